Context: an optimization exercise on an open-source flow, tuned for small area, a short achievable clock period and few clock cycles per item. The choices shown serve that exercise and are no tape-out recipe. Only simulation tests tie the RTL to the original design; equivalence was not proved. Runs are listed by start time; runs that overlapped did not see each other's results, and the first one shown may already differ from the original design. The series may have gaps, and a smaller design here may also do less where the tests do not look.

$ cat design.v
`default_nettype none
package plr_pkg;
  localparam int POS_W     = 5;
  localparam int VAL_W     = 32;
  localparam int CNT_OUT_W = 5;
  localparam int DEPTH_DEF = 16;
  typedef enum logic {
    CMD_INSERT = 1'b0,
    CMD_REMOVE = 1'b1
  } cmd_t;
  typedef enum logic [2:0] {
    S_IDLE,
    S_RD,
    S_WR,
    S_PUT,
    S_DONE
  } state_t;
endpackage
`default_nettype wire
`default_nettype none
module plr_ram #(
  parameter int WIDTH = 32,
  parameter int DEPTH = 16
) (
  input  logic                     clk,
  input  logic                     wr_en,
  input  logic [$clog2(DEPTH)-1:0] wr_addr,
  input  logic [WIDTH-1:0]         wr_data,
  input  logic                     rd_en,
  input  logic [$clog2(DEPTH)-1:0] rd_addr,
  output logic [WIDTH-1:0]         rd_data
);
  logic [WIDTH-1:0] mem_r [DEPTH];
  always_ff @(posedge clk) begin
    if (wr_en) begin
      mem_r[wr_addr] <= wr_data;
    end
    if (rd_en) begin
      rd_data <= mem_r[rd_addr];
    end
  end
endmodule
`default_nettype wire
`default_nettype none
module positional_list_insert_remove_top #(
  parameter int DEPTH = plr_pkg::DEPTH_DEF
) (
  input  logic                                clk,
  input  logic                                rst_n,
  input  logic                                in_valid,
  output logic                                in_ready,
  input  logic                                in_command,
  input  logic [plr_pkg::POS_W-1:0]           in_position,
  input  logic signed [plr_pkg::VAL_W-1:0]    in_new_value,
  output logic                                out_valid,
  input  logic                                out_ready,
  output logic                                out_success,
  output logic signed [plr_pkg::VAL_W-1:0]    out_removed_value,
  output logic [plr_pkg::CNT_OUT_W-1:0]       out_entry_count
);
  localparam int ADDR_W = $clog2(DEPTH);
  localparam int CNT_W  = $clog2(DEPTH + 1);
  localparam int CMP_W  = (CNT_W > plr_pkg::POS_W) ? CNT_W : plr_pkg::POS_W;
  plr_pkg::state_t                state_r, state_nxt;
  plr_pkg::cmd_t                  cmd_r, cmd_nxt;
  logic [ADDR_W-1:0]     pos_r, pos_nxt;
  logic [ADDR_W-1:0]     idx_r, idx_nxt;
  logic [plr_pkg::VAL_W-1:0]      val_r, val_nxt;
  logic [plr_pkg::VAL_W-1:0]      taken_r, taken_nxt;
  logic                  ok_r, ok_nxt;
  logic [CNT_W-1:0]      count_r, count_nxt;
  logic                  out_valid_r, out_valid_nxt;
  logic                  out_success_r, out_success_nxt;
  logic [plr_pkg::VAL_W-1:0]      out_removed_r, out_removed_nxt;
  logic [plr_pkg::CNT_OUT_W-1:0]  out_count_r, out_count_nxt;
  logic                  ram_wr_en;
  logic [ADDR_W-1:0]     ram_wr_addr;
  logic [plr_pkg::VAL_W-1:0]      ram_wr_data;
  logic                  ram_rd_en;
  logic [ADDR_W-1:0]     ram_rd_addr;
  logic [plr_pkg::VAL_W-1:0]      ram_rd_data;
  logic [CMP_W-1:0]      in_pos_ext, cnt_ext, idx_ext, pos_ext;
  logic                  ins_ok, rem_ok;
  plr_ram #(
    .WIDTH (plr_pkg::VAL_W),
    .DEPTH (DEPTH)
  ) u_ram (
    .clk     (clk),
    .wr_en   (ram_wr_en),
    .wr_addr (ram_wr_addr),
    .wr_data (ram_wr_data),
    .rd_en   (ram_rd_en),
    .rd_addr (ram_rd_addr),
    .rd_data (ram_rd_data)
  );
  assign in_pos_ext = CMP_W'(in_position);
  assign cnt_ext    = CMP_W'(count_r);
  assign idx_ext    = CMP_W'(idx_r);
  assign pos_ext    = CMP_W'(pos_r);
  assign ins_ok     = (in_pos_ext <= cnt_ext) && (cnt_ext < CMP_W'(DEPTH));
  assign rem_ok     = in_pos_ext < cnt_ext;
  always_ff @(posedge clk) begin
    if (!rst_n) begin
      state_r     <= plr_pkg::S_IDLE;
      count_r     <= '0;
      out_valid_r <= 1'b0;
    end else begin
      state_r     <= state_nxt;
      count_r     <= count_nxt;
      out_valid_r <= out_valid_nxt;
    end
  end
  always_ff @(posedge clk) begin
    cmd_r         <= cmd_nxt;
    pos_r         <= pos_nxt;
    idx_r         <= idx_nxt;
    val_r         <= val_nxt;
    taken_r       <= taken_nxt;
    ok_r          <= ok_nxt;
    out_success_r <= out_success_nxt;
    out_removed_r <= out_removed_nxt;
    out_count_r   <= out_count_nxt;
  end
  always_comb begin
    state_nxt       = state_r;
    cmd_nxt         = cmd_r;
    pos_nxt         = pos_r;
    idx_nxt         = idx_r;
    val_nxt         = val_r;
    taken_nxt       = taken_r;
    ok_nxt          = ok_r;
    count_nxt       = count_r;
    out_valid_nxt   = out_valid_r;
    out_success_nxt = out_success_r;
    out_removed_nxt = out_removed_r;
    out_count_nxt   = out_count_r;
    ram_wr_en       = 1'b0;
    ram_wr_addr     = idx_r;
    ram_wr_data     = ram_rd_data;
    ram_rd_en       = 1'b0;
    ram_rd_addr     = idx_r;
    if (out_valid_r && out_ready) begin
      out_valid_nxt = 1'b0;
    end
    unique case (state_r)
      plr_pkg::S_IDLE: begin
        if (in_valid) begin
          cmd_nxt   = plr_pkg::cmd_t'(in_command);
          pos_nxt   = ADDR_W'(in_pos_ext);
          val_nxt   = in_new_value;
          taken_nxt = '0;
          ok_nxt    = 1'b0;
          state_nxt = plr_pkg::S_DONE;
          if (plr_pkg::cmd_t'(in_command) == plr_pkg::CMD_INSERT) begin
            if (ins_ok) begin
              ok_nxt    = 1'b1;
              idx_nxt   = ADDR_W'(cnt_ext);
              state_nxt = (cnt_ext > in_pos_ext) ? plr_pkg::S_RD : plr_pkg::S_PUT;
            end
          end else if (rem_ok) begin
            ok_nxt    = 1'b1;
            idx_nxt   = ADDR_W'(in_pos_ext);
            state_nxt = plr_pkg::S_RD;
          end
        end
      end
      plr_pkg::S_RD: begin
        ram_rd_en   = 1'b1;
        ram_rd_addr = (cmd_r == plr_pkg::CMD_INSERT) ? idx_r - ADDR_W'(1) : idx_r;
        state_nxt   = plr_pkg::S_WR;
      end
      plr_pkg::S_WR: begin
        if (cmd_r == plr_pkg::CMD_INSERT) begin
          ram_wr_en   = 1'b1;
          ram_wr_addr = idx_r;
          idx_nxt     = idx_r - ADDR_W'(1);
          state_nxt   = (idx_ext - CMP_W'(1) > pos_ext) ? plr_pkg::S_RD : plr_pkg::S_PUT;
        end else begin
          if (idx_r == pos_r) begin
            taken_nxt = ram_rd_data;
          end else begin
            ram_wr_en   = 1'b1;
            ram_wr_addr = idx_r - ADDR_W'(1);
          end
          if (idx_ext + CMP_W'(1) < cnt_ext) begin
            idx_nxt   = idx_r + ADDR_W'(1);
            state_nxt = plr_pkg::S_RD;
          end else begin
            count_nxt = count_r - CNT_W'(1);
            state_nxt = plr_pkg::S_DONE;
          end
        end
      end
      plr_pkg::S_PUT: begin
        ram_wr_en   = 1'b1;
        ram_wr_addr = pos_r;
        ram_wr_data = val_r;
        count_nxt   = count_r + CNT_W'(1);
        state_nxt   = plr_pkg::S_DONE;
      end
      plr_pkg::S_DONE: begin
        if (!out_valid_r || out_ready) begin
          out_valid_nxt   = 1'b1;
          out_success_nxt = ok_r;
          out_removed_nxt = taken_r;
          out_count_nxt   = plr_pkg::CNT_OUT_W'(count_r);
          state_nxt       = plr_pkg::S_IDLE;
        end
      end
      default: begin
        state_nxt = plr_pkg::S_IDLE;
      end
    endcase
  end
  assign in_ready          = (state_r == plr_pkg::S_IDLE);
  assign out_valid         = out_valid_r;
  assign out_success       = out_success_r;
  assign out_removed_value = out_removed_r;
  assign out_entry_count   = out_count_r;
endmodule
`default_nettype wire
$ cat run.sh
#!/bin/bash
# synth_recipe.tcl (not shown) runs the flow's synth.tcl, then flattens the netlist and writes it again
# the make line also repeats each setting of config.mk as NAME=value (left out here)
make -C /OpenROAD-flow-scripts/flow DESIGN_CONFIG=/design/flow/config.mk WORK_HOME=/design/flow/orfs CLKGATE_MAP_FILE= SYNTH_SCRIPT=/design/flow/synth_recipe.tcl finish
$ cat config.mk
export PLATFORM = sky130hd
export DESIGN_NAME = positional_list_insert_remove_top
export DESIGN_NICKNAME = positional_list_insert_remove_top
export VERILOG_FILES = /design/flow/design.v
export SDC_FILE = /design/flow/constraint.sdc
export NUM_CORES = 4
export LEC_CHECK = 0
export CAP_MARGIN = 20
export CORE_MARGIN = 2
export CORE_UTILIZATION = 40
export SLEW_MARGIN = 20
$ cat constraint.sdc
create_clock -name core_clock -period 5.0 [get_ports {clk}]
set_input_delay 1.0000 -clock core_clock [delete_from_list [all_inputs] [get_ports {clk}]]
set_output_delay 1.0000 -clock core_clock [all_outputs]
set_load 0.01 [all_outputs]
==> results of run 1 <==
-- worst register-to-register path, stage by stage (launching register included) --
cell and delay, ns:
edfxtp_1 0.73, xor2_1 0.24, o41ai_1 0.76, o32ai_2 0.22
nor3_1 0.33, nand2b_1 0.31, nor2_4 0.87
-- routing by layer --
metal | share of wire [%] | up-vias | wire length, um
li1 | - | 6500 | -
met5 | 0 | - | 0
met2 | 47 | 391 | 28700
met3 | 4.9 | 71 | 2990
met4 | 1.6 | 0 | 968
met1 | 46 | 7244 | 28300
-- placed cells by master, fill, tap and decap left out, types with 4 or more instances in the layout --
master             n
edfxtp_1         656
nand2_1          242
mux2i_1          138
o211ai_1         128
clkdlybuf4s50_1   81
mux2_2            80
clkbuf_16         75
mux2_1            48
nand4_1           35
buf_4             34
and3_1            33
inv_1             20
ha_1              20
nor2_4            16
clkinv_1          14
a21oi_1           12
clkinv_2          12
clkbuf_1          10
bufinv_16          9
nor3_1             8
xnor2_1            8
nor2b_1            8
dfxtp_1            8
o21ai_0            7
buf_12             7
nor2_1             5
nand3_1            5
xor2_1             5
a21o_1             4
and2_1             4
o21a_1             4
-- registers in the layout, indices dropped and copies added, names as in the netlist --
name / flops
u_ram.rd_data: 32
ok_r: 1
pos_r: 4
taken_r: 32
out_valid_r: 1
out_count_r: 5
count_r: 5
u_ram.mem_r: 512
val_r: 32
cmd_r: 1
state_r: 3
idx_r: 4
out_success_r: 1
out_removed_r: 32
-- area by class of cell --
type	instances	area (sq um)	area share, %
multi-input combinational	854	6460	20.8
tap	864	1080	3.48
sequential	665	19900	63.9
clock buffer	85	1910	6.16
timing repair buffer	123	1230	3.97
inverter	22	82.6	0.266
clock inverter	40	439	1.41
-- cells by family (layout without fill, tap and decap cells) --
| kind of cell | Yosys count | after routing |
|---|---|---|
| compound gates | 177 | 177 |
| fa+ha+maj | 21 | 21 |
| buf+inv | 113 | 270 |
| mux | 269 | 269 |
| simple gates | 374 | 374 |
| flops | 665 | 665 |
| xor+xnor | 13 | 13 |
-- metrics by stage --
step / hold WS [ns] / utilization, % / area, sq um / std cells
3_5_place_dp: 0.405 / 43.6 / 28700 / 2528
5_1_grt: 0.423 / 47.1 / 31100 / 2653
4_1_cts: 0.421 / 47.1 / 31100 / 2653
2_1_floorplan: 0.400 / - / 26800 / 1632
3_3_place_gp: 0.404 / 43.5 / 28700 / 2527
6_report: 0.414 / 47.1 / 31100 / 2653
-- synth_stat cells, drive strengths merged, types with 3 or more instances --
cell / count / share of area (%)
dfxtp: 9 / 0.67
nand4: 35 / 0.82
mux2i: 140 / 5.2
xnor2: 8 / 0.26
a21o: 4 / 0.11
o211ai: 128 / 3.6
mux2: 129 / 5.4
xor2: 5 / 0.16
o21ai: 8 / 0.16
nand3: 5 / 0.094
o41ai: 3 / 0.098
buf: 55 / 1.5
nor2: 22 / 0.31
nor2b: 8 / 0.19
edfxtp: 656 / 74
and2: 6 / 0.14
nand2b: 3 / 0.070
clkbuf: 36 / 0.51
nand2: 242 / 3.4
ha: 20 / 0.94
o211a: 3 / 0.11
nor3: 9 / 0.17
and3: 33 / 0.77
a21oi: 13 / 0.24
o21a: 4 / 0.11
inv: 22 / 0.31
-- final timing paths --
kind	slack, ns	to	depth (start not counted)
worst min register to register	0.41	out_removed_r[6]	0
worst min-delay path	0.41	out_removed_r[6]	0
worst max-delay path	1.12	u_ram.mem_r[4][15]	6
worst max register to register	1.12	u_ram.mem_r[4][15]	6
==> flow_summary.yaml, run 1 <==
outcome:
  run_status: "finished clean"
synth:
  synth.area.mux_share_pct: 10.7
  syn_nets: 1695
  synth-simple-area-share_pct: 6.33
  synth.distinct_cells: 56
  synth_comb_area_leader: "multiplexers"
  synth_adder_area_share_pct: 1.01
  synth-seq-cells: 665
  synth-seq-area-share_pct: 74.3
  synth-main-ff-cell: "edfxtp_1"
  synth_compound_gate_area_share_pct: 4.93
  synth_warnings: 2
  synth-edff-count: 656
  synth_xor_area_share_pct: 0.426
  postSynthCellCount: 1632
  syn-cell-area_sq_um: 26800
  synth-async-reset-ratio_pct: 0
  average_instance_area_after_synthesis_sq_um: 16.4
timing:
  report.final.slew_viol_count: 0
  timing.final.setup_violations: 0
  finalCriticalPeriod_ns: 3.88
  rsz0062_at_grt: "false"
  post_route_clock_period_utilization_pct: 77.6
  worst_slew_margin_rel_pct: 28.4
  final.setup.tns_ns: 0
  transition_time_at_the_pin_with_the_least_slew_margin_ns: 1.07
  clock.fmax_mhz: 258
  final_critical_path_setup_slack_ns: 1.12
  hold_viol_final: 0
  worst_clock_skew_ns: 0.0203
grt:
  overflow: 0
  globalRouteMet1Util_pct: 25.3
  global_route.usage.met3_pct: 2.53
  global_route.usage.total_pct: 17.7
  globalRoute.busiestLayer: "met2"
  first_pass_grt_wire_length_mm: 92.5
  antenna_violations_before_repair: 1
  vias_in_the_first_global_route: 14600
  grt_util_met2_pct: 28.2
  grt_start_max_net_pins: 214
worst_hold_path:
  worst_hold_check_path_type: "reg -> reg"
  hold_path.startpoint: "taken_r[6]"
die:
  placement_rows: 94
  floorplan.die.height_um: 263
  core_area_sq_um: 66000
  floorplan.die.width_um: 263
  floorplan.die_area_sq_um: 69000
  initial_core_util_pct: 40.6
  io-pin-count: 82
setup_path:
  crit_path_start: "idx_r[3]"
  worst-path-buf-inv: 0
  critical_path_arrival_ns: 4.09
  critical-path-top-delay-family: "simple AND/OR/NAND/NOR gates"
  worstReg2RegStart: "idx_r[3]"
  critPathMaxFanout: 32
  critPathRequiredTime_ns: 5.21
  timing.setup.critical_path_class: "reg -> reg"
  slowest_stage: "nor2_4"
  critical_path.cell_chain: "xor2_1, o41ai_1, o32ai_2, nor3_1, nand2b_1, nor2_4"
  crit_path_start_kind: "register"
  end_kind: "register"
  critPathMaxStageDelay_ns: 0.87
routing:
  routed_wire_length_per_instance_um: 23.0
  drt_iter0_markers: 1200
  final_antenna_net_count: 0
  firstDrtPassIters: 5
  avgViaCountPerCell: 5.35
  count_of_vias_placed_by_the_detailed_router: 14200
  sum_of_routed_wire_length_over_all_layers_mm: 60.9
  post-route-drc-count: 0
clock_network:
  clkSinkCount: 665
  clk_pin_slew_ns: 0.06
  tritoncts.num_buffers: 70
  cts_post_setup_buffers_inserted: 0
  clock-root-buffer: "clkbuf_16"
  cts-resized-gates: 0
  clkLatencyLatePin_ns: 0.60
  clock_tree.buffer_depth: 3
  cts_tree: "done"
  postCtsHoldBufs: 0
  cts_htree_levels: 3
placement:
  hpwl_mm: 35.4
  numPortBuffers: 81
  gp_congestion: 0.818
  dpl_worst_slack_ns: 1.18
finish:
  antenna_cells_inserted: 0
  final.fill_count: 5559
  area.growth.synth_to_final_pct: 16.2
  net_total_in_the_final_layout: 1799
  fraction_of_final_layout_cells_sized_beyond_drive_strength_1_pct: 14.4
run:
  maxCapViolations: 0
Testbench counts, summed over its fixed seeds: cycles 42,635, items 4,000.
Power of run 1 is not shown: the default activity estimate is doubtful for this run.
==> run 2, diff against run 1 <==
==> design.v (replaced) <==
`default_nettype none
package plr_pkg;
  localparam int POS_W     = 5;
  localparam int VAL_W     = 32;
  localparam int CNT_OUT_W = 5;
  localparam int DEPTH_DEF = 16;
endpackage
`default_nettype wire
`default_nettype none
module plr_ram #(
  parameter int WIDTH = 32,
  parameter int DEPTH = 16
) (
  input  logic                     clk,
  input  logic                     wr_en,
  input  logic [$clog2(DEPTH)-1:0] wr_addr,
  input  logic [WIDTH-1:0]         wr_data,
  input  logic                     rd_en,
  input  logic [$clog2(DEPTH)-1:0] rd_addr,
  output logic [WIDTH-1:0]         rd_data
);
  logic [WIDTH-1:0] mem_r [DEPTH];
  always_ff @(posedge clk) begin
    if (wr_en) begin
      mem_r[wr_addr] <= wr_data;
    end
    if (rd_en) begin
      rd_data <= mem_r[rd_addr];
    end
  end
endmodule
`default_nettype wire
`default_nettype none
module positional_list_insert_remove_top (
  input  logic                                clk,
  input  logic                                rst_n,
  input  logic                                in_valid,
  output logic                                in_ready,
  input  logic                                in_command,
  input  logic [plr_pkg::POS_W-1:0]           in_position,
  input  logic signed [plr_pkg::VAL_W-1:0]    in_new_value,
  output logic                                out_valid,
  input  logic                                out_ready,
  output logic                                out_success,
  output logic signed [plr_pkg::VAL_W-1:0]    out_removed_value,
  output logic [plr_pkg::CNT_OUT_W-1:0]       out_entry_count
);
  localparam int D  = plr_pkg::DEPTH_DEF;
  localparam int W  = plr_pkg::VAL_W;
  localparam int CW = plr_pkg::CNT_OUT_W;
  logic          in_ready_r;
  logic          ir_v, ir_cmd;
  logic [D-1:0]  ir_ge;
  logic [W-1:0]  ir_val;
  logic [W-1:0]  ent [D];
  logic [D-1:0]  live;           
  logic [CW-1:0] count;
  logic          out_v, out_s;
  logic [W-1:0]  out_rv;
  logic [CW-1:0] out_c;
  logic          sk_v, sk_s;
  logic [W-1:0]  sk_rv;
  logic [CW-1:0] sk_c;
  logic [D-1:0] in_ge;
  always_comb begin
    for (int i = 0; i < D; i++) in_ge[i] = (in_position <= 5'(i));
  end
  logic          ex, ex_ins, ex_rem;
  logic          ins_ok, rem_ok;
  logic [D-1:0]  ge_lo;          
  logic [D-1:0]  eq;
  logic [W-1:0]  rv;
  logic [CW-1:0] new_count;
  assign ex     = ir_v & ~sk_v;
  assign ex_ins = ex & ~ir_cmd & ~live[D-1];
  assign ex_rem = ex & ir_cmd;
  assign ge_lo  = {ir_ge[D-2:0], 1'b0};
  assign eq     = ir_ge & ~ge_lo;
  assign ins_ok = ex_ins & (&(ir_ge | live));
  assign rem_ok = ex_rem & (|(ir_ge & live));
  always_comb begin
    rv = '0;
    for (int i = 0; i < D; i++)
      if (ex_rem & eq[i] & live[i]) rv = rv | ent[i];
  end
  always_comb begin
    new_count = count;
    if (ins_ok) new_count = count + CW'(1);
    if (rem_ok) new_count = count - CW'(1);
  end
  always_ff @(posedge clk) begin
    for (int i = 0; i < D; i++) begin
      if (ex_ins & eq[i])
        ent[i] <= ir_val;
      else if (ex_ins & ge_lo[i])
        ent[i] <= ent[(i + D - 1) % D];
      else if (ex_rem & ir_ge[i] & (i != D - 1))
        ent[i] <= ent[(i + 1) % D];
    end
  end
  always_ff @(posedge clk) begin
    if (!rst_n) begin
      in_ready_r <= 1'b1;
      ir_v       <= 1'b0;
      count      <= '0;
      live       <= '0;
      out_v      <= 1'b0;
      sk_v       <= 1'b0;
    end else begin
      in_ready_r <= ~((in_ready_r ? in_valid : ir_v & sk_v) &
                      (sk_v ? ~out_ready : ex & out_v & ~out_ready));
      if (in_ready_r) ir_v <= in_valid;
      count <= new_count;
      if (ins_ok) live <= {live[D-2:0], 1'b1};
      if (rem_ok) live <= {1'b0, live[D-1:1]};
      out_v <= sk_v | ex | (out_v & ~out_ready);
      sk_v  <= sk_v ? ~out_ready : ex & out_v & ~out_ready;
    end
  end
  always_ff @(posedge clk) begin
    if (in_ready_r) begin
      ir_cmd <= in_command;
      ir_ge  <= in_ge;
      ir_val <= in_new_value;
    end
    if (!out_v || out_ready) begin
      out_s  <= sk_v ? sk_s  : (ins_ok | rem_ok);
      out_rv <= sk_v ? sk_rv : rv;
      out_c  <= sk_v ? sk_c  : new_count;
    end
    if (!sk_v) begin
      sk_s  <= ins_ok | rem_ok;
      sk_rv <= rv;
      sk_c  <= new_count;
    end
  end
  assign in_ready          = in_ready_r;
  assign out_valid         = out_v;
  assign out_success       = out_s;
  assign out_removed_value = out_rv;
  assign out_entry_count   = out_c;
endmodule
`default_nettype wire
==> run 2 against run 1 <==
Effect of this change:
- worst setup slack improved by 0.26 ns
- first-iteration DRC count increased to 3.1 times the previous value
- clock-buffer cell count increased by 15
- maximum frequency increased by 7.3%
- die area increased by 26%
- sequential cell count decreased by 3
- register-to-register slack improved by 0.26 ns
- final cell count increased by 60%
- global-route usage increased by 9.7 points
- critical path type unchanged
- largest cell class unchanged
==> flow_summary.yaml, run 2 <==
outcome:
  run_status: "finished clean"
clock_network:
  cts_htree_levels: 3
  clock-root-buffer: "clkbuf_16"
  clkSinkCount: 662
  clock_tree.buffer_depth: 3
  cts_tree: "done"
  cts_post_setup_buffers_inserted: 0
  cts-resized-gates: 0
  clk_pin_slew_ns: 0.06
  clkLatencyLatePin_ns: 0.63
  tritoncts.num_buffers: 76
  postCtsHoldBufs: 0
finish:
  multi_input_area_sq_um: 13800
  number_of_flip_flops_in_the_largest_register: 512
  top_register: "ent"
  layout.area.seq_sq_um: 19300
  mostFrequentLayoutCell: "edfxtp_1"
  area.growth.synth_to_final_pct: 13.4
  fraction_of_final_layout_cells_sized_beyond_drive_strength_1_pct: 10.2
  net_total_in_the_final_layout: 3102
  antenna_cells_inserted: 0
  final.fill_count: 7651
  layout_common_cells: "edfxtp_1, nand2_1, o21ai_0, mux2i_1, a22oi_1"
synth:
  synth_warnings: 2
  synth.distinct_cells: 47
  synth_common_cells: "edfxtp_1, nand2_1, o21ai_0"
  synth-seq-cells: 662
  post_synth_main_area_contributors: "edfxtp_1, mux2i_1, a22oi_1, nand2_1, o21ai_0"
  synth_top_area_cell: "edfxtp_1"
  synth-async-reset-ratio_pct: 0
  syn-cell-area_sq_um: 33900
  average_instance_area_after_synthesis_sq_um: 11.0
  synth-edff-count: 599
  postSynthCellCount: 3081
  synth_most_common_cell: "edfxtp_1"
  syn_nets: 3125
  synth_largest_type_area_fraction_pct: 53.1
  synth-seq-area-share_pct: 56.8
  synth-main-ff-cell: "edfxtp_1"
grt:
  grt_util_met2_pct: 44.3
  grt_start_max_net_pins: 69
  first_pass_grt_wire_length_mm: 176
  overflow: 0
  globalRouteMet1Util_pct: 35.6
  global_route.usage.total_pct: 27.3
  globalRoute.busiestLayer: "met2"
  vias_in_the_first_global_route: 26000
  antenna_violations_before_repair: 1
  global_route.usage.met3_pct: 5.57
setup_path:
  slowest_stage: "nor2_4"
  critical_path.cell_chain: "nand2b_1, nor3_2, buf_4, nand2_2, nor2_4, buf_12, o21ai_0"
  critical-path-top-delay-family: "simple AND/OR/NAND/NOR gates"
  critPathRequiredTime_ns: 5.37
  critical_path_arrival_ns: 3.98
  worst-path-buf-inv: 2
  timing.setup.critical_path_class: "reg -> reg"
  end_kind: "register"
  critPathMaxStageDelay_ns: 0.90
  crit_path_start_kind: "register"
  regToRegSetupSlack_ns: 1.38
  reg2reg_depth: 7
  timing.critical_path.depth: 7
  critPathMaxFanout: 42
timing:
  post_route_clock_period_utilization_pct: 72.3
  worst_slew_margin_rel_pct: 30.4
  final.setup.tns_ns: 0
  clock.fmax_mhz: 277
  rsz0062_at_grt: "false"
  report.final.slew_viol_count: 0
  hold_viol_final: 0
  worst_clock_skew_ns: 0.0209
  transition_time_at_the_pin_with_the_least_slew_margin_ns: 1.04
  timing.final.setup_violations: 0
  finalCriticalPeriod_ns: 3.62
routing:
  avgViaCountPerCell: 6.25
  sum_of_routed_wire_length_over_all_layers_mm: 120
  final_antenna_net_count: 0
  post-route-drc-count: 0
  count_of_vias_placed_by_the_detailed_router: 26600
  firstDrtPassIters: 6
  routed_wire_length_per_instance_um: 28.2
  drt_iter0_markers: 3666
die:
  floorplan.die.width_um: 295
  placement_rows: 106
  initial_core_util_pct: 40.4
  floorplan.die.height_um: 295
  core_area_sq_um: 83800
  floorplan.die_area_sq_um: 87100
  io-pin-count: 82
placement:
  gp_congestion: 0.891
  numPortBuffers: 81
  hpwl_mm: 71.7
run:
  maxCapViolations: 0
worst_hold_path:
  worst_hold_check_path_type: "reg -> reg"
  whs_path_depth: 2
[run 2: final timing paths]
kind | start | end
hold reg to reg | sk_c[3] | sk_c[3]
setup reg to reg | sk_v | ent[9][14]
setup / recovery | sk_v | ent[9][14]
hold / removal | sk_c[3] | sk_c[3]
[run 2: through the flow]
step	cells	area, sq um	hold slack, ns	util, %	worst slack (ns)
after floorplan	3081	33900	0.419	-	0.645
after detailed placement	4114	36000	0.444	43.0	1.47
final	4256	38400	0.456	45.8	1.38
after global routing	4256	38400	0.484	45.8	1.26
after CTS	4256	38400	0.462	45.8	1.43
after global placement	4113	36000	0.446	42.9	1.49
[run 2: tightest hold or removal path: cells and delay by family, from the launching register on]
| kind | cells | cell delay (ns) |
|---|---|---|
| AOI/OAI and AO/OA | 1 | 0.07 |
| DFF | 1 | 0.30 |
| and+or+nand+nor | 1 | 0.04 |
[run 2: cell families (layout without fill, tap and decap cells)]
kind of cell | count (synthesis) | in the layout | share of synthesized area, %
AO/OA/AOI/OAI | 886 | 886 | 15.7
AND/OR/NAND/NOR | 771 | 771 | 9.53
flip-flops | 662 | 662 | 56.8
multiplexers | 481 | 481 | 14.4
buffers and inverters | 276 | 317 | 3.37
XOR/XNOR | 3 | 3 | 0.0776
adder cells (fa/ha/maj) | 2 | 2 | 0.0738
[run 2: final cells by class]
cell class              instances  area share, %
clock inverters                42          0.902
repair buffers                158           3.76
multi-input cells            2143           36.0
well taps                    1134           3.69
flip-flops and latches        662           50.1
inverters                      17          0.166
clock buffers                 100           5.40
[run 2: layer usage]
| metal | wire length [um] | share of wire (%) | up-vias |
|---|---|---|---|
| li1 | - | - | 11500 |
| met1 | 46600 | 39 | 13000 |
| met2 | 55500 | 46 | 1741 |
| met3 | 12300 | 10 | 368 |
| met4 | 5570 | 4.6 | 2 |
| met5 | 11 | 0.0092 | - |
Testbench counts for the RTL of run 2, summed over its fixed seeds: cycles 4,020, items 4,000.
Power of run 2 is not shown: the default activity estimate is doubtful for this run.
==> run 3, diff against run 2 <==
--- a/design.v
+++ b/design.v
@@ -48,10 +48,6 @@
   localparam int D  = plr_pkg::DEPTH_DEF;
   localparam int W  = plr_pkg::VAL_W;
   localparam int CW = plr_pkg::CNT_OUT_W;
-  logic          in_ready_r;
-  logic          ir_v, ir_cmd;
-  logic [D-1:0]  ir_ge;
-  logic [W-1:0]  ir_val;
   logic [W-1:0]  ent [D];
   logic [D-1:0]  live;           
   logic [CW-1:0] count;
@@ -61,55 +57,52 @@
   logic          sk_v, sk_s;
   logic [W-1:0]  sk_rv;
   logic [CW-1:0] sk_c;
-  logic [D-1:0] in_ge;
-  always_comb begin
-    for (int i = 0; i < D; i++) in_ge[i] = (in_position <= 5'(i));
-  end
   logic          ex, ex_ins, ex_rem;
   logic          ins_ok, rem_ok;
-  logic [D-1:0]  ge_lo;          
+  logic [D-1:0]  ge, ge_lo;      
   logic [D-1:0]  eq;
+  logic [D-1:0]  s_hold, s_up, s_val, s_dn;
   logic [W-1:0]  rv;
   logic [CW-1:0] new_count;
-  assign ex     = ir_v & ~sk_v;
-  assign ex_ins = ex & ~ir_cmd & ~live[D-1];
-  assign ex_rem = ex & ir_cmd;
-  assign ge_lo  = {ir_ge[D-2:0], 1'b0};
-  assign eq     = ir_ge & ~ge_lo;
-  assign ins_ok = ex_ins & (&(ir_ge | live));
-  assign rem_ok = ex_rem & (|(ir_ge & live));
+  always_comb begin
+    for (int i = 0; i < D; i++) ge[i] = (in_position <= 5'(i));
+  end
+  assign ex     = in_valid & ~sk_v;
+  assign ex_ins = ex & ~in_command & ~live[D-1];
+  assign ex_rem = ex & in_command;
+  assign ge_lo  = {ge[D-2:0], 1'b0};
+  assign eq     = ge & ~ge_lo;
+  assign ins_ok = ex_ins & (&(ge | live));
+  assign rem_ok = ex_rem & (|(ge & live));
   always_comb begin
     rv = '0;
     for (int i = 0; i < D; i++)
-      if (ex_rem & eq[i] & live[i]) rv = rv | ent[i];
+      rv = rv | ({W{ex_rem & eq[i] & live[i]}} & ent[i]);
   end
   always_comb begin
     new_count = count;
     if (ins_ok) new_count = count + CW'(1);
     if (rem_ok) new_count = count - CW'(1);
   end
+  assign s_up   = {D{ex_ins}} & ge_lo;
+  assign s_val  = {D{ex_ins}} & eq;
+  assign s_dn   = {1'b0, {(D-1){ex_rem}} & ge[D-2:0]};
+  assign s_hold = ~(s_up | s_val | s_dn);
   always_ff @(posedge clk) begin
     for (int i = 0; i < D; i++) begin
-      if (ex_ins & eq[i])
-        ent[i] <= ir_val;
-      else if (ex_ins & ge_lo[i])
-        ent[i] <= ent[(i + D - 1) % D];
-      else if (ex_rem & ir_ge[i] & (i != D - 1))
-        ent[i] <= ent[(i + 1) % D];
+      ent[i] <= ({W{s_hold[i]}} & ent[i])
+              | ({W{s_up[i]}}   & ent[(i + D - 1) % D])
+              | ({W{s_val[i]}}  & in_new_value)
+              | ({W{s_dn[i]}}   & ent[(i + 1) % D]);
     end
   end
   always_ff @(posedge clk) begin
     if (!rst_n) begin
-      in_ready_r <= 1'b1;
-      ir_v       <= 1'b0;
-      count      <= '0;
-      live       <= '0;
-      out_v      <= 1'b0;
-      sk_v       <= 1'b0;
+      count <= '0;
+      live  <= '0;
+      out_v <= 1'b0;
+      sk_v  <= 1'b0;
     end else begin
-      in_ready_r <= ~((in_ready_r ? in_valid : ir_v & sk_v) &
-                      (sk_v ? ~out_ready : ex & out_v & ~out_ready));
-      if (in_ready_r) ir_v <= in_valid;
       count <= new_count;
       if (ins_ok) live <= {live[D-2:0], 1'b1};
       if (rem_ok) live <= {1'b0, live[D-1:1]};
@@ -118,11 +111,6 @@
     end
   end
   always_ff @(posedge clk) begin
-    if (in_ready_r) begin
-      ir_cmd <= in_command;
-      ir_ge  <= in_ge;
-      ir_val <= in_new_value;
-    end
     if (!out_v || out_ready) begin
       out_s  <= sk_v ? sk_s  : (ins_ok | rem_ok);
       out_rv <= sk_v ? sk_rv : rv;
@@ -134,7 +122,7 @@
       sk_c  <= new_count;
     end
   end
-  assign in_ready          = in_ready_r;
+  assign in_ready          = ~sk_v;
   assign out_valid         = out_v;
   assign out_success       = out_s;
   assign out_removed_value = out_rv;
==> run 3 against run 2 <==
Effect of this change:
- core utilization grew 1.4 points
- clock-buffer cell count grew 1
- first-iteration DRC count grew 77%
- die area shrank 18%
- maximum frequency shrank 8.7%
- final area shrank 16%
- synthesized cell count grew 2.4%
- non-clock buffer count grew 57
==> flow_summary.yaml, run 3 <==
outcome:
  run_status: "finished clean"
synth:
  synth-edff-count: 38
  synth_common_cells: "nand2_1, dfxtp_1, a22oi_1"
  synth_warnings: 2
  synth-async-reset-ratio_pct: 0
  synth_largest_type_area_fraction_pct: 41.4
  postSynthCellCount: 3156
  post_synth_main_area_contributors: "dfxtp_1, nand2_1, a222oi_1, a22oi_1, clkbuf_1"
  synth-seq-area-share_pct: 45.5
  synth_top_area_cell: "dfxtp_1"
  syn_nets: 3200
  synth_most_common_cell: "nand2_1"
  average_instance_area_after_synthesis_sq_um: 8.78
  synth-main-ff-cell: "dfxtp_1"
  syn-cell-area_sq_um: 27700
  synth-seq-cells: 611
  synth.distinct_cells: 68
routing:
  count_of_vias_placed_by_the_detailed_router: 30100
  avgViaCountPerCell: 7.33
  sum_of_routed_wire_length_over_all_layers_mm: 140
  firstDrtPassIters: 13
  drt_iter0_markers: 6485
  final_antenna_net_count: 0
  post-route-drc-count: 0
  routed_wire_length_per_instance_um: 34.0
setup_path:
  timing.setup.critical_path_class: "in -> reg"
  critPathMaxStageDelay_ns: 0.74
  worstSetupEndpoint: "out_rv[17]"
  critPathRequiredTime_ns: 5.34
  worstReg2RegStart: "live[15]"
  reg2reg_depth: 6
  slowest_stage: "clkdlybuf4s50_1"
  crit_path_start: "in_position[3]"
  critPathMaxFanout: 20
  critical_path.cell_chain: "clkdlybuf4s50_1, buf_4, nor2_1, a21oi_1, buf_4, and3_2, buf_12, a221oi_1, a32oi_1"
  crit-reg2reg-capture: "ent[1][17]"
  end_kind: "register"
  regToRegSetupSlack_ns: 1.63
  critical_path_arrival_ns: 4.30
  crit_path_start_kind: "primary input"
  path_common_cell: "buf_4"
timing:
  timing.final.setup_violations: 0
  rsz0062_at_grt: "false"
  worst_clock_skew_ns: 0.0303
  final.setup.tns_ns: 0
  transition_time_at_the_pin_with_the_least_slew_margin_ns: 1.18
  finalCriticalPeriod_ns: 3.96
  worst_slew_margin_rel_pct: 21.6
  report.final.slew_viol_count: 0
  hold_viol_final: 0
  post_route_clock_period_utilization_pct: 79.2
  clock.fmax_mhz: 252
finish:
  reg.largest.list: "ent (512), out_rv (32), sk_rv (32)"
  fin_util_pct: 47.3
  net_total_in_the_final_layout: 3159
  mostFrequentLayoutCell: "nand2_1"
  layout_common_cells: "nand2_1, dfxtp_1, a22oi_1, a222oi_1, buf_4"
  number_of_flip_flops_in_the_largest_register: 512
  fraction_of_final_layout_cells_sized_beyond_drive_strength_1_pct: 10.7
  top_register: "ent"
  final_cells: 4101
  area.growth.synth_to_final_pct: 17.0
clock_network:
  clkSinkCount: 611
  cts_post_setup_buffers_inserted: 0
  clock-root-buffer: "clkbuf_16"
  clk_pin_slew_ns: 0.06
  postCtsHoldBufs: 0
  cts-resized-gates: 0
  clock_tree.buffer_depth: 3
  clkLatencyLatePin_ns: 0.65
  tritoncts.num_buffers: 70
  cts_htree_levels: 3
  cts_tree: "done"
placement:
  placed_cells_incl_taps: 3973
  gp_congestion: 0.968
  numPortBuffers: 81
  hpwl_mm: 83.3
die:
  initial_core_util_pct: 40.4
  io-pin-count: 82
  placement_rows: 96
  floorplan.die.height_um: 267
  core_area_sq_um: 68600
  floorplan.die_area_sq_um: 71400
  floorplan.die.width_um: 267
run:
  maxCapViolations: 0
grt:
  antenna_violations_before_repair: 6
  grt_start_max_net_pins: 70
  vias_in_the_first_global_route: 27800
  first_pass_grt_wire_length_mm: 197
  global_route.usage.total_pct: 37.9
  overflow: 0
worst_hold_path:
  worst_hold_check_path_type: "reg -> reg"
==> run 3: cell types whose count changed after synthesis, sizes merged, moves of 64 or more <==
cell	delta
edfxtp	-561
dfxtp	+510
o21ai	-401
mux2i	-384
a222oi	+307
nand2	+250
clkbuf	+115
a221o	+74
a22oi	+70
mux2	-65
a22o	+64
==> run 3: cell families after synthesis <==
| kind of cell | after synthesis | share of synthesized area [%] |
|---|---|---|
| adder cells (fa/ha/maj) | 3 | 0.126 |
| AO/OA/AOI/OAI | 1089 | 32.7 |
| flip-flops | 611 | 45.5 |
| multiplexers | 32 | 1.16 |
| buffers and inverters | 357 | 4.95 |
| AND/OR/NAND/NOR | 1062 | 15.5 |
| XOR/XNOR | 2 | 0.0633 |
==> run 3: area by class of cell <==
cell class,count,area [sq um]
fill,6414,36200
multi-input combinational,2188,14100
timing repair buffer,215,2080
clock inverter,23,216
tap,931,1160
sequential,611,12600
clock buffer,101,2100
antenna,3,7.51
inverter,29,109
==> run 3: worst max-delay path, delay by kind of cell <==
kind                   cells  cell delay [ns]
buffers and inverters      4             1.54
AOI/OAI and AO/OA          3             0.95
and+or+nand+nor            2             0.78
==> run 3: how the worst min path moves through the flow <==
| stage | cells after the start | slack [ns] | startpoint | endpoint |
|---|---|---|---|---|
| 3_3_place_gp | 2 | 0.43 | sk_rv[17] | sk_rv[17] |
| 2_1_floorplan | 2 | 0.42 | sk_rv[10] | sk_rv[10] |
| 4_1_cts | 2 | 0.44 | sk_rv[26] | sk_rv[26] |
| 5_1_grt | 2 | 0.47 | sk_rv[1] | sk_rv[1] |
| 3_5_place_dp | 2 | 0.43 | sk_rv[1] | sk_rv[1] |
| 6_report | 2 | 0.44 | sk_rv[1] | sk_rv[1] |
==> run 3: per-stage QoR <==
step	hold WS, ns	instance area, sq um	worst slack, ns
after floorplan	0.418	27700	1.54
after global placement	0.426	30000	0.429
after detailed placement	0.434	30100	0.493
after CTS	0.443	32400	1.12
after global routing	0.468	32400	0.955
final	0.444	32400	1.04
==> run 3: metal layers <==
layer | routed length (um) | vias up | track usage, %
met1 | 50200 | 14300 | 48.0
met2 | 57200 | 2897 | 55.2
met4 | 10200 | 2 | 22.9
li1 | - | 12200 | -
met5 | 12 | - | 0
met3 | 22000 | 706 | 13.0
Testbench counts for the RTL of run 3, summed over its fixed seeds: cycles 4,010, items 4,000.
Power of run 3 is not shown: the default activity estimate is doubtful for this run.
==> run 4, diff against run 3 <==
--- a/design.v
+++ b/design.v
@@ -48,6 +48,11 @@
   localparam int D  = plr_pkg::DEPTH_DEF;
   localparam int W  = plr_pkg::VAL_W;
   localparam int CW = plr_pkg::CNT_OUT_W;
+  logic          in_ready_r;
+  logic          ir_v, ir_ins;
+  logic [D-1:0]  ir_ge;
+  logic [W-1:0]  ir_val;
+  logic          en_ins, en_rem;
   logic [W-1:0]  ent [D];
   logic [D-1:0]  live;           
   logic [CW-1:0] count;
@@ -57,60 +62,77 @@
   logic          sk_v, sk_s;
   logic [W-1:0]  sk_rv;
   logic [CW-1:0] sk_c;
-  logic          ex, ex_ins, ex_rem;
+  logic          ex;
   logic          ins_ok, rem_ok;
-  logic [D-1:0]  ge, ge_lo;      
+  logic [D-1:0]  ge_lo;          
   logic [D-1:0]  eq;
   logic [D-1:0]  s_hold, s_up, s_val, s_dn;
   logic [W-1:0]  rv;
   logic [CW-1:0] new_count;
-  always_comb begin
-    for (int i = 0; i < D; i++) ge[i] = (in_position <= 5'(i));
-  end
-  assign ex     = in_valid & ~sk_v;
-  assign ex_ins = ex & ~in_command & ~live[D-1];
-  assign ex_rem = ex & in_command;
-  assign ge_lo  = {ge[D-2:0], 1'b0};
-  assign eq     = ge & ~ge_lo;
-  assign ins_ok = ex_ins & (&(ge | live));
-  assign rem_ok = ex_rem & (|(ge & live));
+  assign ex    = ir_v & ~sk_v;
+  assign ge_lo = {ir_ge[D-2:0], 1'b0};
+  assign eq    = ir_ge & ~ge_lo;
+  assign ins_ok = en_ins & (&(ir_ge | live));
+  assign rem_ok = en_rem & (|(ir_ge & live));
   always_comb begin
     rv = '0;
     for (int i = 0; i < D; i++)
-      rv = rv | ({W{ex_rem & eq[i] & live[i]}} & ent[i]);
+      rv = rv | ({W{en_rem & eq[i] & live[i]}} & ent[i]);
   end
   always_comb begin
     new_count = count;
     if (ins_ok) new_count = count + CW'(1);
     if (rem_ok) new_count = count - CW'(1);
   end
-  assign s_up   = {D{ex_ins}} & ge_lo;
-  assign s_val  = {D{ex_ins}} & eq;
-  assign s_dn   = {1'b0, {(D-1){ex_rem}} & ge[D-2:0]};
+  assign s_up   = {D{en_ins}} & ge_lo;
+  assign s_val  = {D{en_ins}} & eq;
+  assign s_dn   = {1'b0, {(D-1){en_rem}} & ir_ge[D-2:0]};
   assign s_hold = ~(s_up | s_val | s_dn);
   always_ff @(posedge clk) begin
     for (int i = 0; i < D; i++) begin
       ent[i] <= ({W{s_hold[i]}} & ent[i])
               | ({W{s_up[i]}}   & ent[(i + D - 1) % D])
-              | ({W{s_val[i]}}  & in_new_value)
+              | ({W{s_val[i]}}  & ir_val)
               | ({W{s_dn[i]}}   & ent[(i + 1) % D]);
     end
   end
+  logic         ir_v_n, ir_ins_n, sk_v_n;
+  logic [D-1:0] live_n;
+  assign ir_v_n   = in_ready_r ? in_valid : ir_v;
+  assign ir_ins_n = in_ready_r ? ~in_command : ir_ins;
+  assign sk_v_n   = sk_v ? ~out_ready : ex & out_v & ~out_ready;
+  always_comb begin
+    live_n = live;
+    if (ins_ok) live_n = {live[D-2:0], 1'b1};
+    if (rem_ok) live_n = {1'b0, live[D-1:1]};
+  end
   always_ff @(posedge clk) begin
     if (!rst_n) begin
-      count <= '0;
-      live  <= '0;
-      out_v <= 1'b0;
-      sk_v  <= 1'b0;
+      in_ready_r <= 1'b1;
+      ir_v       <= 1'b0;
+      en_ins     <= 1'b0;
+      en_rem     <= 1'b0;
+      count      <= '0;
+      live       <= '0;
+      out_v      <= 1'b0;
+      sk_v       <= 1'b0;
     end else begin
-      count <= new_count;
-      if (ins_ok) live <= {live[D-2:0], 1'b1};
-      if (rem_ok) live <= {1'b0, live[D-1:1]};
-      out_v <= sk_v | ex | (out_v & ~out_ready);
-      sk_v  <= sk_v ? ~out_ready : ex & out_v & ~out_ready;
+      in_ready_r <= ~(ir_v_n & sk_v_n);
+      ir_v       <= ir_v_n;
+      en_ins     <= ir_v_n & ir_ins_n & ~sk_v_n & ~live_n[D-1];
+      en_rem     <= ir_v_n & ~ir_ins_n & ~sk_v_n;
+      count      <= new_count;
+      live       <= live_n;
+      out_v      <= sk_v | ex | (out_v & ~out_ready);
+      sk_v       <= sk_v_n;
     end
   end
   always_ff @(posedge clk) begin
+    if (in_ready_r) begin
+      ir_ins <= ~in_command;
+      for (int i = 0; i < D; i++) ir_ge[i] <= (in_position <= 5'(i));
+      ir_val <= in_new_value;
+    end
     if (!out_v || out_ready) begin
       out_s  <= sk_v ? sk_s  : (ins_ok | rem_ok);
       out_rv <= sk_v ? sk_rv : rv;
@@ -122,7 +144,7 @@
       sk_c  <= new_count;
     end
   end
-  assign in_ready          = ~sk_v;
+  assign in_ready          = in_ready_r;
   assign out_valid         = out_v;
   assign out_success       = out_s;
   assign out_removed_value = out_rv;
--- a/config.mk
+++ b/config.mk
@@ -8,4 +8,7 @@
 export CAP_MARGIN = 20
 export CORE_MARGIN = 2
 export CORE_UTILIZATION = 40
+export CTS_CLUSTER_SIZE = 30
+export SETUP_SLACK_MARGIN = 2.5
 export SLEW_MARGIN = 20
+export TNS_END_PERCENT = 5
==> run 4 against run 3 <==
Effect of this change:
- still clean
- sequential cell count rose by 53
- global-route usage fell by 2.0 points
- routed wire length down 0.63%
- sequential share of layout area increased by 3.6 points
- core utilization decreased by 0.73 points
- critical path depth down 3
- first-iteration DRC count is 20% higher
- worst setup slack better by 1.3 ns
==> flow_summary.yaml, run 4 <==
synth:
  synth_largest_type_area_fraction_pct: 40.0
  synth_most_common_cell: "nand2_1"
  postSynthCellCount: 3133
  synth-simple-area-share_pct: 16.5
  average_instance_area_after_synthesis_sq_um: 9.24
  syn-cell-area_sq_um: 29000
  synth-edff-count: 86
  synth-main-ff-cell: "dfxtp_1"
  synth_common_cells: "nand2_1, dfxtp_1, a222oi_1"
  synth.area.mux_share_pct: 1.80
  synth_compound_gate_area_share_pct: 27.4
  synth_top_area_cell: "dfxtp_1"
  synth_xor_area_share_pct: 0.121
  synth_warnings: 2
  synth-seq-cells: 664
  synth_adder_area_share_pct: 0.0864
  synth-seq-area-share_pct: 48.9
  synth_comb_area_leader: "compound AO/OA/AOI/OAI gates"
  synth-async-reset-ratio_pct: 0
  syn_nets: 3177
  synth.distinct_cells: 49
  post_synth_main_area_contributors: "dfxtp_1, a222oi_1, nand2_1, edfxtp_1, a22o_1"
routing:
  sum_of_routed_wire_length_over_all_layers_mm: 139
  firstDrtPassIters: 15
  final_antenna_net_count: 0
  post-route-drc-count: 0
  routed_wire_length_per_instance_um: 33.9
  avgViaCountPerCell: 7.34
  count_of_vias_placed_by_the_detailed_router: 30000
  drt_iter0_markers: 7792
timing:
  post_route_clock_period_utilization_pct: 53.7
  transition_time_at_the_pin_with_the_least_slew_margin_ns: 1.09
  report.final.slew_viol_count: 0
  final.setup.tns_ns: 0
  finalCriticalPeriod_ns: 2.69
  timing.final.setup_violations: 0
  clock.fmax_mhz: 372
  final_critical_path_setup_slack_ns: 2.31
  worst_slew_margin_rel_pct: 27.2
  worst_clock_skew_ns: 0.0302
  rsz0062_at_grt: "true"
  hold_viol_final: 0
setup_path:
  timing.setup.critical_path_class: "reg -> reg"
  critPathMaxStageDelay_ns: 0.88
  crit_path_start_kind: "register"
  critPathRequiredTime_ns: 5.55
  critical_path.cell_chain: "and2_2, buf_4, nor2_4, buf_4, nand2_1, nand2_1"
  worst-path-buf-inv: 2
  critPathMaxFanout: 34
  critical-path-top-delay-family: "simple AND/OR/NAND/NOR gates"
  end_kind: "register"
  regToRegSetupSlack_ns: 2.31
  slowest_stage: "nor2_4"
  critical_path_arrival_ns: 3.24
  crit-reg2reg-capture: "ent[14][14]"
  worstReg2RegStart: "en_ins"
  reg2reg_depth: 6
grt:
  vias_in_the_first_global_route: 28200
  first_pass_grt_wire_length_mm: 196
  overflow: 0
  antenna_violations_before_repair: 6
  global_route.usage.total_pct: 35.8
  grt_start_max_net_pins: 55
outcome:
  run_status: "finished clean"
finish:
  mostFrequentLayoutCell: "nand2_1"
  number_of_flip_flops_in_the_largest_register: 512
  layout_common_cells: "nand2_1, dfxtp_1, a222oi_1, a22o_1, a221oi_1"
  fraction_of_final_layout_cells_sized_beyond_drive_strength_1_pct: 11.5
  net_total_in_the_final_layout: 3120
  final.fill_count: 6620
  postLayoutCellArea_sq_um: 33300
  top_register: "ent"
  area.growth.synth_to_final_pct: 15.1
  fin_util_pct: 46.5
die:
  core_area_sq_um: 71600
  io-pin-count: 82
  floorplan.die_area_sq_um: 74600
  initial_core_util_pct: 40.4
  floorplan.die.height_um: 273
  floorplan.die.width_um: 273
  placement_rows: 98
clock_network:
  clock-root-buffer: "clkbuf_16"
  cts_tree: "done"
  clkSinkCount: 664
  tritoncts.num_buffers: 73
  clkLatencyLatePin_ns: 0.64
  postCtsHoldBufs: 0
  clk_pin_slew_ns: 0.06
  cts_htree_levels: 3
  clock_tree.buffer_depth: 3
placement:
  gp_congestion: 0.917
  post_place_instance_area_sq_um: 30500
  dpl_worst_slack_ns: 1.81
  hpwl_mm: 72.1
  numPortBuffers: 81
worst_hold_path:
  hold_path.startpoint: "ent[0][26]"
  holdPathEnd: "ent[0][26]"
  worst_hold_check_path_type: "reg -> reg"
  whs_path_depth: 2
run:
  maxCapViolations: 0
-- run 4: changes by cell type in the layout (fill, tap and decap cells not counted), sizes merged, moves of 61 or more --
cell,previous run,this run
a221o,74,0
a221oi,46,125
a222oi,307,448
a22o,64,125
a22oi,376,46
nand2,847,971
nor2,89,24
-- run 4: logic make-up after synthesis --
group	Yosys count
AO/OA/AOI/OAI	908
flip-flops	664
AND/OR/NAND/NOR	1153
multiplexers	48
buffers and inverters	354
adder cells (fa/ha/maj)	2
XOR/XNOR	4
-- run 4: how the worst max path moves through the flow --
stage	from	endpoint	slack [ns]	cells past startpoint
CTS	in_ready_r	in_ready	2.30	1
global placement	en_rem	out_rv[16]	1.84	7
floorplan	in_ready_r	in_ready	2.55	0
finish	en_ins	ent[14][14]	2.31	6
global route	ir_ge[4]	out_rv[15]	2.34	6
detailed placement	en_rem	out_rv[16]	1.81	7
-- run 4: final cells by class --
class | instances | area [sq um] | share of cell area (%)
diodes | 7 | 17.5 | 0.0526
clock buffers | 113 | 2180 | 6.54
clock inverters | 23 | 236 | 0.710
inverters | 10 | 37.5 | 0.113
multi-input cells | 2120 | 13700 | 41.0
flip-flops and latches | 664 | 14200 | 42.5
well taps | 950 | 1190 | 3.57
repair buffers | 207 | 1840 | 5.53
-- run 4: worst register-to-register path: stages, from the launching register on --
cell and delay, ns:
dfxtp_4 0.48, and2_2 0.27, buf_4 0.37, nor2_4 0.88
buf_4 0.44, nand2_1 0.12, nand2_1 0.07
-- run 4: metrics by stage --
step                      hold slack (ns)  cells
after floorplan                     0.427   3133
after global placement              0.442   3913
after detailed placement            0.450   3913
after CTS                           0.461   4087
after global routing                0.485   4088
final                               0.463   4094
-- run 4: repair_timing --
item	4_1_cts	5_1_grt
pin swaps	3	0
gates resized for setup	32	3
endpoints found under the setup margin	608	106
setup buffers	33	0
gates cloned	5	0
-- run 4: routing by layer --
| metal | share of wire [%] | wire [um] | global-route usage, % |
|---|---|---|---|
| met1 | 34 | 47400 | 43.8 |
| met2 | 41 | 56800 | 52.2 |
| met3 | 16 | 22500 | 12.2 |
| met4 | 8.6 | 11900 | 26.6 |
| met5 | 0.0087 | 12 | 0.449 |
Testbench counts for the RTL of run 4, summed over its fixed seeds: cycles 4,020, items 4,000.
Power of run 4 is not shown: the default activity estimate is doubtful for this run.
==> run 5, diff against run 4 <==
--- a/design.v
+++ b/design.v
@@ -48,11 +48,12 @@
   localparam int D  = plr_pkg::DEPTH_DEF;
   localparam int W  = plr_pkg::VAL_W;
   localparam int CW = plr_pkg::CNT_OUT_W;
-  logic          in_ready_r;
-  logic          ir_v, ir_ins;
-  logic [D-1:0]  ir_ge;
+  logic          in_ready_r, ir_load;
+  logic          ir_v, ir_ins, ir_le, ir_lt;
+  logic [D-1:0]  ir_ge, ir_rd;
   logic [W-1:0]  ir_val;
-  logic          en_ins, en_rem;
+  logic          en_ins, en_rem, en_any;
+  logic          ok_ins, ok_rem;  
   logic [W-1:0]  ent [D];
   logic [D-1:0]  live;           
   logic [CW-1:0] count;
@@ -60,24 +61,22 @@
   logic [W-1:0]  out_rv;
   logic [CW-1:0] out_c;
   logic          sk_v, sk_s;
-  logic [W-1:0]  sk_rv;
-  logic [CW-1:0] sk_c;
+  logic [W-1:0]  sk_rv;          
   logic          ex;
-  logic          ins_ok, rem_ok;
+  logic          ins_ok, rem_ok, r_s;
   logic [D-1:0]  ge_lo;          
-  logic [D-1:0]  eq;
   logic [D-1:0]  s_hold, s_up, s_val, s_dn;
   logic [W-1:0]  rv;
   logic [CW-1:0] new_count;
   assign ex    = ir_v & ~sk_v;
   assign ge_lo = {ir_ge[D-2:0], 1'b0};
-  assign eq    = ir_ge & ~ge_lo;
-  assign ins_ok = en_ins & (&(ir_ge | live));
-  assign rem_ok = en_rem & (|(ir_ge & live));
+  assign ins_ok = ok_ins;
+  assign rem_ok = ok_rem;
+  assign r_s    = ins_ok | rem_ok;
   always_comb begin
     rv = '0;
     for (int i = 0; i < D; i++)
-      rv = rv | ({W{en_rem & eq[i] & live[i]}} & ent[i]);
+      rv = rv | ({W{ir_rd[i]}} & ent[i]);
   end
   always_comb begin
     new_count = count;
@@ -85,9 +84,9 @@
     if (rem_ok) new_count = count - CW'(1);
   end
   assign s_up   = {D{en_ins}} & ge_lo;
-  assign s_val  = {D{en_ins}} & eq;
+  assign s_val  = {D{en_ins}} & ir_ge & ~ge_lo;
   assign s_dn   = {1'b0, {(D-1){en_rem}} & ir_ge[D-2:0]};
-  assign s_hold = ~(s_up | s_val | s_dn);
+  assign s_hold = {~(en_ins & ir_ge[D-1]), ~({(D-1){en_any}} & ir_ge[D-2:0])};
   always_ff @(posedge clk) begin
     for (int i = 0; i < D; i++) begin
       ent[i] <= ({W{s_hold[i]}} & ent[i])
@@ -96,11 +95,15 @@
               | ({W{s_dn[i]}}   & ent[(i + 1) % D]);
     end
   end
-  logic         ir_v_n, ir_ins_n, sk_v_n;
-  logic [D-1:0] live_n;
+  logic         ir_v_n, ir_ins_n, sk_v_n, en_ins_n, en_rem_n;
+  logic [D-1:0] live_n, in_ge;
+  logic         le_n, lt_n;
+  logic         o_hold, o_sk, o_new;
   assign ir_v_n   = in_ready_r ? in_valid : ir_v;
   assign ir_ins_n = in_ready_r ? ~in_command : ir_ins;
   assign sk_v_n   = sk_v ? ~out_ready : ex & out_v & ~out_ready;
+  assign en_ins_n = ir_v_n & ir_ins_n & ~sk_v_n & ~live_n[D-1];
+  assign en_rem_n = ir_v_n & ~ir_ins_n & ~sk_v_n;
   always_comb begin
     live_n = live;
     if (ins_ok) live_n = {live[D-2:0], 1'b1};
@@ -112,6 +115,9 @@
       ir_v       <= 1'b0;
       en_ins     <= 1'b0;
       en_rem     <= 1'b0;
+      en_any     <= 1'b0;
+      ok_ins     <= 1'b0;
+      ok_rem     <= 1'b0;
       count      <= '0;
       live       <= '0;
       out_v      <= 1'b0;
@@ -119,8 +125,11 @@
     end else begin
       in_ready_r <= ~(ir_v_n & sk_v_n);
       ir_v       <= ir_v_n;
-      en_ins     <= ir_v_n & ir_ins_n & ~sk_v_n & ~live_n[D-1];
-      en_rem     <= ir_v_n & ~ir_ins_n & ~sk_v_n;
+      en_ins     <= en_ins_n;
+      en_rem     <= en_rem_n;
+      en_any     <= en_ins_n | en_rem_n;
+      ok_ins     <= en_ins_n & le_n;
+      ok_rem     <= en_rem_n & lt_n;
       count      <= new_count;
       live       <= live_n;
       out_v      <= sk_v | ex | (out_v & ~out_ready);
@@ -128,21 +137,32 @@
     end
   end
   always_ff @(posedge clk) begin
-    if (in_ready_r) begin
+    ir_load <= ~(ir_v_n & sk_v_n) | ~rst_n;
+  end
+  always_comb begin
+    for (int i = 0; i < D; i++) in_ge[i] = (in_position <= 5'(i));
+  end
+  assign le_n = ir_load ? &(in_ge | live_n) : ir_le;
+  assign lt_n = ir_load ? |(in_ge & live_n) : ir_lt;
+  always_ff @(posedge clk) begin
+    if (ir_load) begin
       ir_ins <= ~in_command;
-      for (int i = 0; i < D; i++) ir_ge[i] <= (in_position <= 5'(i));
+      ir_ge  <= in_ge;
+      ir_rd  <= {D{in_command}} & in_ge & ~{in_ge[D-2:0], 1'b0} & live_n;
+      ir_le  <= le_n;
+      ir_lt  <= lt_n;
       ir_val <= in_new_value;
     end
-    if (!out_v || out_ready) begin
-      out_s  <= sk_v ? sk_s  : (ins_ok | rem_ok);
-      out_rv <= sk_v ? sk_rv : rv;
-      out_c  <= sk_v ? sk_c  : new_count;
-    end
-    if (!sk_v) begin
-      sk_s  <= ins_ok | rem_ok;
-      sk_rv <= rv;
-      sk_c  <= new_count;
-    end
+  end
+  assign o_hold = out_v & ~out_ready;
+  assign o_sk   = ~o_hold & sk_v;
+  assign o_new  = ~o_hold & ~sk_v;
+  always_ff @(posedge clk) begin
+    out_s  <= (o_hold & out_s)  | (o_sk & sk_s)  | (o_new & r_s);
+    out_rv <= ({W{o_hold}} & out_rv) | ({W{o_sk}} & sk_rv) | ({W{o_new}} & rv);
+    out_c  <= ({CW{o_hold}} & out_c) | ({CW{o_sk}} & count) | ({CW{o_new}} & new_count);
+    sk_s   <= (sk_v & sk_s) | (~sk_v & r_s);
+    sk_rv  <= ({W{sk_v}} & sk_rv) | ({W{~sk_v}} & rv);
   end
   assign in_ready          = in_ready_r;
   assign out_valid         = out_v;
==> flow/run.sh (new file) <==
#!/bin/bash
# The standard layout, with the port buffers made of buf_2 cells instead of
# the delay cells buffer_ports picks on its own (every port still gets one).
set -euo pipefail
export BUFFER_PORTS_ARGS="-buffer_cell sky130_fd_sc_hd__buf_2"
bash standard.sh > standard.log 2>&1
==> standard.sh (new file) <==
#!/bin/bash
# synth_recipe.tcl (not shown) runs the flow's synth.tcl, then flattens the netlist and writes it again
# the make line also repeats each setting of config.mk as NAME=value (left out here)
make -C /OpenROAD-flow-scripts/flow DESIGN_CONFIG=/design/flow/config.mk WORK_HOME=/design/flow/orfs CLKGATE_MAP_FILE= SYNTH_SCRIPT=/design/flow/synth_recipe.tcl "${@:-finish}"
--- a/config.mk
+++ b/config.mk
@@ -8,7 +8,9 @@
 export CAP_MARGIN = 20
 export CORE_MARGIN = 2
 export CORE_UTILIZATION = 40
-export CTS_CLUSTER_SIZE = 30
+export CTS_BUF_LIST = sky130_fd_sc_hd__clkbuf_16
+export CTS_CLUSTER_DIAMETER = 80
+export CTS_CLUSTER_SIZE = 18
 export SETUP_SLACK_MARGIN = 2.5
-export SLEW_MARGIN = 20
+export SLEW_MARGIN = 50
 export TNS_END_PERCENT = 5
removed: run.sh
==> run 5 against run 4 <==
Effect of this change:
- still clean on timing, DRC and antenna
- core utilization decreased by 3.0 points
- worst setup slack improved by 0.077 ns
- global-route usage decreased by 3.2 points
- routed wire length decreased by 5.5%
- register-to-register slack improved by 0.08 ns
- clock-buffer cell count decreased by 65
- non-clock buffer count decreased by 61
- synthesized cell count increased by 0.83%
- area after synthesis increased by 2.8%
==> flow_summary.yaml, run 5 <==
outcome:
  run_status: "finished clean"
finish:
  multi_input_area_sq_um: 13800
  reg.largest.list: "ent (512), ir_val (32), out_rv (32)"
  layout_common_cells: "nand2_1, dfxtp_1, a222oi_1, a22o_1, a221oi_1"
  layout.area.seq_sq_um: 14600
  net_total_in_the_final_layout: 3022
  number_of_flip_flops_in_the_largest_register: 512
  mostFrequentLayoutCell: "nand2_1"
  final.fill_count: 6990
  antenna_cells_inserted: 0
  fin_util_pct: 43.6
  fraction_of_final_layout_cells_sized_beyond_drive_strength_1_pct: 9.85
  top_register: "ent"
  area.growth.synth_to_final_pct: 8.41
setup_path:
  slowest_stage: "dfxtp_4"
  worst-path-buf-inv: 2
  critical_path_arrival_ns: 3.18
  critPathMaxStageDelay_ns: 0.61
  critPathMaxFanout: 34
  critPathRequiredTime_ns: 5.57
  path_common_cell: "buf_4"
  critical_path.cell_chain: "buf_4, and2_4, buf_4, a222oi_1, nand2_1"
  timing.setup.critical_path_class: "reg -> reg"
  critical-path-top-delay-family: "buffers and inverters"
  crit_path_start_kind: "register"
  end_kind: "register"
synth:
  synth-async-reset-ratio_pct: 0
  synth-seq-cells: 681
  synth_largest_type_area_fraction_pct: 39.1
  synth_common_cells: "nand2_1, dfxtp_1, a222oi_1"
  synth-main-ff-cell: "dfxtp_1"
  synth.distinct_cells: 62
  syn-cell-area_sq_um: 29800
  synth_top_area_cell: "dfxtp_1"
  synth_most_common_cell: "nand2_1"
  syn_nets: 3203
  postSynthCellCount: 3159
  average_instance_area_after_synthesis_sq_um: 9.42
  synth_warnings: 2
  post_synth_main_area_contributors: "dfxtp_1, a222oi_1, nand2_1, edfxtp_1, a22o_1"
  synth-seq-area-share_pct: 49.2
  synth-edff-count: 100
die:
  floorplan.die.height_um: 277
  core_area_sq_um: 74100
  placement_rows: 100
  floorplan.die_area_sq_um: 76600
  initial_core_util_pct: 40.2
  floorplan.die.width_um: 277
  io-pin-count: 82
routing:
  count_of_vias_placed_by_the_detailed_router: 29200
  avgViaCountPerCell: 7.34
  routed-wl-met2_mm: 53.1
  met3WireLength_mm: 21.2
  met1Wirelength_mm: 48.7
  sum_of_routed_wire_length_over_all_layers_mm: 131
  firstDrtPassIters: 14
  drt_iter0_markers: 6869
  highest_layer: "met5"
  routed_wire_length_per_instance_um: 33.0
  final_antenna_net_count: 0
  post-route-drc-count: 0
timing:
  post_route_clock_period_utilization_pct: 52.2
  rsz0062_at_grt: "true"
  clock.fmax_mhz: 383
  hold_viol_final: 0
  finalCriticalPeriod_ns: 2.61
  timing.final.setup_violations: 0
  transition_time_at_the_pin_with_the_least_slew_margin_ns: 0.851
  hold_ws_ns: 0.488
  worst_clock_skew_ns: 0.0282
  final.setup.tns_ns: 0
  report.final.slew_viol_count: 0
  worst_slew_margin_rel_pct: 43.2
grt:
  global_route.usage.total_pct: 32.6
  antenna_violations_before_repair: 2
  grt_start_max_net_pins: 49
  vias_in_the_first_global_route: 27800
  first_pass_grt_wire_length_mm: 188
  overflow: 0
clock_network:
  cts_htree_levels: 2
  postCtsHoldBufs: 0
  clkLatencyLatePin_ns: 0.64
  cts_tree: "done"
  tritoncts.num_buffers: 46
  clock_tree.buffer_depth: 3
  clk_pin_slew_ns: 0.08
  clock-root-buffer: "clkbuf_16"
  clkSinkCount: 681
run:
  maxCapViolations: 0
placement:
  numPortBuffers: 81
  hpwl_mm: 69.1
  gp_congestion: 0.906
worst_hold_path:
  worst_hold_check_path_type: "reg -> reg"
==> run 5: cell count changes after synthesis, moves of 45 or more <==
| cell | delta |
|---|---|
| a22o_1 | +100 |
| nand2_1 | -104 |
| a22oi_1 | -45 |
| o21ai_0 | -47 |
| nor2_1 | +45 |
| clkbuf_1 | +78 |
==> run 5: cells by family (layout without fill, tap and decap cells) <==
group / count (synthesis) / after routing / synth area share, %
simple gates: 1059 / 1059 / 14.4
compound gates: 927 / 927 / 28.5
flops: 681 / 681 / 49.2
buf+inv: 422 / 268 / 5.40
mux: 60 / 60 / 2.19
xor+xnor: 7 / 7 / 0.206
fa+ha+maj: 3 / 3 / 0.118
==> run 5: metal layers <==
metal,vias to the layer above,GRT usage (%)
li1,11900,-
met1,13900,43.8
met2,2722,46.8
met3,628,10.0
met4,2,17.7
met5,-,0
==> run 5: area by class of cell <==
class,instances,share of cell area [%]
clock inverter,27,0.493
sequential,681,45.4
timing repair buffer,146,3.26
multi-input combinational,2056,42.8
tap,969,3.76
inverter,47,0.562
clock buffer,48,3.72
==> run 5: final timing paths <==
check                  start         end  slack (ns)  cells past startpoint
hold reg to reg   out_rv[25]  out_rv[25]        0.49                      2
setup reg to reg      en_ins   ent[1][1]        2.39                      5
setup / recovery      en_ins   ent[1][1]        2.39                      5
hold / removal    out_rv[25]  out_rv[25]        0.49                      2
==> run 5: through the flow <==
stage	area, sq um	instances	worst slack [ns]
floorplan	29800	3159	2.62
global placement	30600	3888	2.11
detailed placement	30800	3894	2.15
CTS	32200	3969	2.44
global route	32300	3974	2.39
finish	32300	3974	2.39
==> run 5: what timing repair did <==
item                       CTS  global route
setup endpoints to repair  113            78
hold endpoints to repair     0             0
pin swaps                    0             0
setup buffers                0             2
gates resized for setup      2             0
==> run 5: worst register-to-register path: cells and delay by family, from the launching register on <==
kind | cells | cell delay, ns
AOI/OAI and AO/OA | 1 | 0.24
buffers and inverters | 2 | 1.02
DFF | 1 | 0.61
and+or+nand+nor | 2 | 0.68
Testbench counts for the RTL of run 5, summed over its fixed seeds: cycles 4,020, items 4,000.
Power of run 5 is not shown: the default activity estimate is doubtful for this run.
==> run 6, diff against run 5 <==
==> design.v (replaced) <==
`default_nettype none
package plr_pkg;
  localparam int POS_W     = 5;
  localparam int VAL_W     = 32;
  localparam int CNT_OUT_W = 5;
  localparam int DEPTH_DEF = 16;
endpackage
`default_nettype wire
`default_nettype none
module plr_ram #(
  parameter int WIDTH = 32,
  parameter int DEPTH = 16
) (
  input  logic                     clk,
  input  logic                     wr_en,
  input  logic [$clog2(DEPTH)-1:0] wr_addr,
  input  logic [WIDTH-1:0]         wr_data,
  input  logic                     rd_en,
  input  logic [$clog2(DEPTH)-1:0] rd_addr,
  output logic [WIDTH-1:0]         rd_data
);
  logic [WIDTH-1:0] mem_r [DEPTH];
  always_ff @(posedge clk) begin
    if (wr_en) begin
      mem_r[wr_addr] <= wr_data;
    end
    if (rd_en) begin
      rd_data <= mem_r[rd_addr];
    end
  end
endmodule
`default_nettype wire
`default_nettype none
module positional_list_insert_remove_top (
  input  logic                                clk,
  input  logic                                rst_n,
  input  logic                                in_valid,
  output logic                                in_ready,
  input  logic                                in_command,
  input  logic [plr_pkg::POS_W-1:0]           in_position,
  input  logic signed [plr_pkg::VAL_W-1:0]    in_new_value,
  output logic                                out_valid,
  input  logic                                out_ready,
  output logic                                out_success,
  output logic signed [plr_pkg::VAL_W-1:0]    out_removed_value,
  output logic [plr_pkg::CNT_OUT_W-1:0]       out_entry_count
);
  localparam int D  = plr_pkg::DEPTH_DEF;
  localparam int W  = plr_pkg::VAL_W;
  localparam int CW = plr_pkg::CNT_OUT_W;
  logic [W-1:0]  ent [D];
  logic [D-1:0]  live;           
  logic [CW-1:0] count;
  logic          out_v, out_s;
  logic [W-1:0]  out_rv;
  logic [CW-1:0] out_c;
  logic [D-1:0]  ge, ge_lo, eq;  
  logic          c_ins, c_rem;   
  logic [W-1:0]  rv_any, c_rv;
  logic [CW-1:0] c_count;
  always_comb begin
    for (int i = 0; i < D; i++) ge[i] = (in_position <= 5'(i));
  end
  assign ge_lo = {ge[D-2:0], 1'b0};
  assign eq    = ge & ~ge_lo;
  assign c_ins = ~in_command & ~live[D-1] & (&(ge | live));
  assign c_rem = in_command & (|(ge & live));
  always_comb begin
    rv_any = '0;
    for (int i = 0; i < D; i++)
      rv_any = rv_any | ({W{eq[i] & live[i]}} & ent[i]);
  end
  assign c_rv = {W{in_command}} & rv_any;
  always_comb begin
    c_count = count;
    if (c_ins) c_count = count + CW'(1);
    if (c_rem) c_count = count - CW'(1);
  end
  logic          ex, ex_ins, ex_rem, ex_any, o_load;
  logic [D-1:0]  s_hold, s_up, s_val, s_dn;
  assign in_ready = ~out_v | out_ready;
  assign ex       = in_valid & in_ready;
  assign ex_ins   = ex & ~in_command & ~live[D-1];
  assign ex_rem   = ex & in_command;
  assign ex_any   = ex & (in_command | ~live[D-1]);
  assign o_load   = ex | ~out_v;
  assign s_up   = {D{ex_ins}} & ge_lo;
  assign s_val  = {D{ex_ins}} & eq;
  assign s_dn   = {1'b0, {(D-1){ex_rem}} & ge[D-2:0]};
  assign s_hold = {~(ex_ins & ge[D-1]), ~({(D-1){ex_any}} & ge[D-2:0])};
  always_ff @(posedge clk) begin
    for (int i = 0; i < D; i++) begin
      ent[i] <= ({W{s_hold[i]}} & ent[i])
              | ({W{s_up[i]}}   & ent[(i + D - 1) % D])
              | ({W{s_val[i]}}  & in_new_value)
              | ({W{s_dn[i]}}   & ent[(i + 1) % D]);
    end
  end
  always_ff @(posedge clk) begin
    if (!rst_n) begin
      count <= '0;
      live  <= '0;
      out_v <= 1'b0;
    end else begin
      if (ex) begin
        count <= c_count;
        if (c_ins) live <= {live[D-2:0], 1'b1};
        if (c_rem) live <= {1'b0, live[D-1:1]};
      end
      out_v <= ex | (out_v & ~out_ready);
    end
  end
  always_ff @(posedge clk) begin
    if (o_load) begin
      out_s  <= c_ins | c_rem;
      out_rv <= c_rv;
      out_c  <= c_count;
    end
  end
  assign out_valid         = out_v;
  assign out_success       = out_s;
  assign out_removed_value = out_rv;
  assign out_entry_count   = out_c;
endmodule
`default_nettype wire
==> run 6 against run 5 <==
Effect of this change:
- final cell count decreased by 2.9%
- register-to-register slack improved by 0.14 ns
- hold slack got worse by 0.018 ns
- core utilization increased by 3.5 points
- critical path depth increased by 4
- global-route usage increased by 3.8 points
- worst setup slack got worse by 0.021 ns
- via count decreased by 0.65%
- clock-buffer cell count decreased by 10
- first-iteration DRC count increased by 8.5%
- area after synthesis decreased by 12%
- sequential cell count decreased by 109
- critical endpoint is now out_rv[6]
- largest cell class is now multi-input combinational cells
==> flow_summary.yaml, run 6 <==
outcome:
  run_status: "finished clean"
grt:
  first_pass_grt_wire_length_mm: 183
  overflow: 0
  global_route.usage.total_pct: 36.5
  grt_start_max_net_pins: 37
  vias_in_the_first_global_route: 26200
  antenna_violations_before_repair: 6
clock_network:
  clock-root-buffer: "clkbuf_16"
  cts_htree_levels: 2
  clk_pin_slew_ns: 0.08
  clkLatencyLatePin_ns: 0.62
  cts_tree: "done"
  postCtsHoldBufs: 0
  clock_tree.buffer_depth: 3
  tritoncts.num_buffers: 38
  clkSinkCount: 572
finish:
  layout_common_cells: "nand2_1, dfxtp_1, a222oi_1, a22oi_1, buf_4"
  reg.largest.list: "ent (512), out_rv (32), live (16)"
  fraction_of_final_layout_cells_sized_beyond_drive_strength_1_pct: 15.4
  final_cells: 3860
  multi_input_area_sq_um: 13800
  layout.area.seq_sq_um: 11800
  mostFrequentLayoutCell: "nand2_1"
  area.growth.synth_to_final_pct: 15.7
  number_of_flip_flops_in_the_largest_register: 512
  top_register: "ent"
  net_total_in_the_final_layout: 3020
  fin_util_pct: 47.0
  final.fill_count: 6112
setup_path:
  regToRegSetupSlack_ns: 2.53
  slowest_stage: "and3_4"
  worstSetupEndpoint: "out_rv[6]"
  timing.setup.critical_path_class: "in -> reg"
  crit_path_start: "in_position[3]"
  critPathMaxStageDelay_ns: 0.34
  crit-reg2reg-capture: "count[3]"
  critPathMaxFanout: 17
  end_kind: "register"
  critical_path.cell_chain: "buf_6, and2_2, and3_4, buf_12, a22o_1, a221oi_1, nand3_1, a211oi_1, a21oi_1"
  worstReg2RegStart: "live[9]"
  reg2reg_depth: 8
  crit_path_start_kind: "primary input"
  critPathRequiredTime_ns: 5.32
  critical_path_arrival_ns: 2.95
synth:
  postSynthCellCount: 2978
  synth-seq-cells: 572
  synth_common_cells: "nand2_1, dfxtp_1, a222oi_1"
  syn-cell-area_sq_um: 26300
  synth-main-ff-cell: "dfxtp_1"
  synth_largest_type_area_fraction_pct: 40.7
  syn_nets: 3022
  synth_most_common_cell: "nand2_1"
  synth_top_area_cell: "dfxtp_1"
  post_synth_main_area_contributors: "dfxtp_1, a222oi_1, nand2_1, a22oi_1, edfxtp_1"
  synth-edff-count: 38
  synth_warnings: 2
  average_instance_area_after_synthesis_sq_um: 8.83
  synth.distinct_cells: 62
  synth-async-reset-ratio_pct: 0
  synth-seq-area-share_pct: 45.0
die:
  core_area_sq_um: 64700
  initial_core_util_pct: 40.6
  io-pin-count: 82
  floorplan.die_area_sq_um: 67800
  placement_rows: 93
  floorplan.die.width_um: 260
  floorplan.die.height_um: 260
timing:
  post_route_clock_period_utilization_pct: 52.6
  transition_time_at_the_pin_with_the_least_slew_margin_ns: 0.836
  hold_viol_final: 0
  report.final.slew_viol_count: 0
  worst_slew_margin_rel_pct: 44.3
  finalCriticalPeriod_ns: 2.63
  clock.fmax_mhz: 380
  timing.final.setup_violations: 0
  worst_clock_skew_ns: 0.0208
  final_critical_path_setup_slack_ns: 2.37
  final.setup.tns_ns: 0
  rsz0062_at_grt: "true"
routing:
  post-route-drc-count: 0
  drt_iter0_markers: 7452
  final_antenna_net_count: 0
  avgViaCountPerCell: 7.51
  sum_of_routed_wire_length_over_all_layers_mm: 134
  count_of_vias_placed_by_the_detailed_router: 29000
  routed_wire_length_per_instance_um: 34.7
  firstDrtPassIters: 14
run:
  maxCapViolations: 0
placement:
  hpwl_mm: 71.2
  numPortBuffers: 81
  gp_congestion: 0.909
  dpl_worst_slack_ns: 0.959
  placed_cells_incl_taps: 3694
worst_hold_path:
  worst_hold_check_path_type: "reg -> reg"
## run 6: cell types whose count changed after synthesis, sizes merged, moves of 45 or more
cell    delta
o21ai     +45
a22oi    +198
a221oi   -116
dfxtp     -47
a22o     -180
clkbuf    -76
edfxtp    -62
## run 6: worst min path at each step
stage                startpoint     endpoint  cells after the start
floorplan            ent[10][4]   ent[11][4]                      2
global placement    ent[10][20]  ent[11][20]                      2
detailed placement   ent[10][0]   ent[11][0]                      2
CTS                 ent[10][20]  ent[11][20]                      2
global route          ent[9][5]   ent[10][5]                      2
finish              ent[10][20]  ent[11][20]                      2
## run 6: stage by stage
stage,instance area (sq um),hold WS (ns)
global route,30400,0.491
global placement,27700,0.457
finish,30400,0.470
CTS,29300,0.466
detailed placement,27900,0.458
floorplan,26400,0.443
## run 6: worst max-delay path: cells and delay by family
| family | cells | cell delay, ns |
|---|---|---|
| buffers and inverters | 2 | 0.35 |
| AOI/OAI and AO/OA | 4 | 0.80 |
| and+or+nand+nor | 3 | 0.77 |
## run 6: cells by family (layout without fill, tap and decap cells)
group           after synthesis  in the layout  synth area share, %
fa+ha+maj                     2              2               0.0952
xor+xnor                      5              5                0.167
mux                          45             45                 1.71
flops                       572            572                 45.0
simple gates                976            985                 15.0
compound gates              983            983                 32.0
other cells                   0              7                    0
buf+inv                     395            406                 5.96
## run 6: cell type report
class                   instances  area share, %
repair buffers                269           7.79
flip-flops and latches        572           38.9
multi-input cells            2020           45.3
clock buffers                  38           3.13
well taps                     855           3.52
inverters                      75          0.926
diodes                          7         0.0576
clock inverters                24          0.411
## run 6: what timing repair did
item	in CTS	in global routing
gates resized for setup	51	64
endpoints found under the hold margin	0	0
setup buffers	14	68
setup endpoints to repair	571	492
pin swaps	9	28
cloned	2	12
## run 6: layer usage
metal	vias up	part of all wire [%]	track usage [%]
met3	743	16	12.2
met4	6	7.6	20.9
met5	-	0.026	0.214
met1	13700	35	46.5
li1	11700	-	-
met2	2851	41	53.7
Testbench counts for the RTL of run 6, summed over its fixed seeds: cycles 4,010, items 4,000.
Power of run 6 is not shown: the default activity estimate is doubtful for this run.
==> run 7, diff against run 6 <==
--- a/config.mk
+++ b/config.mk
@@ -7,7 +7,7 @@
 export LEC_CHECK = 0
 export CAP_MARGIN = 20
 export CORE_MARGIN = 2
-export CORE_UTILIZATION = 40
+export CORE_UTILIZATION = 55
 export CTS_BUF_LIST = sky130_fd_sc_hd__clkbuf_16
 export CTS_CLUSTER_DIAMETER = 80
 export CTS_CLUSTER_SIZE = 18
==> run 7 against run 6 <==
Effect of this change:
- still clean
- clock-buffer cell count up 1
- die area down 27%
- hold slack got worse by 0.0031 ns
- critical path depth shrank 1
- sequential share of layout area up 0.73 points
- critical path type unchanged
==> flow_summary.yaml, run 7 <==
clock_network:
  postCtsHoldBufs: 0
  cts_tree: "done"
  clk_pin_slew_ns: 0.08
  clock-root-buffer: "clkbuf_16"
  clkSinkCount: 572
  cts_htree_levels: 2
  clkLatencyLatePin_ns: 0.62
  clock_tree.buffer_depth: 3
  tritoncts.num_buffers: 38
placement:
  gp_congestion: 0.962
  hpwl_mm: 71.9
  dpl_worst_slack_ns: 0.947
  numPortBuffers: 81
synth:
  average_instance_area_after_synthesis_sq_um: 8.83
  synth-seq-cells: 572
  synth_warnings: 2
  syn_nets: 3022
  synth.distinct_cells: 62
  synth-main-ff-cell: "dfxtp_1"
  synth_top_area_cell: "dfxtp_1"
  synth_common_cells: "nand2_1, dfxtp_1, a222oi_1"
  post_synth_main_area_contributors: "dfxtp_1, a222oi_1, nand2_1, a22oi_1, edfxtp_1"
  syn-cell-area_sq_um: 26300
  synth_most_common_cell: "nand2_1"
  synth-seq-area-share_pct: 45.0
  synth_largest_type_area_fraction_pct: 40.7
  postSynthCellCount: 2978
  synth-edff-count: 38
  synth-async-reset-ratio_pct: 0
timing:
  finalCriticalPeriod_ns: 2.63
  hold_viol_final: 0
  clock.fmax_mhz: 381
  final_critical_path_setup_slack_ns: 2.37
  post_route_clock_period_utilization_pct: 52.6
  timing.final.setup_violations: 0
  worst_clock_skew_ns: 0.0283
  worst_slew_margin_rel_pct: 46.8
  final.setup.tns_ns: 0
  rsz0062_at_grt: "true"
  transition_time_at_the_pin_with_the_least_slew_margin_ns: 0.798
  report.final.slew_viol_count: 0
grt:
  global_route.usage.total_pct: 49.7
  vias_in_the_first_global_route: 26700
  overflow: 0
  grt_start_max_net_pins: 37
  antenna_violations_before_repair: 10
  first_pass_grt_wire_length_mm: 183
routing:
  avgViaCountPerCell: 8.15
  count_of_vias_placed_by_the_detailed_router: 29300
  drt_iter0_markers: 8174
  firstDrtPassIters: 14
  post-route-drc-count: 0
  sum_of_routed_wire_length_over_all_layers_mm: 132
  final_antenna_net_count: 0
  routed_wire_length_per_instance_um: 36.7
setup_path:
  crit_path_start_kind: "primary input"
  slowest_stage: "and3_4"
  regToRegSetupSlack_ns: 2.54
  worstReg2RegStart: "live[15]"
  critPathRequiredTime_ns: 5.45
  reg2reg_depth: 10
  timing.setup.critical_path_class: "in -> reg"
  crit-reg2reg-capture: "ent[0][14]"
  end_kind: "register"
  critPathMaxFanout: 25
  critical_path_arrival_ns: 3.08
  critPathMaxStageDelay_ns: 0.61
  path_common_cell: "buf_4"
  critical_path.cell_chain: "buf_4, nor2b_1, and3_4, buf_4, a22oi_1, nand4_1, a211oi_1, a21oi_1"
worst_hold_path:
  worst_hold_check_path_type: "reg -> reg"
  hold_path.startpoint: "ent[4][10]"
  holdPathEnd: "ent[5][10]"
  whs_path_depth: 2
finish:
  top_register: "ent"
  final.fill_count: 4021
  net_total_in_the_final_layout: 3005
  fraction_of_final_layout_cells_sized_beyond_drive_strength_1_pct: 14.8
  mostFrequentLayoutCell: "nand2_1"
  multi_input_area_sq_um: 13700
  number_of_flip_flops_in_the_largest_register: 512
  reg.largest.list: "ent (512), out_rv (32), live (16)"
  layout_common_cells: "nand2_1, dfxtp_1, a222oi_1, a22oi_1, buf_4"
  area.growth.synth_to_final_pct: 13.6
  layout.area.seq_sq_um: 11800
die:
  floorplan.die.height_um: 223
  floorplan.die.width_um: 223
  io-pin-count: 82
  core_area_sq_um: 47400
  floorplan.die_area_sq_um: 49600
  placement_rows: 80
  initial_core_util_pct: 55.4
run:
  maxCapViolations: 0
outcome:
  run_status: "finished clean"
==> run 7: cell types whose count changed in the layout (fill, tap and decap cells not counted), moves of 3 or more <==
cell and change:
buf_6 -10, buf_8 +5, clkinv_2 +3, inv_1 -4, nand2_2 +5, nand2_4 -5, nand3_4 -4
==> run 7: worst max-delay path by stage <==
stage                         from          to  slack, ns  depth (start not counted)
floorplan           in_position[1]    out_c[4]       2.12                         10
global placement    in_position[2]    count[0]       0.88                          8
detailed placement  in_position[2]    out_c[4]       0.95                          8
CTS                      out_ready  ent[2][10]       2.26                         10
global route        in_position[0]     live[3]       2.37                          9
finish              in_position[0]  out_rv[26]       2.37                          8
==> run 7: layout make-up <==
| cell class | instances | share of cell area [%] |
|---|---|---|
| Clock inverter | 19 | 0.302 |
| Antenna cell | 6 | 0.0503 |
| Clock buffer | 39 | 3.27 |
| Sequential cell | 572 | 39.6 |
| Tap cell | 615 | 2.58 |
| Timing Repair Buffer | 257 | 7.39 |
| Inverter | 75 | 0.943 |
| Multi-Input combinational cell | 2017 | 45.8 |
==> run 7: layer usage <==
layer / vias to the layer above / GRT usage (%) / routed length, um
met2: 3126 / 70.6 / 52800
li1: 11600 / - / -
met3: 849 / 18.7 / 23600
met4: 14 / 33.8 / 11500
met1: 13700 / 62.4 / 43900
met5: - / 0.782 / 129
==> run 7: critical path: cells and delay by family <==
family / cells / cell delay (ns)
and+or+nand+nor: 3 / 1.02
buffers and inverters: 2 / 0.62
AOI/OAI and AO/OA: 3 / 0.40
==> run 7: logic make-up after synthesis <==
group           after synthesis  synth area share [%]
xor+xnor                      5                 0.167
fa+ha+maj                     2                0.0952
flops                       572                  45.0
simple gates                976                  15.0
compound gates              983                  32.0
buf+inv                     395                  5.96
mux                          45                  1.71
==> run 7: per-stage QoR <==
stage / instance area, sq um / std cells / hold slack (ns) / util [%]
3_3_place_gp: 27500 / 3459 / 0.462 / 58.0
3_5_place_dp: 27700 / 3468 / 0.466 / 58.3
6_report: 29800 / 3600 / 0.467 / 62.9
5_1_grt: 29800 / 3596 / 0.500 / 62.9
2_1_floorplan: 26400 / 2978 / 0.443 / -
4_1_cts: 29100 / 3550 / 0.462 / 61.4
==> run 7: timing repair <==
action	in CTS	in global routing
resized for setup	42	63
pin swaps	10	20
setup buffers	23	33
setup endpoints to repair	522	441
gates cloned	1	8
Power of run 7 is not shown: the default activity estimate is doubtful for this run.

[port drivers added, routing unchanged]
No port has a modelled driver above. Below, the same layouts with a new extraction and two added sets of constraints. Step 1: set_driving_cell puts a clkbuf_16 on clk and a buf_2 on each other input, an assumption about the parent block. Step 2 times the ports against the registers' clock, not the clock port: input delays grow and output delays shrink by t, the midpoint of the rising clock arrivals with the driver on. Three values: ideal ports, drivers, drivers and shift; two values: the first two.
run	t, ns	setup slack, ns	slew at the worst register clock pin (ns)	worst slew at a driven data input, ns	pins driven straight from the clock port
run 1	0.657	1.121 / 1.121 / 1.121	0.06 / 0.06	0.04	1
run 2	0.693	1.385 / 1.385 / 1.385	0.07 / 0.07	0.05	1
run 3	0.703	1.039 / 1.069 / 0.367	0.06 / 0.06	0.10	1
run 4	0.691	2.314 / 2.260 / 1.905	0.07 / 0.07	0.07	1
run 5	0.695	2.391 / 2.391 / 2.142	0.08 / 0.08	0.07	1
run 6	0.667	2.370 / 2.310 / 1.643	0.09 / 0.09	0.24	1
run 7	0.675	2.372 / 2.405 / 1.730	0.09 / 0.09	0.16	1
After both steps every run listed still meets setup and hold. For run 6, which loses most, drivers alone change the setup slack by -0.060 ns; drivers and shift together by -0.727 ns.
